Context: an optimization exercise on an open-source flow, tuned for small area. The choices shown serve that exercise and are no tape-out recipe. At most, simulation tests tie the RTL to the original design; equivalence was not proved. The runs stand in the order in which they began. Some may have run side by side, so a run need not build on the results above it, and the first need not be the original design. Some runs may be left out. An edit can pass the tests and still lose a function that they never use. No functional check of the RTL was part of run 1. Power is estimated from default activity; no workload was simulated.

==> design.v <==
module apb_inbuf_stream_ctrl #(
    parameter int unsigned BUS_AW     = 8,
    parameter int unsigned BUS_DW     = 32,
    parameter int unsigned CH_NUM     = 128,
    parameter int unsigned OUT_MULT   = 9,
    parameter int unsigned IB_SRAM_AW = 10,
    parameter int unsigned FIFO_DEPTH = 4
) (
    input  logic                         clk_i,
    input  logic                         rst_n_i,
    input  logic [BUS_AW-1:0]            apb_paddr_s,
    input  logic                         apb_pwrite_s,
    input  logic                         apb_psel_s,
    input  logic                         apb_penable_s,
    input  logic [BUS_DW-1:0]            apb_pwdata_s,
    output logic [BUS_DW-1:0]            apb_prdata_s,
    output logic                         apb_pready_s,
    output logic [CH_NUM-1:0]            inbuf_din_o,
    output logic                         inbuf_din_vld_o,
    input  logic                         inbuf_din_rdy_i,
    output logic                         inbuf_sop_o,
    output logic                         inbuf_hsync_o,
    output logic [IB_SRAM_AW-1:0]        inbuf_start_waddr_o,
    input  logic [CH_NUM*OUT_MULT-1:0]   inbuf_dout_i,
    input  logic                         inbuf_dout_vld_i,
    output logic                         inbuf_dout_rdy_o,
    output logic [7:0]                   inbuf_pic_size_o,
    output logic [3:0]                   inbuf_mode_o,
    output logic                         inbuf_padding_o,
    output logic                         inbuf_cmd_vld_o,
    input  logic                         inbuf_cmd_rdy_i
);
    localparam int unsigned DOUT_W = CH_NUM * OUT_MULT;
    localparam int unsigned N_IN   = CH_NUM / BUS_DW;
    localparam int unsigned N_OUT  = DOUT_W / BUS_DW;
    localparam int unsigned IN_IW  = (N_IN > 1) ? $clog2(N_IN) : 1;
    localparam int unsigned OUT_IW = (N_OUT > 1) ? $clog2(N_OUT) : 1;
    localparam int unsigned PW     = $clog2(FIFO_DEPTH);
    localparam logic [2:0] ADDR_DIN    = 3'd0;
    localparam logic [2:0] ADDR_FLAGS  = 3'd1;
    localparam logic [2:0] ADDR_WADDR  = 3'd2;
    localparam logic [2:0] ADDR_CMD    = 3'd3;
    localparam logic [2:0] ADDR_STATUS = 3'd4;
    localparam logic [2:0] ADDR_DOUT   = 3'd5;
    localparam logic [2:0] ADDR_CTRL   = 3'd6;
    logic [CH_NUM+1:0]     mem_q [FIFO_DEPTH];
    logic [PW:0]           wptr_q, rptr_q, count;
    logic [CH_NUM-1:0]     din_buf_q, push_word;
    logic [IN_IW-1:0]      din_idx_q;
    logic [1:0]            flags_q;
    logic [IB_SRAM_AW-1:0] waddr_q;
    logic [12:0]           cmd_q;
    logic                  cmd_vld_q;
    logic [DOUT_W-1:0]     cap_q;
    logic                  captured_q;
    logic [OUT_IW-1:0]     dout_idx_q;
    logic [CH_NUM+1:0]     head;
    logic [31:0]           status;
    logic [2:0]            addr_idx;
    logic rd, wr, full, empty, din_final, din_wr, push, pop, flush, capture, dout_rd, dout_last;
    logic unused_bits;
    assign unused_bits = ^{apb_paddr_s[BUS_AW-1:5], apb_paddr_s[1:0], apb_pwdata_s};
    assign addr_idx  = apb_paddr_s[4:2];
    assign rd        = apb_psel_s & apb_penable_s & ~apb_pwrite_s;
    assign wr        = apb_psel_s & apb_penable_s & apb_pwrite_s;
    assign count     = wptr_q - rptr_q;
    assign full      = (count == (PW+1)'(FIFO_DEPTH));
    assign empty     = (count == '0);
    assign din_final = (din_idx_q == IN_IW'(N_IN - 1));
    assign apb_pready_s = !(wr && addr_idx == ADDR_DIN && din_final && full);
    assign din_wr    = wr && addr_idx == ADDR_DIN && apb_pready_s;
    assign push      = din_wr && din_final;
    assign pop       = ~empty & inbuf_din_rdy_i;
    assign flush     = wr && addr_idx == ADDR_CTRL && apb_pwdata_s[0];
    assign capture   = inbuf_dout_vld_i & ~captured_q;
    assign dout_rd   = rd && addr_idx == ADDR_DOUT && captured_q;
    assign dout_last = (dout_idx_q == OUT_IW'(N_OUT - 1));
    always_comb begin
        push_word = din_buf_q;
        push_word[CH_NUM-BUS_DW +: BUS_DW] = apb_pwdata_s;
    end
    always_ff @(posedge clk_i or negedge rst_n_i) begin
        if (!rst_n_i) begin
            wptr_q <= '0;
            rptr_q <= '0;
            for (int unsigned i = 0; i < FIFO_DEPTH; i++) mem_q[i] <= '0;
        end else if (flush) begin
            wptr_q <= '0;
            rptr_q <= '0;
        end else begin
            if (push) begin
                mem_q[wptr_q[PW-1:0]] <= {flags_q[1], flags_q[0], push_word};
                wptr_q <= wptr_q + 1'b1;
            end
            if (pop) rptr_q <= rptr_q + 1'b1;
        end
    end
    always_ff @(posedge clk_i or negedge rst_n_i) begin
        if (!rst_n_i) begin
            din_buf_q <= '0;
            din_idx_q <= '0;
            flags_q   <= '0;
        end else if (flush) begin
            din_idx_q <= '0;
            flags_q   <= '0;
        end else if (din_wr) begin
            din_buf_q[int'(din_idx_q) * BUS_DW +: BUS_DW] <= apb_pwdata_s;
            din_idx_q <= din_final ? '0 : din_idx_q + 1'b1;
            if (push) flags_q <= '0;
        end else if (wr && addr_idx == ADDR_FLAGS) begin
            flags_q <= apb_pwdata_s[1:0];
        end
    end
    always_ff @(posedge clk_i or negedge rst_n_i) begin
        if (!rst_n_i) begin
            waddr_q   <= '0;
            cmd_q     <= '0;
            cmd_vld_q <= 1'b0;
        end else begin
            if (wr && addr_idx == ADDR_WADDR) waddr_q <= apb_pwdata_s[IB_SRAM_AW-1:0];
            if (wr && addr_idx == ADDR_CMD && !cmd_vld_q) begin
                cmd_q     <= apb_pwdata_s[12:0];
                cmd_vld_q <= apb_pwdata_s[31];
            end else if (cmd_vld_q && inbuf_cmd_rdy_i) begin
                cmd_vld_q <= 1'b0;
            end
        end
    end
    always_ff @(posedge clk_i or negedge rst_n_i) begin
        if (!rst_n_i) begin
            cap_q      <= '0;
            captured_q <= 1'b0;
            dout_idx_q <= '0;
        end else if (flush) begin
            captured_q <= 1'b0;
            dout_idx_q <= '0;
        end else if (capture) begin
            cap_q      <= inbuf_dout_i;
            captured_q <= 1'b1;
        end else if (dout_rd) begin
            captured_q <= !dout_last;
            dout_idx_q <= dout_last ? '0 : dout_idx_q + 1'b1;
        end
    end
    always_comb begin
        status        = '0;
        status[0]     = full;
        status[1]     = empty;
        status[2]     = cmd_vld_q;
        status[3]     = captured_q;
        status[14:8]  = 7'(count);
        status[23:16] = 8'(din_idx_q);
        status[31:24] = 8'(dout_idx_q);
    end
    always_comb begin
        apb_prdata_s = '0;
        if (rd) begin
            case (addr_idx)
                ADDR_FLAGS:  apb_prdata_s[1:0] = flags_q;
                ADDR_WADDR:  apb_prdata_s[IB_SRAM_AW-1:0] = waddr_q;
                ADDR_CMD:    apb_prdata_s[12:0] = cmd_q;
                ADDR_STATUS: apb_prdata_s = BUS_DW'(status);
                ADDR_DOUT: begin
                    if (captured_q) apb_prdata_s = cap_q[int'(dout_idx_q) * BUS_DW +: BUS_DW];
                end
                default:     apb_prdata_s = '0;
            endcase
        end
    end
    assign head                = mem_q[rptr_q[PW-1:0]];
    assign inbuf_din_o         = head[CH_NUM-1:0];
    assign inbuf_din_vld_o     = ~empty;
    assign inbuf_sop_o         = head[CH_NUM] & ~empty;
    assign inbuf_hsync_o       = head[CH_NUM+1] & ~empty;
    assign inbuf_start_waddr_o = waddr_q;
    assign inbuf_dout_rdy_o    = ~captured_q;
    assign inbuf_pic_size_o    = cmd_q[7:0];
    assign inbuf_mode_o        = cmd_q[11:8];
    assign inbuf_padding_o     = cmd_q[12];
    assign inbuf_cmd_vld_o     = cmd_vld_q;
endmodule
==> run.sh <==
#!/bin/bash
# synth_recipe.tcl (not shown) runs the flow's synth.tcl, then flattens the netlist and writes it again
# the make line also repeats each setting of config.mk as NAME=value (left out here)
make -C /OpenROAD-flow-scripts/flow DESIGN_CONFIG=/design/flow/config.mk WORK_HOME=/design/flow/orfs CLKGATE_MAP_FILE= SYNTH_SCRIPT=/design/flow/synth_recipe.tcl finish
==> config.mk <==
export PLATFORM = sky130hd
export DESIGN_NAME = apb_inbuf_stream_ctrl
export DESIGN_NICKNAME = apb_inbuf_stream_ctrl
export VERILOG_FILES = /design/flow/design.v
export SDC_FILE = /design/flow/constraint.sdc
export NUM_CORES = 4
export LEC_CHECK = 0
export CAP_MARGIN = 20
export CORE_MARGIN = 2
export CORE_UTILIZATION = 40
export SETUP_SLACK_MARGIN = 0.2
export SLEW_MARGIN = 20
==> constraint.sdc <==
create_clock -name core_clock -period 10.0 [get_ports {clk_i}]
set_input_delay 2.0000 -clock core_clock [delete_from_list [all_inputs] [get_ports {clk_i}]]
set_output_delay 2.0000 -clock core_clock [all_outputs]
set_load 0.01 [all_outputs]
==> impl_metrics.csv, run 1 <==
group,metric,value,unit
synthesis,synth_edf_count,0,
synthesis,avgSynthCellArea,15.32,um2
timing,period_needed,7.717,ns
critical_path,cp.required,8.00,ns
job,cap_violations,0,
place,dp_cells,9101,
floorplan,die_h,456.4,um
global_routing,grt-ovfl-total,0,
synthesis,syn-instance-count,5343,
power_and_ir_drop,power_density,269.4,mW/mm2
global_routing,grt_pass1_vias,56000,
finish,fin_area,0.1049,mm2
synthesis,synth_seq_cells,1809,
power_and_ir_drop,swShare,0.3280,
timing,finalMaxSlewViolations,0,
critical_path,path_buf_inv,2,
routing,avgRoutedWirePerCell,37.51,um
place,port_buffers,1383,
floorplan,start_util,0.4013,
power_and_ir_drop,clkPwrFrac,0.277,
power_and_ir_drop,total_leakage_power,44.53,nW
synthesis,ys.flop_type,"dfrtp_1",
timing,finalSetupViolations,0,
critical_path,path_max_fanout,23,
finish,fin_nets,7831,
clock_network,clkTransAtPathRegs,0.06,ns
power_and_ir_drop,internal_power,18.99,mW
synthesis,syn_nets,6558,
hold_path,hp-start,"cap_q[834]",
timing,clock.fmax,0.1296,GHz
critical_path,crit_chain,"clkdlybuf4s50_1, nand3_1, nor2_1, nand2_1, o221ai_1, clkdlybuf4s50_1",
routing,detail-route-antenna-nets,0,
floorplan,rows,166,
floorplan,io_pins,1389,
critical_path,start_kind,"primary input",
finish,final_layout_size_suffix_gt1_frac,0.3505,
critical_path,slowest_stage,"clkdlybuf4s50_1",
critical_path,critical-path-max-stage-delay,1.17,ns
synthesis,synth_area,0.08185,mm2
synthesis,synth_cell_types,64,
routing,dr_total_vias,54920,
hold_path,hold_path_class,"reg2reg",
clock_network,cts_buffers,200,
timing,skew,0.04285,ns
finish,area.sequential,0.04529,mm2
clock_network,holdBufCountCts,0,
routing,viasPerCell,5.747,
critical_path,cp.arrival,5.72,ns
synthesis,seq_area_frac_synth,0.5531,
place,dpl_cell_area,0.09769,mm2
timing,final.period_utilization,0.7717,
timing,rsz0062_at_grt,"no",
clock_network,postCtsResizedCells,0,
synthesis,async_reset_ff_frac,1.000,
timing,worst_pin_slew,1.291,ns
critical_path,regToRegStartpoint,"rptr_q[0]",
critical_path,critPathLaunch,"apb_paddr_s[2]",
synthesis,ys_warn_count,2,
clock_network,clockBufferDepth,3,
run_status,status,"complete, no violations",
global_routing,grt_pass1_wl,482900,um
clock_network,cts-root-buf,"clkbuf_16",
critical_path,endpoint_kind,"output pin",
place,place_hpwl,274100,um
timing,tns,0,ns
routing,drtIter0Drc,5069,
clock_network,htree_levels,4,
routing,dr.pass1.iters,9,
critical_path,crit_family,"buffers and inverters",
clock_network,postCtsSetupBuffers,0,
finish,synthToLayoutAreaGrowth,28.16,%
routing,drt-total-wl,358500,um
power_and_ir_drop,p_switching,9.269,mW
routing,drc,0,
finish,fillers,17450,
timing,hold_viol,0,
floorplan,dieWidth,456.4,um
finish,multiInputGateArea,0.03372,mm2
global_routing,grt_max_degree,188,
clock_network,cts_tree,"built",
finish,fin_cells,9557,
power_and_ir_drop,p_seq_frac,0.407,
critical_path,path_class,"in2out",
floorplan,die-area,0.2083,mm2
global_routing,grt_use_total,0.3391,
timing,slew_headroom,0.1396,
critical_path,crit_top_cell,"clkdlybuf4s50_1",
place,gp_congestion,0.9247,
clock_network,clock_sinks,1809,
power_and_ir_drop,p_comb_frac,0.316,
floorplan,core_area,0.2040,mm2
power_and_ir_drop,ir_worst_vdd,0.0002473,V
global_routing,antenna_found_initial,245,
clock_network,clkLatencyLatePin,0.86,ns
path summary, 6_finish.rpt:
kind / cells past startpoint / end / slack [ns]
max in group asynchronous: 4 / cap_q[244] / 6.49
hold / removal: 1 / cap_q[834] / 0.50
min in group asynchronous: 1 / cap_q[1093] / 1.07
setup reg to reg: 8 / mem_q[1][120] / 5.92
setup / recovery: 6 / apb_prdata_s[4] / 2.28
hold reg to reg: 1 / cap_q[834] / 0.50
registers in the layout (all words and copies together) (netlist names), 2 cells and up:
signal / flops
dout_idx_q: 6
din_idx_q: 2
wptr_q: 3
mem_q: 520
waddr_q: 10
cmd_q: 13
cap_q: 1152
din_buf_q: 96
flags_q: 2
rptr_q: 3
cells in the mapped netlist, types with 4 or more instances:
library cell / n / area [um2]
buf_6: 10 / 112.6
nand3_1: 13 / 65.06
mux4_2: 188 / 4234
ha_1: 14 / 175.2
and2_1: 4 / 25.02
a22oi_1: 22 / 165.2
buf_2: 146 / 730.7
a21o_1: 6 / 45.04
dfrtp_1: 1809 / 45270
a22o_1: 71 / 621.9
nor2_1: 28 / 105.1
o32ai_1: 4 / 35.03
buf_4: 39 / 292.8
o211ai_1: 21 / 157.7
mux2_4: 300 / 4504
buf_1: 28 / 105.1
a211oi_1: 37 / 277.8
inv_1: 139 / 521.8
o22ai_1: 35 / 219.0
mux2_2: 1436 / 16170
a221o_1: 22 / 220.2
a2111oi_0: 5 / 43.79
buf_12: 33 / 660.6
a222oi_1: 130 / 1301
nor3_1: 5 / 25.02
a31oi_1: 11 / 68.82
a221oi_1: 22 / 192.7
a21oi_1: 27 / 135.1
o21ai_0: 43 / 215.2
nor2b_1: 13 / 81.33
a211o_1: 6 / 52.55
nand2b_1: 5 / 31.28
nand2_1: 112 / 420.4
o221ai_1: 36 / 315.3
mux2i_1: 324 / 3243
clkbuf_1: 154 / 578.1
cell usage in the layout (no fill, tap or decap), types with 7 or more instances in the layout:
cell type,instances
inv_1,139
nor2b_1,12
buf_12,17
clkbuf_1,44
a22o_1,71
dfrtp_1,1804
inv_6,7
a22oi_1,22
clkbuf_8,53
diode_2,88
mux4_2,188
a221o_1,22
a211oi_1,36
a222oi_1,130
nor2_1,25
a31oi_1,11
a21oi_1,27
bufinv_16,19
clkinv_2,31
nand2_1,111
buf_4,79
ha_1,10
a221oi_1,22
mux2_4,300
o221ai_1,36
clkbuf_16,204
o21ai_0,43
nand3_1,12
mux2i_1,324
o22ai_1,35
mux2_2,1436
clkdlybuf4s50_1,1381
o211ai_1,21
metal layers:
metal	track usage	wire length [um]
met1	0.4113	136800
met2	0.5380	168400
met3	0.1201	33620
met4	0.1628	18660
met5	0	1034
power by group through the flow:
stage / combinational [mW] / sequential, mW / clock, mW
2_1_floorplan: 5.77 / 10.8 / 0
3_3_place_gp: 8.76 / 11.5 / 0
3_5_place_dp: 8.90 / 11.6 / 0
4_1_cts: 8.94 / 11.5 / 7.93
5_1_grt: 9.34 / 11.8 / 8.24
6_report: 8.93 / 11.5 / 7.82
through the flow:
stage,hold slack [ns],setup WS [ns],util,power [mW]
detailed placement,0.4883,2.330,0.4790,20.48
floorplan,0.4727,4.482,-,16.53
global route,0.5131,2.185,0.5138,29.35
finish,0.5015,2.283,0.5143,28.26
CTS,0.5023,2.286,0.5131,28.34
global placement,0.4843,2.331,0.4789,20.24
layout make-up:
cell class / count / area share
flip-flops and latches: 1809 / 0.4317
multi-input cells: 2985 / 0.3215
repair buffers: 1481 / 0.1414
clock buffers: 301 / 0.05719
well taps: 2688 / 0.03206
clock inverters: 66 / 0.009101
inverters: 139 / 0.004974
diodes: 88 / 0.002099
logic make-up after synthesis:
kind of cell             Yosys count  synth area share
multiplexers                    2248            0.3439
AND/OR/NAND/NOR                  206           0.01220
AO/OA/AOI/OAI                    511           0.05106
adder cells (fa/ha/maj)           15          0.002385
buffers and inverters            549           0.03667
flip-flops                      1809            0.5531
XOR/XNOR                           5         0.0007032
==> run 2, diff against run 1 <==
--- a/design.v
+++ b/design.v
@@ -44,8 +44,9 @@
     localparam logic [2:0] ADDR_DOUT   = 3'd5;
     localparam logic [2:0] ADDR_CTRL   = 3'd6;
     logic [CH_NUM+1:0]     mem_q [FIFO_DEPTH];
-    logic [PW:0]           wptr_q, rptr_q, count;
-    logic [CH_NUM-1:0]     din_buf_q, push_word;
+    logic [PW-1:0]         rptr_q, wptr;
+    logic [PW:0]           count_q;
+    logic [CH_NUM-BUS_DW-1:0] din_buf_q;
     logic [IN_IW-1:0]      din_idx_q;
     logic [1:0]            flags_q;
     logic [IB_SRAM_AW-1:0] waddr_q;
@@ -54,58 +55,57 @@
     logic [DOUT_W-1:0]     cap_q;
     logic                  captured_q;
     logic [OUT_IW-1:0]     dout_idx_q;
-    logic [CH_NUM+1:0]     head;
+    logic [CH_NUM+1:0]     head, push_entry;
     logic [31:0]           status;
     logic [2:0]            addr_idx;
-    logic rd, wr, full, empty, din_final, din_wr, push, pop, flush, capture, dout_rd, dout_last;
+    logic rd, wr, full, empty, din_final, din_wr, push, pop, flush, dout_rd, dout_last;
     logic unused_bits;
     assign unused_bits = ^{apb_paddr_s[BUS_AW-1:5], apb_paddr_s[1:0], apb_pwdata_s};
     assign addr_idx  = apb_paddr_s[4:2];
     assign rd        = apb_psel_s & apb_penable_s & ~apb_pwrite_s;
     assign wr        = apb_psel_s & apb_penable_s & apb_pwrite_s;
-    assign count     = wptr_q - rptr_q;
-    assign full      = (count == (PW+1)'(FIFO_DEPTH));
-    assign empty     = (count == '0);
+    assign full      = count_q[PW];
+    assign empty     = (count_q == '0);
     assign din_final = (din_idx_q == IN_IW'(N_IN - 1));
-    assign apb_pready_s = !(wr && addr_idx == ADDR_DIN && din_final && full);
-    assign din_wr    = wr && addr_idx == ADDR_DIN && apb_pready_s;
+    assign apb_pready_s = !(apb_pwrite_s && addr_idx == ADDR_DIN && din_final && full);
+    assign din_wr    = wr && addr_idx == ADDR_DIN && !(din_final && full);
     assign push      = din_wr && din_final;
     assign pop       = ~empty & inbuf_din_rdy_i;
     assign flush     = wr && addr_idx == ADDR_CTRL && apb_pwdata_s[0];
-    assign capture   = inbuf_dout_vld_i & ~captured_q;
     assign dout_rd   = rd && addr_idx == ADDR_DOUT && captured_q;
     assign dout_last = (dout_idx_q == OUT_IW'(N_OUT - 1));
-    always_comb begin
-        push_word = din_buf_q;
-        push_word[CH_NUM-BUS_DW +: BUS_DW] = apb_pwdata_s;
-    end
+    assign wptr      = rptr_q + count_q[PW-1:0];
+    assign push_entry = {flags_q[1], flags_q[0], apb_pwdata_s, din_buf_q};
     always_ff @(posedge clk_i or negedge rst_n_i) begin
         if (!rst_n_i) begin
-            wptr_q <= '0;
-            rptr_q <= '0;
-            for (int unsigned i = 0; i < FIFO_DEPTH; i++) mem_q[i] <= '0;
-        end else if (flush) begin
-            wptr_q <= '0;
-            rptr_q <= '0;
+            rptr_q  <= '0;
+            count_q <= '0;
         end else begin
-            if (push) begin
-                mem_q[wptr_q[PW-1:0]] <= {flags_q[1], flags_q[0], push_word};
-                wptr_q <= wptr_q + 1'b1;
-            end
             if (pop) rptr_q <= rptr_q + 1'b1;
+            if (flush) count_q <= '0;
+            else if (push && !pop) count_q <= count_q + 1'b1;
+            else if (!push && pop) count_q <= count_q - 1'b1;
+        end
+    end
+    for (genvar e = 0; e < FIFO_DEPTH; e++) begin : g_mem
+        always_ff @(posedge clk_i) begin
+            if (push && wptr == PW'(e)) mem_q[e] <= push_entry;
+        end
+    end
+    for (genvar s = 0; s < N_IN - 1; s++) begin : g_din
+        always_ff @(posedge clk_i) begin
+            if (din_wr && din_idx_q == IN_IW'(s)) din_buf_q[s*BUS_DW +: BUS_DW] <= apb_pwdata_s;
         end
     end
     always_ff @(posedge clk_i or negedge rst_n_i) begin
         if (!rst_n_i) begin
-            din_buf_q <= '0;
             din_idx_q <= '0;
             flags_q   <= '0;
         end else if (flush) begin
             din_idx_q <= '0;
             flags_q   <= '0;
         end else if (din_wr) begin
-            din_buf_q[int'(din_idx_q) * BUS_DW +: BUS_DW] <= apb_pwdata_s;
-            din_idx_q <= din_final ? '0 : din_idx_q + 1'b1;
+            din_idx_q <= din_idx_q + 1'b1;
             if (push) flags_q <= '0;
         end else if (wr && addr_idx == ADDR_FLAGS) begin
             flags_q <= apb_pwdata_s[1:0];
@@ -126,17 +126,18 @@
             end
         end
     end
+    always_ff @(posedge clk_i) begin
+        if (!captured_q) cap_q <= inbuf_dout_i;
+    end
     always_ff @(posedge clk_i or negedge rst_n_i) begin
         if (!rst_n_i) begin
-            cap_q      <= '0;
             captured_q <= 1'b0;
             dout_idx_q <= '0;
         end else if (flush) begin
             captured_q <= 1'b0;
             dout_idx_q <= '0;
-        end else if (capture) begin
-            cap_q      <= inbuf_dout_i;
-            captured_q <= 1'b1;
+        end else if (!captured_q) begin
+            captured_q <= inbuf_dout_vld_i;
         end else if (dout_rd) begin
             captured_q <= !dout_last;
             dout_idx_q <= dout_last ? '0 : dout_idx_q + 1'b1;
@@ -148,30 +149,39 @@
         status[1]     = empty;
         status[2]     = cmd_vld_q;
         status[3]     = captured_q;
-        status[14:8]  = 7'(count);
+        status[14:8]  = 7'(count_q);
         status[23:16] = 8'(din_idx_q);
         status[31:24] = 8'(dout_idx_q);
     end
+    logic [N_OUT-1:0]  dsel;
+    logic [BUS_DW-1:0] dout_word;
     always_comb begin
-        apb_prdata_s = '0;
-        if (rd) begin
-            case (addr_idx)
-                ADDR_FLAGS:  apb_prdata_s[1:0] = flags_q;
-                ADDR_WADDR:  apb_prdata_s[IB_SRAM_AW-1:0] = waddr_q;
-                ADDR_CMD:    apb_prdata_s[12:0] = cmd_q;
-                ADDR_STATUS: apb_prdata_s = BUS_DW'(status);
-                ADDR_DOUT: begin
-                    if (captured_q) apb_prdata_s = cap_q[int'(dout_idx_q) * BUS_DW +: BUS_DW];
-                end
-                default:     apb_prdata_s = '0;
-            endcase
-        end
+        for (int k = 0; k < N_OUT; k++)
+            dsel[k] = (addr_idx == ADDR_DOUT) && captured_q && (dout_idx_q == OUT_IW'(k));
+        dout_word = '0;
+        for (int k = 0; k < N_OUT; k++)
+            dout_word = dout_word | ({BUS_DW{dsel[k]}} & cap_q[k*BUS_DW +: BUS_DW]);
     end
-    assign head                = mem_q[rptr_q[PW-1:0]];
+    always_comb begin
+        apb_prdata_s = dout_word;
+        case (addr_idx)
+            ADDR_FLAGS:  apb_prdata_s[1:0] = flags_q;
+            ADDR_WADDR:  apb_prdata_s[IB_SRAM_AW-1:0] = waddr_q;
+            ADDR_CMD:    apb_prdata_s[12:0] = cmd_q;
+            ADDR_STATUS: apb_prdata_s = BUS_DW'(status);
+            default:     ;
+        endcase
+    end
+    logic [FIFO_DEPTH-1:0] rsel;
+    always_comb begin
+        for (int e = 0; e < FIFO_DEPTH; e++) rsel[e] = (rptr_q == PW'(e));
+        head = '0;
+        for (int e = 0; e < FIFO_DEPTH; e++) head = head | ({(CH_NUM+2){rsel[e]}} & mem_q[e]);
+    end
     assign inbuf_din_o         = head[CH_NUM-1:0];
     assign inbuf_din_vld_o     = ~empty;
-    assign inbuf_sop_o         = head[CH_NUM] & ~empty;
-    assign inbuf_hsync_o       = head[CH_NUM+1] & ~empty;
+    assign inbuf_sop_o         = head[CH_NUM];
+    assign inbuf_hsync_o       = head[CH_NUM+1];
     assign inbuf_start_waddr_o = waddr_q;
     assign inbuf_dout_rdy_o    = ~captured_q;
     assign inbuf_pic_size_o    = cmd_q[7:0];
==> run 2 against run 1 <==
Count of clock-buffer cells in the layout is 63 lower. Non-clock buffer count grew 42. Critical endpoint is now apb_prdata_s[2]. Clock power down 5.5%. Final cell count is 21% lower. Via count decreased by 14%. Clock skew decreased by 0.018 ns. Sequential cell count decreased by 1. Still clean on timing, DRC and antenna. Sequential power shrank 26%. Synthesized cell count decreased by 34%. Sequential share of layout area rose by 17 points. Critical path type unchanged.
==> impl_metrics.csv, run 2 <==
group,metric,value,unit
finish,finish.utilization,0.5511,
finish,final_common_cell,"edfxtp_1",
synthesis,async_reset_ff_frac,0.02212,
critical_path,path_class,"in2out",
hold_path,hold_end,"mem_q[3][46]",
floorplan,rows,148,
timing,hold_viol,0,
routing,dr.pass1.iters,9,
power_and_ir_drop,power_density,218.1,mW/mm2
floorplan,core_area,0.1628,mm2
clock_network,postCtsSetupBuffers,0,
floorplan,die-area,0.1673,mm2
critical_path,cp.required,8.00,ns
routing,drt-total-wl,358000,um
hold_path,hp-start,"din_buf_q[46]",
synthesis,synth_comb_area_leader,"compound AO/OA/AOI/OAI gates",
finish,fin_area,0.08970,mm2
synthesis,synth_compound_area_frac,0.1087,
finish,layout_common_cells,"1768 x edfxtp_1, 1377 x clkdlybuf4s50_1, 576 x a22oi_1, 226 x nand2_1, 194 x clkbuf_16",
power_and_ir_drop,power,19.57,mW
finish,fin_nets,6277,
synthesis,synth_xor_area_frac,0.001335,
finish,synthToLayoutAreaGrowth,36.69,%
synthesis,yosys.area_share.adder,0.002784,
hold_path,min_path_cells,0,
synthesis,synth_area,0.06562,mm2
global_routing,grt_pass1_wl,445100,um
synthesis,yosysMostFrequentCell,"edfxtp_1",
power_and_ir_drop,p_switching,5.358,mW
place,place_hpwl,274800,um
global_routing,grt_use_total,0.4174,
timing,finalSetupViolations,0,
synthesis,seq_area_frac_synth,0.8243,
synthesis,avgSynthCellArea,18.47,um2
global_routing,grt_max_degree,208,
routing,avgRoutedWirePerCell,47.29,um
hold_path,hold_path_class,"reg2reg",
critical_path,start_kind,"primary input",
place,dp_cells,7044,
floorplan,die_h,409.0,um
clock_network,htree_levels,4,
finish,fin_cells,7569,
clock_network,clockBufferDepth,3,
synthesis,synth_cell_types,75,
routing,drtIter0Drc,9762,
synthesis,synth-simple-area-share,0.03890,
timing,slew_headroom,0.1545,
routing,dr.max_layer_used,"met5",
finish,largest_reg_flops,1152,
synthesis,yosys-top-cells-count,"1768 x edfxtp_1, 576 x a22oi_1, 226 x nand2_1",
clock_network,clkLatencyLatePin,0.85,ns
critical_path,endpoint_kind,"output pin",
synthesis,ys_top_cells_by_area,"edfxtp_1 81%, a22oi_1 6.6%, dfrtp_1 1.5%",
synthesis,synth_seq_cells,1808,
critical_path,worst-r2r-cell-count,5,
timing,final.period_utilization,0.8973,
clock_network,clock_sinks,1808,
power_and_ir_drop,internal_power,14.21,mW
power_and_ir_drop,p_comb_frac,0.190,
run_status,status,"complete, no violations",
timing,worst_pin_slew,1.264,ns
synthesis,syn-instance-count,3552,
clock_network,postCtsResizedCells,0,
timing,finalMaxSlewViolations,0,
routing,dr_total_vias,47100,
synthesis,synth_top_cell_area_share,0.8090,
routing,wl_met2,154000,um
timing,rsz0062_at_grt,"no",
critical_path,r2r-end,"cap_q[626]",
timing,worst_slack,1.027,ns
place,dpl_cell_area,0.08280,mm2
routing,viasPerCell,6.223,
synthesis,syn_nets,4766,
job,cap_violations,0,
critical_path,reg2reg_slack,6.08,ns
finish,reg_top3,"cap_q: 1152 flops, mem_q: 520 flops, din_buf_q: 96 flops",
floorplan,dieWidth,409.0,um
global_routing,grt_pass1_vias,42600,
synthesis,synth_area_leader_cell,"edfxtp_1",
synthesis,synth_edf_count,1768,
routing,wl_met1,132400,um
synthesis,synthMuxAreaShare,0.01020,
synthesis,ys.flop_type,"edfxtp_1",
global_routing,antenna_found_initial,316,
power_and_ir_drop,p_seq_frac,0.432,
clock_network,cts-root-buf,"clkbuf_16",
floorplan,start_util,0.4032,
timing,clock.fmax,0.1114,GHz
routing,drc,0,
finish,final_layout_size_suffix_gt1_frac,0.1036,
synthesis,ys_warn_count,2,
critical_path,path_max_fanout,14,
routing,detail-route-antenna-nets,0,
routing,met3_length,53390,um
floorplan,io_pins,1389,
clock_network,cts_tree,"built",
power_and_ir_drop,total_leakage_power,29.31,nW
place,place_ws,1.107,ns
clock_network,holdBufCountCts,0,
place,gp_congestion,1.049,
power_and_ir_drop,swShare,0.2738,
critical_path,regToRegStartpoint,"captured_q",
timing,skew,0.02442,ns
timing,period_needed,8.973,ns
finish,top_register,"cap_q",
global_routing,grt-ovfl-total,0,
critical_path,cp.arrival,6.97,ns
clock_network,clkTransAtPathRegs,0.07,ns
place,port_buffers,1383,
power_and_ir_drop,ir_worst_vdd,0.0002132,V
clock_network,cts_buffers,191,
power_and_ir_drop,clkPwrFrac,0.378,
## run 2: cells by family (layout without fill, tap and decap cells)
logic type | count (synthesis) | count (layout)
XOR/XNOR | 10 | 10
AND/OR/NAND/NOR | 504 | 504
other | 0 | 163
AO/OA/AOI/OAI | 934 | 934
flip-flops | 1808 | 1808
multiplexers | 62 | 62
buffers and inverters | 220 | 1899
adder cells (fa/ha/maj) | 14 | 14
## run 2: per-layer routing
layer / up-vias / track usage
met5: - / 0.004310
met4: 108 / 0.1869
met3: 851 / 0.1778
met2: 4119 / 0.5978
met1: 23970 / 0.5504
li1: 18060 / -
## run 2: worst max path at each step
stage | startpoint | endpoint | slack [ns]
after floorplan | captured_q | cap_q[0] | -8.17
after global placement | apb_paddr_s[3] | apb_prdata_s[3] | 1.14
after detailed placement | apb_paddr_s[3] | apb_prdata_s[2] | 1.11
after CTS | apb_paddr_s[3] | apb_prdata_s[2] | 1.09
after global routing | apb_paddr_s[3] | apb_prdata_s[2] | 0.90
final | apb_paddr_s[4] | apb_prdata_s[2] | 1.03
## run 2: cell type report
cell class              count  area, um2
inverters                  15      60.06
flip-flops and latches   1808      54100
diodes                    163      407.9
fillers                 12950      73070
clock inverters           123       1400
multi-input cells        1524      10920
clock buffers             238       5050
repair buffers           1523      15040
well taps                2175       2721
## run 2: critical path: stages
cell             delay [ns]
clkdlybuf4s50_1        0.88
nand4bb_1              0.77
nor3_2                 1.17
buf_4                  0.46
a222oi_1               0.14
a21boi_0               0.18
nand4b_1               0.31
o221a_2                0.25
clkdlybuf4s50_1        0.76
## run 2: metrics by stage
stage / setup TNS, ns / hold slack, ns
after detailed placement: 0 / 0.4771
after floorplan: -9414.56 / 0.4587
after global placement: 0 / 0.4613
final: 0 / 0.4832
after CTS: 0 / 0.4810
after global routing: 0 / 0.5024
## run 2: power by group through the flow
stage / Combinational (mW) / Clock [mW] / Sequential, mW
final: 3.71 / 7.39 / 8.46
after global routing: 3.83 / 7.69 / 8.47
after detailed placement: 3.66 / 0 / 8.62
after CTS: 3.67 / 7.40 / 8.46
after floorplan: 1.35 / 0 / 8.63
after global placement: 3.66 / 0 / 8.62
==> run 3, diff against run 2 <==
--- a/config.mk
+++ b/config.mk
@@ -7,6 +7,7 @@
 export LEC_CHECK = 0
 export CAP_MARGIN = 20
 export CORE_MARGIN = 2
-export CORE_UTILIZATION = 40
+export CORE_UTILIZATION = 65
+export CTS_BUF_LIST = sky130_fd_sc_hd__clkbuf_4 sky130_fd_sc_hd__clkbuf_8
 export SETUP_SLACK_MARGIN = 0.2
 export SLEW_MARGIN = 20
==> run 3 against run 2 <==
The flow now stops in I/O pin placement (3_2_place_iop). Synthesized cell count unchanged. Synthesized area unchanged.
==> impl_metrics.csv, run 3 <==
group,metric,value,unit
synthesis,synth_area,0.06562,mm2
synthesis,ys.flop_type,"edfxtp_1",
synthesis,synth_top_cell_area_share,0.8090,
synthesis,synth_seq_cells,1808,
synthesis,async_reset_ff_frac,0.02212,
synthesis,ys_warn_count,2,
floorplan,dieWidth,321.7,um
synthesis,yosys-top-cells-count,"1768 x edfxtp_1, 576 x a22oi_1, 226 x nand2_1",
floorplan,die_h,321.7,um
synthesis,syn-instance-count,3552,
synthesis,synth_area_leader_cell,"edfxtp_1",
synthesis,seq_area_frac_synth,0.8243,
synthesis,avgSynthCellArea,18.47,um2
synthesis,synth_edf_count,1768,
run_status,status,"did not finish",
synthesis,syn_nets,4766,
synthesis,ys_top_cells_by_area,"edfxtp_1 81%, a22oi_1 6.6%, dfrtp_1 1.5%",
synthesis,synth_cell_types,75,
run_status,tool.error,"[ERROR PPL-0024] Number of IO pins (1389) exceeds maximum number of available positions (1162). Increase the die perimeter from 1286.94um to 1889.04um.",
run_status,haltStage,"I/O pin placement (3_2_place_iop)",
synthesis,yosysMostFrequentCell,"edfxtp_1",
floorplan,start_util,0.6553,
floorplan,rows,116,
[run 3: cell counts after synthesis]
No cell type changed its count.
[run 3: cell families after synthesis]
kind of cell | share of synthesized area
flip-flops | 0.8243
adder cells (fa/ha/maj) | 0.002784
multiplexers | 0.01020
XOR/XNOR | 0.001335
buffers and inverters | 0.01382
AND/OR/NAND/NOR | 0.03890
AO/OA/AOI/OAI | 0.1087
==> run 4, diff against run 3 <==
--- a/config.mk
+++ b/config.mk
@@ -7,7 +7,7 @@
 export LEC_CHECK = 0
 export CAP_MARGIN = 20
 export CORE_MARGIN = 2
-export CORE_UTILIZATION = 65
+export CORE_UTILIZATION = 40
 export CTS_BUF_LIST = sky130_fd_sc_hd__clkbuf_4 sky130_fd_sc_hd__clkbuf_8
 export SETUP_SLACK_MARGIN = 0.2
 export SLEW_MARGIN = 20
==> run 4 against run 3 <==
The run now finishes clean. Synthesized cell count unchanged. Synthesized area is the same.
==> impl_metrics.csv, run 4 <==
group,metric,value,unit
finish,fin_area,0.08941,mm2
synthesis,yosysMostFrequentCell,"edfxtp_1",
synthesis,ys_warn_count,2,
routing,drc,0,
timing,skew,0.05826,ns
routing,drtIter0Drc,9804,
finish,final_common_cell,"edfxtp_1",
critical_path,crit_chain,"clkdlybuf4s50_1, nand4bb_1, nor3_2, buf_4, a22oi_1, nand4_1, nor4_1, a31oi_1, clkdlybuf4s50_1",
floorplan,rows,148,
critical_path,path_class,"in2out",
place,place_hpwl,274800,um
synthesis,synth_area_leader_cell,"edfxtp_1",
synthesis,syn_nets,4766,
routing,dr.pass1.iters,6,
place,dpl_cell_area,0.08280,mm2
floorplan,core_area,0.1628,mm2
power_and_ir_drop,p_switching,5.356,mW
clock_network,holdBufCountCts,0,
critical_path,path_buf_inv,3,
power_and_ir_drop,internal_power,13.67,mW
timing,rsz0062_at_grt,"no",
critical_path,critical-path-max-stage-delay,1.19,ns
clock_network,postCtsSetupBuffers,0,
clock_network,cts-root-buf,"clkbuf_8",
timing,clock.fmax,0.1105,GHz
routing,detail-route-antenna-nets,0,
clock_network,clockBufferDepth,4,
floorplan,die_h,409.0,um
clock_network,postCtsResizedCells,0,
power_and_ir_drop,ir_worst_vdd,0.0001929,V
critical_path,cp.required,8.00,ns
floorplan,die-area,0.1673,mm2
critical_path,cp.arrival,7.05,ns
synthesis,seq_area_frac_synth,0.8243,
synthesis,synth_area,0.06562,mm2
power_and_ir_drop,p_comb_frac,0.195,
timing,finalSetupViolations,0,
timing,worst_pin_slew,1.213,ns
run_status,status,"complete, no violations",
routing,viasPerCell,6.172,
power_and_ir_drop,total_leakage_power,29.42,nW
critical_path,endpoint_kind,"output pin",
synthesis,synth_edf_count,1768,
timing,period_needed,9.046,ns
timing,tns,0,ns
hold_path,hp-start,"din_buf_q[5]",
power_and_ir_drop,swShare,0.2815,
floorplan,start_util,0.4032,
place,port_buffers,1383,
finish,fillers,13080,
critical_path,path_max_fanout,16,
clock_network,cts_buffers,325,
synthesis,async_reset_ff_frac,0.02212,
critical_path,slowest_stage,"nor3_2",
global_routing,grt-ovfl-total,0,
power_and_ir_drop,clkPwrFrac,0.360,
synthesis,ys_top_cells_by_area,"edfxtp_1 81%, a22oi_1 6.6%, dfrtp_1 1.5%",
hold_path,hold_end,"mem_q[0][5]",
power_and_ir_drop,p_seq_frac,0.445,
place,place_ws,1.107,ns
timing,worst_slack,0.9539,ns
critical_path,regToRegStartpoint,"captured_q",
critical_path,crit_family,"simple AND/OR/NAND/NOR gates",
hold_path,hold_path_class,"reg2reg",
synthesis,avgSynthCellArea,18.47,um2
critical_path,r2r-end,"cap_q[502]",
clock_network,clock_sinks,1808,
clock_network,htree_levels,5,
synthesis,synth_top_cell_area_share,0.8090,
finish,layout_common_cells,"1768 x edfxtp_1, 1377 x clkdlybuf4s50_1, 576 x a22oi_1, 340 x clkbuf_8, 226 x nand2_1",
global_routing,grt_max_degree,208,
job,cap_violations,0,
synthesis,synth_cell_types,75,
timing,slew_headroom,0.1912,
finish,fin_nets,6411,
global_routing,grt_use_total,0.4206,
clock_network,cts_tree,"built",
global_routing,grt_pass1_wl,448500,um
finish,reg_top3,"cap_q: 1152 flops, mem_q: 520 flops, din_buf_q: 96 flops",
routing,avgRoutedWirePerCell,46.44,um
finish,top_register,"cap_q",
hold_path,min_path_cells,0,
critical_path,reg2reg_slack,6.07,ns
routing,drt-total-wl,361400,um
critical_path,worst-r2r-cell-count,5,
clock_network,clkTransAtPathRegs,0.06,ns
routing,dr_total_vias,48030,
clock_network,clkLatencyLatePin,1.08,ns
power_and_ir_drop,power_density,212.8,mW/mm2
floorplan,dieWidth,409.0,um
critical_path,crit_top_cell,"clkdlybuf4s50_1",
timing,finalMaxSlewViolations,0,
synthesis,synth_seq_cells,1808,
finish,final_layout_size_suffix_gt1_frac,0.1382,
timing,hold_viol,0,
place,gp_congestion,1.049,
finish,largest_reg_flops,1152,
floorplan,io_pins,1389,
synthesis,yosys-top-cells-count,"1768 x edfxtp_1, 576 x a22oi_1, 226 x nand2_1",
critical_path,start_kind,"primary input",
timing,final.period_utilization,0.9046,
synthesis,ys.flop_type,"edfxtp_1",
finish,synthToLayoutAreaGrowth,36.26,%
global_routing,grt_pass1_vias,43510,
synthesis,syn-instance-count,3552,
global_routing,antenna_found_initial,320,
==> run 4: cell counts after synthesis <==
No cell type changed its count.
==> run 4: layer usage <==
metal,up-vias,share of wire,global-route usage
met4,96,0.049,0.1928
met2,4336,0.43,0.6018
li1,18350,-,-
met3,918,0.15,0.1789
met5,-,0.0018,0
met1,24330,0.37,0.5538
==> run 4: kinds of logic after synthesis <==
group                    Yosys count  share of synthesized area
buffers and inverters            220                    0.01382
AO/OA/AOI/OAI                    934                     0.1087
XOR/XNOR                          10                   0.001335
adder cells (fa/ha/maj)           14                   0.002784
multiplexers                      62                    0.01020
flip-flops                      1808                     0.8243
AND/OR/NAND/NOR                  504                    0.03890
==> run 4: worst max-delay path by stage <==
stage	depth (start not counted)	startpoint	slack [ns]	to
final	9	apb_paddr_s[3]	0.95	apb_prdata_s[8]
after detailed placement	9	apb_paddr_s[3]	1.11	apb_prdata_s[2]
after floorplan	1	captured_q	-8.17	cap_q[0]
after CTS	9	apb_paddr_s[3]	1.12	apb_prdata_s[2]
after global placement	8	apb_paddr_s[3]	1.14	apb_prdata_s[3]
after global routing	9	apb_paddr_s[3]	0.98	apb_prdata_s[2]
==> run 4: power by group through the flow <==
stage / sequential, mW / clock [mW] / combinational [mW]
finish: 8.47 / 6.84 / 3.72
global route: 8.47 / 7.18 / 3.83
CTS: 8.46 / 6.85 / 3.67
detailed placement: 8.62 / 0 / 3.66
global placement: 8.62 / 0 / 3.66
floorplan: 8.63 / 0 / 1.35
==> run 4: area by class of cell <==
cell class	instances	area [um2]	area share
Antenna cell	182	455.4	0.005094
Timing Repair Buffer	1523	15040	0.1683
Clock buffer	450	5505	0.06157
Tap cell	2175	2721	0.03044
Inverter	15	60.06	0.0006717
Clock inverter	105	613.1	0.006857
Sequential cell	1808	54100	0.6050
Multi-Input combinational cell	1524	10920	0.1221
==> run 4: stage by stage <==
stage | std cells | power (mW) | utilization | hold slack (ns)
finish | 7782 | 19.03 | 0.5493 | 0.4529
global route | 7673 | 19.48 | 0.5477 | 0.4653
CTS | 7599 | 18.99 | 0.5463 | 0.4554
detailed placement | 7044 | 12.28 | 0.5087 | 0.4771
global placement | 7041 | 12.27 | 0.5084 | 0.4613
floorplan | 3552 | 9.982 | - | 0.4587
==> run 5, diff against run 4 <==
==> flow/run.sh (new file) <==
#!/bin/bash
# Own layout flow: the standard ORFS flow (standard synthesis, floorplan, power grid and
# tap cells unchanged), with two changes:
#  - the port buffers that global placement inserts use the smallest buffer cell;
#  - clock tree synthesis clusters up to 30 sinks within 60 um per leaf buffer, uses
#    clkbuf_16 only and adds no dummy loads.
set -euo pipefail
B=sky130_fd_sc_hd__
export BUFFER_PORTS_ARGS="-buffer_cell ${B}buf_1"
export CTS_ARGS="-sink_clustering_enable -repair_clock_nets -sink_clustering_size 30 -sink_clustering_max_diameter 60 -dont_use_dummy_load -buf_list ${B}clkbuf_16"
bash standard.sh finish > make_finish.log 2>&1
==> standard.sh (new file) <==
#!/bin/bash
# synth_recipe.tcl (not shown) runs the flow's synth.tcl, then flattens the netlist and writes it again
# the make line also repeats each setting of config.mk as NAME=value (left out here)
make -C /OpenROAD-flow-scripts/flow DESIGN_CONFIG=/design/flow/config.mk WORK_HOME=/design/flow/orfs CLKGATE_MAP_FILE= SYNTH_SCRIPT=/design/flow/synth_recipe.tcl "${@:-finish}"
--- a/config.mk
+++ b/config.mk
@@ -8,6 +8,6 @@
 export CAP_MARGIN = 20
 export CORE_MARGIN = 2
 export CORE_UTILIZATION = 40
-export CTS_BUF_LIST = sky130_fd_sc_hd__clkbuf_4 sky130_fd_sc_hd__clkbuf_8
+export PLACE_DENSITY = 0.85
 export SETUP_SLACK_MARGIN = 0.2
 export SLEW_MARGIN = 20
removed: run.sh
==> run 5 against run 4 <==
Register-to-register slack got worse by 0.43 ns. Sequential power about the same. Wire length fell by 2.4%. Via count shrank 1.8%. Synthesized area stayed put. Global-route usage down 1.0 points. Fmax is 8.9% higher.
==> impl_metrics.csv, run 5 <==
group,metric,value,unit
clock_network,clkTransAtPathRegs,0.11,ns
synthesis,yosys-top-cells-count,"1768 x edfxtp_1, 576 x a22oi_1, 226 x nand2_1",
critical_path,endpoint_kind,"output pin",
finish,top_register,"cap_q",
power_and_ir_drop,total_leakage_power,24.05,nW
finish,synthToLayoutAreaGrowth,18.76,%
floorplan,start_util,0.4032,
global_routing,grt_pass1_vias,42210,
synthesis,ys_warn_count,2,
routing,drc,0,
synthesis,synth_area,0.06562,mm2
routing,avgRoutedWirePerCell,48.18,um
global_routing,antenna_found_initial,261,
finish,largest_reg_flops,1152,
power_and_ir_drop,ir_worst_vdd,0.0001732,V
synthesis,syn-instance-count,3552,
finish,final_layout_size_suffix_gt1_frac,0.07751,
finish,final_common_cell,"edfxtp_1",
clock_network,clkLatencyLatePin,0.82,ns
routing,drtIter0Drc,9817,
timing,skew,0.1112,ns
routing,dr.pass1.iters,9,
critical_path,crit_family,"simple AND/OR/NAND/NOR gates",
place,port_buffers,1383,
synthesis,avgSynthCellArea,18.47,um2
critical_path,path_buf_inv,6,
routing,dr_total_vias,47180,
run_status,status,"complete, no violations",
clock_network,clockBufferDepth,3,
timing,worst_pin_slew,1.421,ns
place,place_ws,1.648,ns
synthesis,synth_edf_count,1768,
synthesis,ys.flop_type,"edfxtp_1",
place,dp_cells,7029,
synthesis,yosysMostFrequentCell,"edfxtp_1",
critical_path,start_kind,"primary input",
clock_network,htree_levels,4,
floorplan,die-area,0.1673,mm2
clock_network,cts-root-buf,"clkbuf_16",
global_routing,grt-ovfl-total,0,
hold_path,hold_path_class,"reg2reg",
floorplan,core_area,0.1628,mm2
clock_network,holdBufCountCts,0,
synthesis,seq_area_frac_synth,0.8243,
finish,reg_top3,"cap_q: 1152 flops, mem_q: 520 flops, din_buf_q: 96 flops",
timing,worst_slack,1.695,ns
timing,finalMaxSlewViolations,0,
synthesis,synth_cell_types,75,
timing,hold_viol,0,
timing,finalSetupViolations,0,
timing,period_needed,8.305,ns
job,cap_violations,0,
floorplan,die_h,409.0,um
clock_network,cts_tree,"built",
clock_network,postCtsResizedCells,0,
clock_network,cts_buffers,134,
critical_path,cp.required,8.00,ns
finish,fin_nets,6209,
timing,slew_headroom,0.05298,
clock_network,postCtsSetupBuffers,0,
synthesis,synth_seq_cells,1808,
timing,timing.hold.ws,0.4209,ns
place,gp_congestion,1.063,
global_routing,grt_pass1_wl,437100,um
critical_path,path_max_fanout,18,
critical_path,path_class,"in2out",
routing,detail-route-antenna-nets,0,
timing,clock.fmax,0.1204,GHz
routing,viasPerCell,6.444,
floorplan,io_pins,1389,
critical_path,cp.arrival,6.31,ns
timing,rsz0062_at_grt,"no",
floorplan,rows,148,
critical_path,critical-path-max-stage-delay,0.92,ns
synthesis,synth_area_leader_cell,"edfxtp_1",
power_and_ir_drop,power,16.27,mW
power_and_ir_drop,power_density,208.7,mW/mm2
clock_network,clock_sinks,1808,
critical_path,slowest_stage,"nor3b_1",
critical_path,crit_chain,"buf_1, buf_4, nand3b_1, buf_8, buf_4, nor2_4, and3_2, buf_4, a222oi_1, nor3b_1, nand4_1, buf_1",
routing,drt-total-wl,352800,um
critical_path,crit_top_cell,"buf_4",
finish,fin_cells,7322,
synthesis,syn_nets,4766,
synthesis,async_reset_ff_frac,0.02212,
global_routing,grt_use_total,0.4102,
synthesis,ys_top_cells_by_area,"edfxtp_1 81%, a22oi_1 6.6%, dfrtp_1 1.5%",
floorplan,dieWidth,409.0,um
timing,final.period_utilization,0.8305,
place,place_hpwl,274400,um
global_routing,grt_max_degree,192,
finish,layout_common_cells,"1768 x edfxtp_1, 1381 x buf_1, 576 x a22oi_1, 226 x nand2_1, 134 x clkbuf_16",
synthesis,synth_top_cell_area_share,0.8090,
[run 5: cell counts after synthesis]
No cell type changed its count.
[run 5: per-layer routing]
layer  up-vias  GRT usage  wire (um)
met5         -          0        706
met4       108     0.2027      20240
met3       901     0.2071      59740
met2      4869     0.5734     147800
met1     23610     0.5242     124300
li1      17700          -          -
[run 5: logic make-up (layout without fill, tap and decap cells)]
kind of cell,Yosys count,after routing,share of synthesized area
xor gates and xnor gates,10,10,0.001335
buffers and inverters,220,1661,0.01382
adders and majority gates,14,14,0.002784
AOI/OAI and AO/OA,934,934,0.1087
and+or+nand+nor,504,504,0.03890
other,0,154,0
DFF,1808,1808,0.8243
muxes,62,62,0.01020
[run 5: cell type report]
cell class | instances | area [um2]
Fill cell | 13740 | 84840
Multi-Input combinational cell | 1524 | 10990
Tap cell | 2175 | 2721
Sequential cell | 1808 | 54100
Inverter | 15 | 60.06
Antenna cell | 154 | 385.4
Timing Repair Buffer | 1512 | 6330
Clock buffer | 134 | 3353
[run 5: power breakdown]
| group | switching, mW | leakage (nW) | internal [mW] |
|---|---|---|---|
| Sequential | 0.0982 | 16.4 | 8.37 |
| Clock | 2.51 | 1.65 | 2.36 |
| Combinational | 2.11 | 5.98 | 0.809 |
[run 5: worst paths after layout]
path | slack, ns | end | cells after the start | start
min reg2reg | 0.42 | mem_q[0][12] | 0 | din_buf_q[12]
max reg2reg | 5.64 | cap_q[121] | 4 | captured_q
max | 1.69 | apb_prdata_s[21] | 12 | apb_paddr_s[3]
min | 0.42 | mem_q[0][12] | 0 | din_buf_q[12]
min in group asynchronous | 1.29 | cmd_q[11] | 2 | rst_n_i
max in group asynchronous | 8.11 | dout_idx_q[3] | 2 | rst_n_i
[run 5: through the flow]
step	cell area [um2]	util	setup TNS, ns
after floorplan	65630	-	-9414.56
after global placement	74040	0.4549	0
after detailed placement	74100	0.4552	0
after CTS	77450	0.4758	0
after global routing	77740	0.4776	0
final	77930	0.4788	0
==> run 6, diff against run 5 <==
==> flow/run.sh (replaced) <==
#!/bin/bash
# Own layout flow: the standard ORFS flow (standard synthesis, floorplan, power grid and
# tap cells unchanged), with the port buffers that global placement inserts made of the
# smallest buffer cell instead of the one the resizer picks by default.
set -euo pipefail
export BUFFER_PORTS_ARGS="-buffer_cell sky130_fd_sc_hd__buf_1"
bash standard.sh finish > make_finish.log 2>&1
--- a/config.mk
+++ b/config.mk
@@ -8,6 +8,6 @@
 export CAP_MARGIN = 20
 export CORE_MARGIN = 2
 export CORE_UTILIZATION = 40
-export PLACE_DENSITY = 0.85
+export CTS_BUF_LIST = sky130_fd_sc_hd__clkbuf_4 sky130_fd_sc_hd__clkbuf_8
 export SETUP_SLACK_MARGIN = 0.2
 export SLEW_MARGIN = 20
==> run 6 against run 5 <==
First-iteration DRC count rose by 1.5%. Via count rose by 2.3%. Die area did not move. Still clean. Synthesized cell count did not move. Largest cell class unchanged. Final cell count rose by 5.8%. Clock skew fell by 0.052 ns. Count of clock-buffer cells in the layout rose by 312. Non-clock buffer count fell by 4. Core utilization rose by 1.5 points. Critical path depth fell by 1. Synthesized area did not move.
==> impl_metrics.csv, run 6 <==
group,metric,value,unit
run_status,status,"complete, no violations",
critical_path,path_class,"in2out",
synthesis,synth_top_cell_area_share,0.8090,
synthesis,synth_edf_count,1768,
routing,drtIter0Drc,9966,
floorplan,core_area,0.1628,mm2
power_and_ir_drop,power_density,224.1,mW/mm2
routing,dr.pass1.iters,8,
power_and_ir_drop,total_leakage_power,25.50,nW
synthesis,synth_seq_cells,1808,
critical_path,cp.required,8.00,ns
timing,clock.fmax,0.1171,GHz
synthesis,avgSynthCellArea,18.47,um2
timing,period_needed,8.538,ns
global_routing,antenna_found_initial,300,
synthesis,ys_top_cells_by_area,"edfxtp_1 81%, a22oi_1 6.6%, dfrtp_1 1.5%",
critical_path,start_kind,"primary input",
global_routing,grt-ovfl-total,0,
timing,finalSetupViolations,0,
critical_path,crit_chain,"buf_1, buf_4, nand3b_1, buf_4, nor3_2, buf_4, a22oi_1, o21ai_0, a2111oi_0, nand4b_1, buf_1",
clock_network,postCtsSetupBuffers,0,
timing,hold_viol,0,
floorplan,die-area,0.1673,mm2
power_and_ir_drop,power,18.02,mW
finish,synthToLayoutAreaGrowth,22.55,%
routing,dr_total_vias,48290,
finish,reg_top3,"cap_q: 1152 flops, mem_q: 520 flops, din_buf_q: 96 flops",
floorplan,dieWidth,409.0,um
critical_path,cp.arrival,6.54,ns
place,gp_congestion,1.031,
critical_path,crit_top_cell,"buf_4",
timing,worst_pin_slew,1.240,ns
synthesis,seq_area_frac_synth,0.8243,
critical_path,critical-path-max-stage-delay,0.85,ns
global_routing,grt_pass1_wl,439200,um
timing,skew,0.05903,ns
floorplan,die_h,409.0,um
timing,rsz0062_at_grt,"no",
clock_network,postCtsResizedCells,0,
critical_path,endpoint_kind,"output pin",
synthesis,yosys-top-cells-count,"1768 x edfxtp_1, 576 x a22oi_1, 226 x nand2_1",
finish,layout_common_cells,"1768 x edfxtp_1, 1381 x buf_1, 576 x a22oi_1, 331 x clkbuf_8, 226 x nand2_1",
finish,fillers,14130,
synthesis,syn_nets,4766,
critical_path,path_max_fanout,16,
job,cap_violations,0,
timing,slew_headroom,0.1731,
clock_network,cts_tree,"built",
synthesis,ys.flop_type,"edfxtp_1",
power_and_ir_drop,p_seq_frac,0.470,
clock_network,clkTransAtPathRegs,0.06,ns
synthesis,synth_cell_types,75,
clock_network,cts-root-buf,"clkbuf_8",
synthesis,syn-instance-count,3552,
clock_network,htree_levels,5,
floorplan,rows,148,
power_and_ir_drop,ir_worst_vdd,0.0001828,V
power_and_ir_drop,p_switching,5.277,mW
routing,viasPerCell,6.231,
clock_network,clkLatencyLatePin,1.09,ns
global_routing,grt_use_total,0.4109,
synthesis,synth_area,0.06562,mm2
critical_path,worst-r2r-cell-count,6,
global_routing,grt_pass1_vias,43230,
clock_network,holdBufCountCts,0,
hold_path,hold_path_class,"reg2reg",
critical_path,slowest_stage,"a22oi_1",
clock_network,cts_buffers,321,
routing,drc,0,
critical_path,path_buf_inv,5,
synthesis,synth_area_leader_cell,"edfxtp_1",
power_and_ir_drop,swShare,0.2928,
power_and_ir_drop,p_comb_frac,0.159,
finish,final_common_cell,"edfxtp_1",
critical_path,cp.depth,11,
floorplan,io_pins,1389,
critical_path,crit_family,"compound AO/OA/AOI/OAI gates",
synthesis,ys_warn_count,2,
timing,final.period_utilization,0.8538,
routing,detail-route-antenna-nets,0,
power_and_ir_drop,internal_power,12.74,mW
hold_path,min_path_cells,0,
place,place_hpwl,268600,um
finish,top_register,"cap_q",
finish,final_layout_size_suffix_gt1_frac,0.1337,
routing,drt-total-wl,352400,um
finish,fin_nets,6392,
synthesis,yosysMostFrequentCell,"edfxtp_1",
timing,tns,0,ns
routing,avgRoutedWirePerCell,45.48,um
finish,largest_reg_flops,1152,
global_routing,grt_max_degree,196,
clock_network,clockBufferDepth,4,
synthesis,async_reset_ff_frac,0.02212,
power_and_ir_drop,clkPwrFrac,0.370,
clock_network,clock_sinks,1808,
place,port_buffers,1383,
timing,finalMaxSlewViolations,0,
floorplan,start_util,0.4032,
[run 6: cell counts after synthesis]
Identical to the previous run, type by type.
[run 6: per-layer routing]
layer | vias to the layer above | wire (um) | GRT usage
met5 | - | 854 | 0.009195
met4 | 100 | 17670 | 0.1875
met3 | 949 | 55490 | 0.1758
met2 | 4517 | 149900 | 0.5800
met1 | 24430 | 128500 | 0.5470
li1 | 18290 | - | -
[run 6: worst paths after layout]
kind	startpoint	slack, ns	endpoint
min in group asynchronous	rst_n_i	1.03	waddr_q[1]
min	din_buf_q[4]	0.46	mem_q[2][4]
max	apb_paddr_s[3]	1.46	apb_prdata_s[31]
min reg2reg	din_buf_q[4]	0.46	mem_q[2][4]
max in group asynchronous	rst_n_i	8.45	captured_q
max reg2reg	din_idx_q[0]	6.01	mem_q[3][74]
[run 6: power by group through the flow]
stage	sequential, mW	combinational [mW]	clock (mW)
3_3_place_gp	8.62	2.80	0
3_5_place_dp	8.62	2.81	0
2_1_floorplan	8.63	1.35	0
6_report	8.47	2.87	6.67
5_1_grt	8.47	2.98	6.99
4_1_cts	8.47	2.81	6.68
[run 6: kinds of logic (layout without fill, tap and decap cells)]
| kind of cell | count (synthesis) | in the layout | share of synthesized area |
|---|---|---|---|
| adders and majority gates | 14 | 14 | 0.002784 |
| other | 0 | 173 | 0 |
| buffers and inverters | 220 | 2069 | 0.01382 |
| muxes | 62 | 62 | 0.01020 |
| and+or+nand+nor | 504 | 504 | 0.03890 |
| AOI/OAI and AO/OA | 934 | 934 | 0.1087 |
| DFF | 1808 | 1808 | 0.8243 |
| xor gates and xnor gates | 10 | 10 | 0.001335 |
[run 6: final cells by class]
cell class	instances	area [um2]	area share
sequential	1808	54100	0.6727
multi-input combinational	1524	10920	0.1358
tap	2175	2721	0.03384
antenna	173	432.9	0.005383
clock buffer	446	5419	0.06738
timing repair buffer	1508	6261	0.07785
inverter	15	60.06	0.0007468
clock inverter	100	511.7	0.006363
[run 6: stage by stage]
stage	hold WS [ns]	utilization	setup slack [ns]	std cells	instance area [um2]
floorplan	0.4587	-	-8.168	3552	65630
global placement	0.4615	0.4547	1.894	7026	74020
detailed placement	0.4783	0.4549	1.875	7029	74050
CTS	0.4468	0.4914	1.874	7575	79980
global route	0.4797	0.4925	1.571	7645	80160
finish	0.4571	0.4941	1.462	7749	80420
[run 6: worst reg2reg max path, stage by stage (launching register included)]
cell and delay, ns:
dfrtp_1 0.57, ha_1 0.35, nand2_1 0.08, and4_1 0.40, and2_0 0.45, and3_4 0.85, buf_4 0.86
==> run 7, diff against run 6 <==
==> flow/run.sh (replaced) <==
#!/bin/bash
# Own layout flow: the standard ORFS flow (standard synthesis, floorplan, power grid and
# tap cells unchanged), with two changes:
#  - the port buffers that global placement inserts use the smallest buffer cell;
#  - clock tree synthesis clusters up to 20 sinks within 100 um per leaf buffer, uses
#    clkbuf_16 only and adds no dummy loads.
set -euo pipefail
B=sky130_fd_sc_hd__
export BUFFER_PORTS_ARGS="-buffer_cell ${B}buf_1"
export CTS_ARGS="-sink_clustering_enable -repair_clock_nets -sink_clustering_size 20 -sink_clustering_max_diameter 100 -dont_use_dummy_load -buf_list ${B}clkbuf_16"
bash standard.sh finish > make_finish.log 2>&1
--- a/config.mk
+++ b/config.mk
@@ -8,6 +8,6 @@
 export CAP_MARGIN = 20
 export CORE_MARGIN = 2
 export CORE_UTILIZATION = 40
-export CTS_BUF_LIST = sky130_fd_sc_hd__clkbuf_4 sky130_fd_sc_hd__clkbuf_8
+export PLACE_DENSITY = 0.85
 export SETUP_SLACK_MARGIN = 0.2
 export SLEW_MARGIN = 20
==> run 7 against run 6 <==
Count of clock-buffer cells in the layout shrank 343. Sequential power is essentially flat. Die area is the same. Critical path type unchanged. Highest routed layer unchanged. Design area shrank 4.1%. Non-clock buffer count grew 4. Sequential cell count is the same. Final cell count shrank 5.9%. First-iteration DRC count grew 6.9%. Wire length grew 0.39%. Global-route usage is essentially flat. Hold slack lost 0.0046 ns.
==> impl_metrics.csv, run 7 <==
group,metric,value,unit
synthesis,ys.flop_type,"edfxtp_1",
finish,fin_nets,6178,
hold_path,hold_path_class,"reg2reg",
finish,synthToLayoutAreaGrowth,17.57,%
timing,clock.fmax,0.1215,GHz
critical_path,crit_family,"buffers and inverters",
power_and_ir_drop,total_leakage_power,23.66,nW
global_routing,grt_use_total,0.4108,
synthesis,synth_area_leader_cell,"edfxtp_1",
routing,avgRoutedWirePerCell,48.53,um
finish,largest_reg_flops,1152,
critical_path,start_kind,"primary input",
clock_network,clkTransAtPathRegs,0.09,ns
finish,final_common_cell,"edfxtp_1",
timing,slew_headroom,0.1100,
critical_path,cp.required,8.00,ns
clock_network,postCtsResizedCells,0,
timing,worst_pin_slew,1.335,ns
hold_path,hold_end,"mem_q[1][41]",
critical_path,reg2reg_slack,5.57,ns
finish,fin_cells,7290,
critical_path,slowest_stage,"a2111oi_1",
timing,skew,0.07200,ns
global_routing,antenna_found_initial,246,
floorplan,start_util,0.4032,
finish,layout_common_cells,"1768 x edfxtp_1, 1381 x buf_1, 576 x a22oi_1, 226 x nand2_1, 112 x buf_4",
clock_network,holdBufCountCts,0,
timing,finalMaxSlewViolations,0,
floorplan,die-area,0.1673,mm2
routing,dr.pass1.iters,10,
hold_path,min_path_cells,0,
floorplan,dieWidth,409.0,um
clock_network,cts_tree,"built",
synthesis,syn-instance-count,3552,
place,dp_cells,7029,
finish,fin_area,0.07715,mm2
power_and_ir_drop,ir_worst_vdd,0.0002336,V
place,gp_congestion,1.063,
synthesis,synth_area,0.06562,mm2
synthesis,async_reset_ff_frac,0.02212,
routing,dr_total_vias,47540,
synthesis,ys_top_cells_by_area,"edfxtp_1 81%, a22oi_1 6.6%, dfrtp_1 1.5%",
global_routing,grt_pass1_wl,438500,um
clock_network,postCtsSetupBuffers,0,
synthesis,yosys-top-cells-count,"1768 x edfxtp_1, 576 x a22oi_1, 226 x nand2_1",
critical_path,crit_chain,"buf_1, buf_4, nand3b_1, buf_8, buf_4, nor2_4, and3_2, buf_4, a2111oi_1, nand4_1, buf_1",
place,place_hpwl,274400,um
timing,final.period_utilization,0.8230,
critical_path,regToRegStartpoint,"captured_q",
clock_network,htree_levels,3,
clock_network,clock_sinks,1808,
finish,final_layout_size_suffix_gt1_frac,0.07175,
clock_network,cts-root-buf,"clkbuf_16",
critical_path,path_max_fanout,18,
synthesis,synth_cell_types,75,
synthesis,avgSynthCellArea,18.47,um2
critical_path,r2r-end,"cap_q[775]",
critical_path,cp.arrival,6.23,ns
clock_network,cts_buffers,103,
place,dpl_cell_area,0.07410,mm2
synthesis,syn_nets,4766,
job,cap_violations,0,
timing,finalSetupViolations,0,
timing,hold_viol,0,
place,port_buffers,1383,
routing,detail-route-antenna-nets,0,
global_routing,grt_pass1_vias,42120,
routing,drtIter0Drc,10650,
critical_path,worst-r2r-cell-count,4,
timing,period_needed,8.230,ns
critical_path,critical-path-max-stage-delay,1.17,ns
clock_network,clockBufferDepth,3,
finish,top_register,"cap_q",
critical_path,path_class,"in2out",
floorplan,core_area,0.1628,mm2
finish,reg_top3,"cap_q: 1152 flops, mem_q: 520 flops, din_buf_q: 96 flops",
routing,drc,0,
floorplan,io_pins,1389,
clock_network,clkLatencyLatePin,0.79,ns
floorplan,rows,148,
critical_path,endpoint_kind,"output pin",
synthesis,synth_top_cell_area_share,0.8090,
finish,fillers,13820,
synthesis,yosysMostFrequentCell,"edfxtp_1",
hold_path,hp-start,"din_buf_q[41]",
finish,finish.utilization,0.4740,
synthesis,synth_seq_cells,1808,
floorplan,die_h,409.0,um
power_and_ir_drop,power,15.64,mW
synthesis,synth_edf_count,1768,
global_routing,grt-ovfl-total,0,
timing,rsz0062_at_grt,"no",
critical_path,path_buf_inv,6,
routing,drt-total-wl,353800,um
global_routing,grt_max_degree,192,
run_status,status,"complete, no violations",
power_and_ir_drop,power_density,202.7,mW/mm2
synthesis,seq_area_frac_synth,0.8243,
critical_path,crit_top_cell,"buf_4",
routing,viasPerCell,6.521,
synthesis,ys_warn_count,2,
-- run 7: changes by cell type in the layout (fill, tap and decap cells not counted), moves of 3 or more --
cell	change
buf_2	+3
bufinv_16	-3
clkbuf_16	+103
clkbuf_4	-115
clkbuf_8	-331
clkinv_1	-66
clkinv_2	-25
clkinvlp_4	-3
diode_2	-20
inv_6	-3
-- run 7: power breakdown --
group          internal, mW  leakage [nW]  switching, mW
Sequential             8.37          16.4         0.0984
Combinational         0.808          5.98           2.11
Clock                  1.82          1.27           2.43
-- run 7: worst max path at each step --
stage	slack, ns	cells past startpoint	from	endpoint
5_1_grt	1.94	9	apb_paddr_s[3]	apb_prdata_s[9]
4_1_cts	1.64	10	apb_paddr_s[3]	apb_prdata_s[22]
3_5_place_dp	1.65	10	apb_paddr_s[3]	apb_prdata_s[22]
2_1_floorplan	-8.17	1	captured_q	cap_q[0]
6_report	1.77	11	apb_paddr_s[3]	apb_prdata_s[22]
3_3_place_gp	1.09	8	apb_paddr_s[3]	apb_prdata_s[0]
-- run 7: worst register-to-register path: cells and delay by family, from the launching register on --
family / cells / cell delay, ns
buffers and inverters: 4 / 3.29
flip-flops: 1 / 0.49
-- run 7: cell type report --
class	instances	area, um2	share of cell area
Sequential cell	1808	54100	0.7012
Multi-Input combinational cell	1524	10990	0.1424
Inverter	15	60.06	0.0007784
Antenna cell	153	382.9	0.004963
Timing Repair Buffer	1512	6327	0.08201
Clock buffer	103	2577	0.03341
Tap cell	2175	2721	0.03527
-- run 7: layer usage --
metal	vias up	global-route usage	routed length (um)
li1	17620	-	-
met1	23810	0.5347	125000
met2	5108	0.5928	150800
met3	912	0.1896	59030
met4	94	0.1680	18400
met5	-	0	597
-- run 7: through the flow --
| stage | hold slack [ns] | setup TNS (ns) | setup slack [ns] |
|---|---|---|---|
| CTS | 0.4545 | 0 | 1.645 |
| global placement | 0.4598 | 0 | 1.085 |
| detailed placement | 0.4764 | 0 | 1.648 |
| floorplan | 0.4587 | -9414.56 | -8.168 |
| finish | 0.4525 | 0 | 1.770 |
| global route | 0.4785 | 0 | 1.939 |
-- run 7: logic make-up after synthesis --
group	share of synthesized area
adders and majority gates	0.002784
AOI/OAI and AO/OA	0.1087
muxes	0.01020
xor gates and xnor gates	0.001335
DFF	0.8243
buffers and inverters	0.01382
and+or+nand+nor	0.03890
==> run 8, diff against run 7 <==
--- a/design.v
+++ b/design.v
@@ -158,9 +158,19 @@
     always_comb begin
         for (int k = 0; k < N_OUT; k++)
             dsel[k] = (addr_idx == ADDR_DOUT) && captured_q && (dout_idx_q == OUT_IW'(k));
-        dout_word = '0;
-        for (int k = 0; k < N_OUT; k++)
-            dout_word = dout_word | ({BUS_DW{dsel[k]}} & cap_q[k*BUS_DW +: BUS_DW]);
+    end
+    localparam int unsigned N_G3 = N_OUT / 3;
+    logic [N_G3-1:0] grp_n [BUS_DW];
+    for (genvar b = 0; b < BUS_DW; b++) begin : g_bit
+        for (genvar g = 0; g < N_G3; g++) begin : g_grp
+            apb_inbuf_ao222_n u_ao (
+                .a(cap_q[(3*g)*BUS_DW + b]),   .sa(dsel[3*g]),
+                .b(cap_q[(3*g+1)*BUS_DW + b]), .sb(dsel[3*g+1]),
+                .c(cap_q[(3*g+2)*BUS_DW + b]), .sc(dsel[3*g+2]),
+                .y_n(grp_n[b][g])
+            );
+        end
+        assign dout_word[b] = ~&grp_n[b];
     end
     always_comb begin
         apb_prdata_s = dout_word;
@@ -189,3 +199,9 @@
     assign inbuf_padding_o     = cmd_q[12];
     assign inbuf_cmd_vld_o     = cmd_vld_q;
 endmodule
+module apb_inbuf_ao222_n (
+    input  logic a, sa, b, sb, c, sc,
+    output logic y_n
+);
+    assign y_n = ~((a & sa) | (b & sb) | (c & sc));
+endmodule
--- a/config.mk
+++ b/config.mk
@@ -11,3 +11,5 @@
 export PLACE_DENSITY = 0.85
 export SETUP_SLACK_MARGIN = 0.2
 export SLEW_MARGIN = 20
+export SYNTH_HIERARCHICAL = 1
+export SYNTH_MINIMUM_KEEP_SIZE = 0
==> run 8 against run 7 <==
Wire length down 24%. Core utilization is 0.41 points higher. Largest power group unchanged. Synthesized area decreased by 3.6%. Clock skew increased by 0.025 ns. Synthesized cell count is 14% lower. Critical path type unchanged. Global-route usage shrank 8.9 points. Count of clock-buffer cells in the layout rose by 1. Die area decreased by 3.5%. Sequential share of layout area increased by 2.1 points.
==> impl_metrics.csv, run 8 <==
group,metric,value,unit
timing,rsz0062_at_grt,"no",
routing,drc,0,
synthesis,synth_area,0.06328,mm2
finish,synthToLayoutAreaGrowth,18.43,%
synthesis,synth_edf_count,1768,
timing,slew_headroom,0.1216,
floorplan,core_area,0.1568,mm2
run_status,status,"complete, no violations",
finish,final_common_cell,"edfxtp_1",
critical_path,path_max_fanout,32,
critical_path,path_class,"in2out",
critical_path,cp.arrival,7.27,ns
clock_network,clkTransAtPathRegs,0.08,ns
global_routing,grt_pass1_vias,40630,
timing,period_needed,9.270,ns
timing,finalMaxSlewViolations,0,
timing,skew,0.09688,ns
critical_path,cp.required,8.00,ns
timing,tns,0,ns
place,gp_congestion,1.009,
power_and_ir_drop,power_density,197.3,mW/mm2
finish,top_register,"cap_q",
clock_network,holdBufCountCts,0,
routing,dr.pass1.iters,14,
job,cap_violations,0,
clock_network,clkLatencyLatePin,0.71,ns
clock_network,postCtsSetupBuffers,0,
routing,dr_total_vias,42890,
finish,final_layout_size_suffix_gt1_frac,0.06929,
synthesis,synth_area_leader_cell,"edfxtp_1",
clock_network,clockBufferDepth,3,
clock_network,cts-root-buf,"clkbuf_16",
synthesis,ys_warn_count,10,
timing,worst_pin_slew,1.318,ns
critical_path,start_kind,"primary input",
synthesis,syn-instance-count,3058,
clock_network,clock_sinks,1808,
routing,drtIter0Drc,10310,
clock_network,cts_tree,"built",
floorplan,die-area,0.1614,mm2
synthesis,yosysMostFrequentCell,"edfxtp_1",
synthesis,async_reset_ff_frac,0.02212,
place,place_hpwl,204800,um
synthesis,synth_seq_cells,1808,
clock_network,postCtsResizedCells,0,
timing,clock.fmax,0.1079,GHz
global_routing,grt_use_total,0.3214,
finish,layout_common_cells,"1768 x edfxtp_1, 1381 x buf_1, 384 x a222oi_1, 260 x a22oi_1, 156 x nand2_1",
synthesis,syn_nets,4272,
timing,finalSetupViolations,0,
floorplan,die_h,401.8,um
clock_network,htree_levels,3,
routing,drt-total-wl,268500,um
global_routing,antenna_found_initial,148,
synthesis,seq_area_frac_synth,0.8547,
floorplan,start_util,0.4037,
routing,detail-route-antenna-nets,0,
floorplan,dieWidth,401.8,um
finish,finish.utilization,0.4781,
synthesis,ys.flop_type,"edfxtp_1",
synthesis,synth_top_cell_area_share,0.8389,
timing,hold_viol,0,
floorplan,rows,145,
synthesis,ys_top_cells_by_area,"edfxtp_1 84%, a222oi_1 6.1%, a22oi_1 3.1%",
finish,reg_top3,"cap_q: 1152 flops, mem_q: 520 flops, din_buf_q: 96 flops",
power_and_ir_drop,total_leakage_power,23.09,nW
hold_path,hold_path_class,"reg2reg",
timing,final.period_utilization,0.9270,
power_and_ir_drop,ir_worst_vdd,0.0001903,V
finish,largest_reg_flops,1152,
critical_path,endpoint_kind,"output pin",
place,port_buffers,1383,
synthesis,yosys-top-cells-count,"1768 x edfxtp_1, 384 x a222oi_1, 260 x a22oi_1",
finish,fin_nets,5834,
routing,viasPerCell,6.342,
clock_network,cts_buffers,104,
routing,avgRoutedWirePerCell,39.70,um
synthesis,avgSynthCellArea,20.69,um2
synthesis,synth_cell_types,52,
global_routing,grt_pass1_wl,347400,um
global_routing,grt-ovfl-total,0,
floorplan,io_pins,1389,
global_routing,grt_max_degree,198,
==> run 8: power by group <==
| group | internal [mW] | switching (mW) |
|---|---|---|
| clock network | 1.84 | 2.30 |
| registers | 8.37 | 0.0711 |
| logic | 0.649 | 1.56 |
| total | 10.9 | 3.93 |
==> run 8: worst max-delay path: stages <==
cell      delay, ns
buf_1          0.25
and4b_1        0.38
nand3_1        0.32
nor2_1         0.22
and2_1         0.21
buf_4          0.25
a222oi_1       1.16
nand4_1        0.61
nor3_1         1.00
buf_4          0.28
a221oi_1       0.09
and3_1         0.30
buf_1          0.16
==> run 8: logic make-up after synthesis <==
| logic type | synth area share |
|---|---|
| AOI/OAI and AO/OA | 0.09755 |
| adders and majority gates | 0.002887 |
| xor gates and xnor gates | 0.001107 |
| DFF | 0.8547 |
| muxes | 0.006208 |
| and+or+nand+nor | 0.03221 |
| buffers and inverters | 0.005299 |
==> run 8: modules after synthesis, one instance, submodules excluded <==
module	flip-flops and latches	cells inside
apb_inbuf_stream_ctrl	1808	2674
apb_inbuf_ao222_n	0	1
==> run 8: stage by stage <==
stage	instances	setup slack, ns	hold WS [ns]	instance area [um2]	power, mW
after floorplan	3058	-9.182	0.4587	63300	9.690
after global placement	6569	1.060	0.4602	72100	10.70
after detailed placement	6570	0.9384	0.4766	72110	10.75
after CTS	6674	0.9420	0.4426	74710	14.73
after global routing	6703	0.8185	0.4781	74800	15.12
final	6763	0.7298	0.4541	74950	14.78
==> run 8: cell type report <==
cell class	instances	area [um2]
Multi-Input combinational cell	1165	9056
Tap cell	2058	2575
Clock buffer	104	2603
Fill cell	12650	81800
Inverter	12	48.80
Antenna cell	87	217.7
Timing Repair Buffer	1529	6354
Sequential cell	1808	54090
==> run 8: path summary, 6_finish.rpt <==
path	startpoint	end	slack [ns]	cells past startpoint
max reg2reg	captured_q	cap_q[986]	5.30	5
min	din_buf_q[86]	mem_q[2][86]	0.45	0
max in group asynchronous	rst_n_i	cmd_q[11]	8.18	2
min in group asynchronous	rst_n_i	waddr_q[7]	1.36	2
max	apb_paddr_s[2]	apb_prdata_s[10]	0.73	13
min reg2reg	din_buf_q[86]	mem_q[2][86]	0.45	0
==> run 8: layer usage <==
metal / vias up / GRT usage / part of all wire
li1: 16640 / - / -
met1: 20910 / 0.3874 / 0.33
met2: 4465 / 0.4954 / 0.45
met3: 797 / 0.1364 / 0.16
met4: 86 / 0.1606 / 0.063
met5: - / 0 / 0.0020
==> run 9, diff against run 8 <==
--- a/design.v
+++ b/design.v
@@ -185,8 +185,16 @@
     logic [FIFO_DEPTH-1:0] rsel;
     always_comb begin
         for (int e = 0; e < FIFO_DEPTH; e++) rsel[e] = (rptr_q == PW'(e));
-        head = '0;
-        for (int e = 0; e < FIFO_DEPTH; e++) head = head | ({(CH_NUM+2){rsel[e]}} & mem_q[e]);
+    end
+    for (genvar b = 0; b < CH_NUM + 2; b++) begin : g_head
+        logic h3_n;
+        apb_inbuf_ao222_n u_ao (
+            .a(mem_q[0][b]), .sa(rsel[0]),
+            .b(mem_q[1][b]), .sb(rsel[1]),
+            .c(mem_q[2][b]), .sc(rsel[2]),
+            .y_n(h3_n)
+        );
+        assign head[b] = ~(h3_n & ~(mem_q[3][b] & rsel[3]));
     end
     assign inbuf_din_o         = head[CH_NUM-1:0];
     assign inbuf_din_vld_o     = ~empty;
==> flow/run.sh (replaced) <==
#!/bin/bash
# Own layout flow: the standard ORFS flow (standard synthesis, floorplan, power grid and
# tap cells unchanged), with two changes:
#  - the port buffers that global placement inserts use the smallest buffer cell;
#  - clock tree synthesis clusters up to 22 sinks within 100 um per leaf buffer, uses
#    clkbuf_16 only and adds no dummy loads.
set -euo pipefail
B=sky130_fd_sc_hd__
export BUFFER_PORTS_ARGS="-buffer_cell ${B}buf_1"
export CTS_ARGS="-sink_clustering_enable -repair_clock_nets -sink_clustering_size 22 -sink_clustering_max_diameter 100 -dont_use_dummy_load -buf_list ${B}clkbuf_16"
bash standard.sh finish > make_finish.log 2>&1
==> run 9 against run 8 <==
Clock skew grew 0.022 ns. Design area fell by 0.69%. Wire length up 0.27%. Synthesized area shrank 0.45%. Sequential cell count unchanged. Global-route usage rose by 0.18 points. First-iteration DRC count grew 2.1%. Core utilization decreased by 0.22 points. Fmax up 3.6%. Critical endpoint is now apb_prdata_s[1]. Highest routed layer unchanged.
==> impl_metrics.csv, run 9 <==
group,metric,value,unit
run_status,status,"complete, no violations",
place,port_buffers,1383,
finish,fin_area,0.07443,mm2
clock_network,holdBufCountCts,0,
place,dp_cells,6552,
timing,slew_headroom,0.09218,
power_and_ir_drop,ir_worst_vdd,0.0001860,V
synthesis,syn-instance-count,3009,
critical_path,regToRegStartpoint,"captured_q",
place,place_ws,1.306,ns
timing,rsz0062_at_grt,"no",
routing,drtIter0Drc,10530,
timing,timing.hold.ws,0.4645,ns
floorplan,core_area,0.1564,mm2
routing,viasPerCell,6.365,
power_and_ir_drop,power_density,196.2,mW/mm2
critical_path,endpoint_kind,"output pin",
global_routing,grt_use_total,0.3232,
global_routing,grt_pass1_wl,346700,um
critical_path,worst-r2r-cell-count,5,
critical_path,start_kind,"primary input",
routing,dr_total_vias,42750,
clock_network,clock_sinks,1808,
timing,clock.fmax,0.1118,GHz
power_and_ir_drop,total_leakage_power,22.93,nW
place,dpl_cell_area,0.07189,mm2
timing,finalMaxSlewViolations,0,
timing,finalSetupViolations,0,
finish,fin_cells,6717,
clock_network,cts-root-buf,"clkbuf_16",
clock_network,cts_tree,"built",
finish,fin_nets,5806,
critical_path,cp.required,8.00,ns
global_routing,antenna_found_initial,110,
synthesis,yosysMostFrequentCell,"edfxtp_1",
timing,tns,0,ns
floorplan,start_util,0.4028,
place,gp_congestion,1.051,
synthesis,synth_cell_types,55,
clock_network,postCtsSetupBuffers,0,
hold_path,hp-start,"din_buf_q[10]",
timing,period_needed,8.944,ns
clock_network,clockBufferDepth,3,
global_routing,grt_max_degree,200,
finish,layout_common_cells,"1768 x edfxtp_1, 1382 x buf_1, 514 x a222oi_1, 276 x nand2_1, 125 x buf_4",
global_routing,grt_pass1_vias,40070,
timing,skew,0.1190,ns
finish,reg_top3,"cap_q: 1152 flops, mem_q: 520 flops, din_buf_q: 96 flops",
synthesis,synth_area,0.06300,mm2
finish,synthToLayoutAreaGrowth,18.14,%
synthesis,ys_warn_count,10,
synthesis,async_reset_ff_frac,0.02212,
critical_path,path_max_fanout,21,
routing,detail-route-antenna-nets,0,
synthesis,synth_seq_cells,1808,
synthesis,yosys-top-cells-count,"1768 x edfxtp_1, 514 x a222oi_1, 276 x nand2_1",
critical_path,reg2reg_slack,5.02,ns
timing,worst_pin_slew,1.362,ns
routing,avgRoutedWirePerCell,40.08,um
routing,drc,0,
critical_path,r2r-end,"cap_q[541]",
critical_path,cp.arrival,6.94,ns
floorplan,rows,145,
synthesis,seq_area_frac_synth,0.8586,
job,cap_violations,0,
floorplan,die_h,400.9,um
clock_network,postCtsResizedCells,0,
hold_path,hold_path_class,"reg2reg",
timing,hold_viol,0,
place,place_hpwl,202200,um
clock_network,cts_buffers,93,
timing,worst_slack,1.056,ns
synthesis,synth_edf_count,1768,
finish,final_layout_size_suffix_gt1_frac,0.06841,
hold_path,min_path_cells,0,
floorplan,dieWidth,400.9,um
synthesis,ys_top_cells_by_area,"edfxtp_1 84%, a222oi_1 8.2%, nand2_1 1.6%",
synthesis,syn_nets,4223,
synthesis,synth_top_cell_area_share,0.8427,
critical_path,path_class,"in2out",
timing,final.period_utilization,0.8944,
floorplan,io_pins,1389,
synthesis,synth_area_leader_cell,"edfxtp_1",
finish,top_register,"cap_q",
finish,final_common_cell,"edfxtp_1",
clock_network,clkLatencyLatePin,0.75,ns
routing,drt-total-wl,269200,um
global_routing,grt-ovfl-total,0,
clock_network,htree_levels,3,
synthesis,ys.flop_type,"edfxtp_1",
synthesis,avgSynthCellArea,20.94,um2
floorplan,die-area,0.1607,mm2
hold_path,hold_end,"mem_q[3][10]",
finish,largest_reg_flops,1152,
routing,dr.pass1.iters,15,
clock_network,clkTransAtPathRegs,0.08,ns
==> run 9: cell count changes in the layout (fill, tap and decap cells not counted), moves of 9 or more <==
cell and delta:
a222oi_1 +130, a22oi_1 -258, buf_4 -12, clkbuf_16 -11, diode_2 -18, mux2_1 -9, mux2_4 +9, nand2_1 +120
==> run 9: worst max-delay path by stage <==
stage                      endpoint  depth (start not counted)  slack [ns]            from
finish              apb_prdata_s[1]                         13        1.06  apb_paddr_s[2]
floorplan           apb_prdata_s[3]                          3       -8.66      captured_q
global placement    apb_prdata_s[1]                         12        1.31  apb_paddr_s[2]
detailed placement  apb_prdata_s[1]                         12        1.31  apb_paddr_s[2]
global route        apb_prdata_s[1]                         12        1.25  apb_paddr_s[3]
CTS                 apb_prdata_s[1]                         12        1.28  apb_paddr_s[2]
==> run 9: logic make-up after synthesis <==
| logic type | Yosys count | share of synthesized area |
|---|---|---|
| compound gates | 568 | 0.08788 |
| xor+xnor | 9 | 0.001251 |
| fa+ha+maj | 14 | 0.002900 |
| buf+inv | 47 | 0.003138 |
| flops | 1808 | 0.8586 |
| mux | 38 | 0.007150 |
| simple gates | 525 | 0.03907 |
==> run 9: report_power, final <==
part	switching, mW	internal [mW]	total [mW]
sequential	0.0771	8.37	8.44
combinational	1.60	0.666	2.27
clock	2.24	1.65	3.89
==> run 9: cell type report <==
type,count,area [um2]
Timing Repair Buffer,1519,6269
Sequential cell,1808,54090
Antenna cell,69,172.7
Fill cell,12770,81960
Clock buffer,93,2327
Tap cell,2058,2575
Inverter,16,63.81
Multi-Input combinational cell,1154,8931
==> run 9: Yosys stat by module, one instance, submodules excluded <==
module                 area [um2]  flops+latches  cells  copies in the design
apb_inbuf_ao222_n           10.01              0      1                   514
apb_inbuf_stream_ctrl       57850           1808   2495                     1
==> run 9: per-stage QoR <==
step                  util  total power [mW]
floorplan                -             9.702
global placement    0.4595             10.76
detailed placement  0.4597             10.80
CTS                 0.4746             14.53
global route        0.4753             14.93
finish              0.4759             14.61
==> run 9: metal layers <==
| metal | global-route usage | vias up | routed length (um) |
|---|---|---|---|
| li1 | - | 16560 | - |
| met1 | 0.3841 | 20670 | 84720 |
| met2 | 0.4899 | 4669 | 119200 |
| met3 | 0.1462 | 803 | 46450 |
| met4 | 0.1780 | 50 | 18310 |
| met5 | 0 | - | 501 |
==> run 9: worst max-delay path, stage by stage <==
cell and delay, ns:
buf_1 0.11, nand4b_1 0.39, or3_1 0.46, nor2_1 0.13, and2_2 0.44, buf_4 0.35, a222oi_1 1.06, nand4_1 0.38
nor3_1 0.77, buf_4 0.24, o22a_1 0.13, o211ai_1 0.16, buf_1 0.27
==> run 10, diff against run 9 <==
--- a/design.v
+++ b/design.v
@@ -157,7 +157,7 @@
     logic [BUS_DW-1:0] dout_word;
     always_comb begin
         for (int k = 0; k < N_OUT; k++)
-            dsel[k] = (addr_idx == ADDR_DOUT) && captured_q && (dout_idx_q == OUT_IW'(k));
+            dsel[k] = (dout_idx_q == OUT_IW'(k));
     end
     localparam int unsigned N_G3 = N_OUT / 3;
     logic [N_G3-1:0] grp_n [BUS_DW];
@@ -170,7 +170,7 @@
                 .y_n(grp_n[b][g])
             );
         end
-        assign dout_word[b] = ~&grp_n[b];
+        assign dout_word[b] = ~&grp_n[b] & (addr_idx == ADDR_DOUT) & captured_q;
     end
     always_comb begin
         apb_prdata_s = dout_word;
==> run 10 against run 9 <==
Hold slack got worse by 0.010 ns. Die area shrank 0.21%. Count of clock-buffer cells in the layout increased by 3. First-iteration DRC count increased by 3.9%. Synthesized area decreased by 0.21%. Wire length decreased by 0.18%. Synthesized cell count down 0.43%. Critical path type is now reg2out. Via count rose by 0.29%. Design area is essentially flat. Total power grew 1.5%. Core utilization up 0.058 points. Largest power group unchanged.
==> impl_metrics.csv, run 10 <==
group,metric,value,unit
routing,drtIter0Drc,10940,
synthesis,synth_cell_types,51,
clock_network,clock_sinks,1808,
clock_network,cts_tree,"built",
floorplan,io_pins,1389,
synthesis,syn_nets,4210,
global_routing,antenna_found_initial,148,
routing,drt-total-wl,268700,um
power_and_ir_drop,p_seq_frac,0.570,
global_routing,grt-ovfl-total,0,
clock_network,cts-root-buf,"clkbuf_16",
clock_network,cts_buffers,96,
run_status,status,"complete, no violations",
timing,hold_viol,0,
power_and_ir_drop,power_density,199.1,mW/mm2
critical_path,cp.required,8.00,ns
critical_path,worst-r2r-cell-count,5,
finish,fin_cells,6732,
finish,layout_common_cells,"1768 x edfxtp_1, 1381 x buf_1, 514 x a222oi_1, 294 x nand2_1, 111 x buf_4",
floorplan,core_area,0.1562,mm2
synthesis,avgSynthCellArea,20.98,um2
timing,skew,0.1290,ns
critical_path,reg2reg_slack,5.33,ns
clock_network,postCtsSetupBuffers,0,
place,dpl_cell_area,0.07168,mm2
timing,finalMaxSlewViolations,0,
floorplan,dieWidth,400.4,um
clock_network,clockBufferDepth,3,
critical_path,cp.arrival,5.24,ns
critical_path,r2r-end,"cap_q[1020]",
finish,synthToLayoutAreaGrowth,18.40,%
clock_network,htree_levels,3,
clock_network,postCtsResizedCells,0,
critical_path,path_max_fanout,23,
hold_path,hold_end,"mem_q[3][65]",
floorplan,start_util,0.4025,
routing,dr_total_vias,42880,
routing,dr.pass1.iters,17,
synthesis,ys_top_cells_by_area,"edfxtp_1 84%, a222oi_1 8.2%, nand2_1 1.8%",
timing,clock.fmax,0.1381,GHz
finish,fin_area,0.07443,mm2
critical_path,path_class,"reg2out",
power_and_ir_drop,ir_worst_vdd,0.0002120,V
place,gp_congestion,1.033,
place,place_hpwl,202800,um
routing,detail-route-antenna-nets,0,
global_routing,grt_pass1_vias,39680,
synthesis,async_reset_ff_frac,0.02212,
synthesis,synth_area_leader_cell,"edfxtp_1",
place,port_buffers,1383,
timing,final.period_utilization,0.7242,
synthesis,synth_edf_count,1768,
hold_path,hp-start,"din_buf_q[65]",
synthesis,synth_area,0.06287,mm2
job,cap_violations,0,
finish,reg_top3,"cap_q: 1152 flops, mem_q: 520 flops, din_buf_q: 96 flops",
power_and_ir_drop,p_comb_frac,0.162,
critical_path,endpoint_kind,"output pin",
synthesis,yosysMostFrequentCell,"edfxtp_1",
routing,drc,0,
global_routing,grt_pass1_wl,346900,um
timing,rsz0062_at_grt,"no",
synthesis,seq_area_frac_synth,0.8604,
timing,period_needed,7.242,ns
synthesis,synth_top_cell_area_share,0.8445,
power_and_ir_drop,power,14.82,mW
place,dp_cells,6525,
routing,viasPerCell,6.369,
finish,top_register,"cap_q",
timing,worst_pin_slew,1.355,ns
floorplan,rows,145,
power_and_ir_drop,p_switching,4.041,mW
power_and_ir_drop,internal_power,10.78,mW
critical_path,critPathLaunch,"dout_idx_q[5]",
timing,slew_headroom,0.09680,
synthesis,synth_seq_cells,1808,
hold_path,min_path_cells,0,
timing,finalSetupViolations,0,
power_and_ir_drop,total_leakage_power,22.88,nW
power_and_ir_drop,clkPwrFrac,0.269,
floorplan,die-area,0.1604,mm2
finish,fin_nets,5790,
finish,final_common_cell,"edfxtp_1",
hold_path,hold_path_class,"reg2reg",
global_routing,grt_use_total,0.3238,
finish,largest_reg_flops,1152,
synthesis,ys_warn_count,10,
critical_path,start_kind,"flop",
clock_network,holdBufCountCts,0,
finish,final_layout_size_suffix_gt1_frac,0.06821,
clock_network,clkTransAtPathRegs,0.08,ns
clock_network,clkLatencyLatePin,0.75,ns
synthesis,yosys-top-cells-count,"1768 x edfxtp_1, 514 x a222oi_1, 294 x nand2_1",
power_and_ir_drop,swShare,0.2727,
finish,finish.utilization,0.4765,
floorplan,die_h,400.4,um
synthesis,syn-instance-count,2996,
global_routing,grt_max_degree,210,
synthesis,ys.flop_type,"edfxtp_1",
critical_path,regToRegStartpoint,"captured_q",
routing,avgRoutedWirePerCell,39.92,um
run 10: critical path, stage by stage (launching register included):
cell and delay (ns):
dfrtp_1 0.51, nand2b_1 0.47, nor2_1 0.18, and2_2 0.38, buf_4 0.33, a222oi_1 0.88
nand4_1 0.39, o31ai_1 0.82, a31oi_1 0.34, buf_1 0.21
run 10: area by class of cell:
class | count | area [um2]
clock buffers | 96 | 2402
well taps | 2058 | 2575
flip-flops and latches | 1808 | 54090
fillers | 12680 | 81770
repair buffers | 1513 | 6233
multi-input cells | 1146 | 8836
diodes | 100 | 250.2
inverters | 11 | 45.04
run 10: modules after synthesis, one instance, submodules excluded:
module	area, um2	flops+latches	cells inside
apb_inbuf_ao222_n	10.01	0	1
apb_inbuf_stream_ctrl	57720	1808	2482
run 10: power groups by stage:
stage | Sequential, mW | Combinational [mW] | Clock, mW
finish | 8.44 | 2.39 | 3.98
global route | 8.45 | 2.48 | 4.22
CTS | 8.44 | 2.34 | 3.98
detailed placement | 8.62 | 2.31 | 0
global placement | 8.61 | 2.27 | 0
floorplan | 8.63 | 1.13 | 0
run 10: per-stage QoR:
step                 TNS, ns  hold slack [ns]  worst slack (ns)
floorplan           -9527.90           0.4587            -10.43
global placement           0           0.4611             3.632
detailed placement         0           0.4785             3.589
CTS                        0           0.4412             2.876
global route               0           0.4545             2.811
finish                     0           0.4543             2.758
run 10: layer usage:
metal	up-vias	share of wire	global-route usage
li1	16520	-	-
met1	20770	0.31	0.3807
met2	4638	0.43	0.4772
met3	872	0.18	0.1670
met4	82	0.072	0.1814
met5	-	0.0030	0.01189
run 10: cells by family after synthesis:
kind of cell | after synthesis | share of synthesized area
fa+ha+maj | 14 | 0.002906
flops | 1808 | 0.8604
mux | 35 | 0.006667
buf+inv | 42 | 0.002707
xor+xnor | 9 | 0.001473
compound gates | 562 | 0.08663
simple gates | 526 | 0.03921
run 10: worst max path at each step:
stage          slack, ns                to
2_1_floorplan     -10.43   apb_prdata_s[4]
3_3_place_gp        3.63   apb_prdata_s[2]
3_5_place_dp        3.59  apb_prdata_s[24]
4_1_cts             2.88   apb_prdata_s[2]
5_1_grt             2.81  apb_prdata_s[12]
6_report            2.76   apb_prdata_s[5]

[separate check: timing with driven ports]
In the flow no input, the clock included, has a driving cell. The finished layouts below were timed again as built, in two steps. Step 1, drivers: a clkbuf_16 drives clk_i and a buf_2 each remaining input, both assumed. Step 2 adds t to the input delays and takes it off the output delays; t is the mean of the earliest and latest rising clock arrival at the registers after step 1. Input paths then give back, and output paths get back, about the clock's delay inside the block. Slacks: no drivers / after step 1 / after step 2; pairs: no drivers / after step 1.
run	shift t [ns]	slack for setup (ns)	hold slack, ns
run 1	0.940	2.283 / 2.115 / 2.115	0.501 / 0.501 / 0.501
run 2	0.928	1.027 / 0.881 / 0.881	0.483 / 0.483 / 0.483
run 4	1.138	0.954 / 0.835 / 0.835	0.453 / 0.453 / 0.453
run 5	0.846	1.695 / 1.662 / 1.662	0.421 / 0.421 / 0.421
run 6	1.147	1.462 / 1.434 / 1.434	0.457 / 0.457 / 0.457
run 7	0.829	1.770 / 1.675 / 1.675	0.453 / 0.453 / 0.453
run 8	0.785	0.730 / 0.707 / 0.707	0.454 / 0.454 / 0.454
run 9	0.777	1.056 / 1.027 / 1.027	0.465 / 0.465 / 0.465
run 10	0.780	2.758 / 2.671 / 3.439	0.454 / 0.454 / 0.454
After both steps setup and hold are still met in every run listed. The setup slack of run 1, which loses most, moves by -0.168 ns with the drivers and by -0.168 ns with both steps.
